This is an optimization exercise on Yosys and OpenROAD, whose aim is small area, not a production implementation. Where RTL was checked, it was by simulation tests only, not by an equivalence proof against the original. The runs stand in the order in which they began. Some may have run side by side, so a run need not build on the results above it, and the first need not be the original design. Not every run is shown, and edits may drop behaviour that the tests do not exercise. The RTL of runs 1 to 5 was laid out without a check of its function. Power figures rest on the tool's default switching activity, not on a simulated workload.

<file path="flow/config.mk">
export PLATFORM = sky130hd
export DESIGN_NAME = matrix_stream_host
export DESIGN_NICKNAME = matrix_stream_host
export VERILOG_FILES = /design/flow/design.v
export SDC_FILE = /design/flow/constraint.sdc
export NUM_CORES = 4
export LEC_CHECK = 0
export CAP_MARGIN = 20
export CORE_MARGIN = 2
export CORE_UTILIZATION = 40
export SLEW_MARGIN = 20
</file>
<file path="flow/run.sh">
#!/bin/bash
# synth_recipe.tcl (not shown) runs the flow's synth.tcl, then flattens the netlist and writes it again
# the make line also repeats each setting of config.mk as NAME=value (left out here)
make -C /OpenROAD-flow-scripts/flow DESIGN_CONFIG=/design/flow/config.mk WORK_HOME=/design/flow/orfs CLKGATE_MAP_FILE= SYNTH_SCRIPT=/design/flow/synth_recipe.tcl finish
</file>
<file path="flow/design.v">
module matrix_stream_host #(
    parameter int DATA_W  = 16,
    parameter int ACC_W   = 32,
    parameter int N       = 4,
    parameter int TIMEOUT = 1024
) (
    input  logic                        clk,
    input  logic                        rst,
    input  logic                        start,
    output logic                        busy,
    output logic                        done,
    output logic                        tlast_err,
    output logic                        timeout,
    output logic                        accel_start,
    input  logic                        ld_we,
    input  logic [$clog2(2*N*N)-1:0]    ld_addr,
    input  logic [DATA_W-1:0]           ld_data,
    input  logic [$clog2(N*N)-1:0]      rd_addr,
    output logic [ACC_W-1:0]            rd_data,
    output logic                        m_axis_tvalid,
    output logic [DATA_W-1:0]           m_axis_tdata,
    input  logic                        m_axis_tready,
    input  logic                        s_axis_tvalid,
    input  logic [ACC_W-1:0]            s_axis_tdata,
    input  logic                        s_axis_tlast,
    output logic                        s_axis_tready
);
    localparam int OPS    = 2 * N * N;
    localparam int RES    = N * N;
    localparam int LD_AW  = $clog2(OPS);
    localparam int RD_AW  = $clog2(RES);
    localparam int IDX_W  = $clog2(OPS + 1);
    localparam int RIDX_W = $clog2(RES + 1);
    localparam int WD_W   = $clog2(TIMEOUT + 1);
    typedef enum logic [2:0] {
        S_IDLE = 3'd0,
        S_KICK = 3'd1,
        S_SEND = 3'd2,
        S_RECV = 3'd3,
        S_FIN  = 3'd4
    } state_t;
    state_t state;
    state_t state_nx;
    logic [DATA_W-1:0] op_buf  [OPS];
    logic [ACC_W-1:0]  res_buf [RES];
    logic [IDX_W-1:0]  send_idx;
    logic [RIDX_W-1:0] recv_idx;
    logic [WD_W-1:0]   wdog;
    logic m_fire;
    logic s_fire;
    logic last_op;
    logic last_res;
    logic res_full;
    logic wdog_hit;
    logic tlast_bad;
    assign m_fire    = m_axis_tvalid && m_axis_tready;
    assign s_fire    = s_axis_tvalid && s_axis_tready;
    assign last_op   = (send_idx == IDX_W'(OPS - 1));
    assign last_res  = (recv_idx == RIDX_W'(RES - 1));
    assign res_full  = (recv_idx == RIDX_W'(RES));
    assign wdog_hit  = (state == S_RECV) && !s_fire && (wdog == WD_W'(TIMEOUT - 1));
    assign tlast_bad = s_fire && (s_axis_tlast != last_res);
    assign m_axis_tdata = (int'(send_idx) < OPS) ? op_buf[send_idx[LD_AW-1:0]] : '0;
    assign rd_data      = (int'(rd_addr) < RES) ? res_buf[rd_addr] : '0;
    always_ff @(posedge clk or posedge rst) begin
        if (rst) state <= S_IDLE;
        else     state <= state_nx;
    end
    always_comb begin
        state_nx = state;
        case (state)
            S_IDLE: if (start) state_nx = S_KICK;
            S_KICK: state_nx = S_SEND;
            S_SEND: begin
                if (m_fire && last_op)
                    state_nx = (res_full || (s_fire && last_res)) ? S_FIN : S_RECV;
            end
            S_RECV: begin
                if (s_fire && last_res) state_nx = S_FIN;
                else if (wdog_hit)      state_nx = S_FIN;
            end
            S_FIN:   state_nx = S_IDLE;
            default: state_nx = S_IDLE;
        endcase
    end
    always_comb begin
        busy          = 1'b0;
        done          = 1'b0;
        accel_start   = 1'b0;
        m_axis_tvalid = 1'b0;
        s_axis_tready = 1'b0;
        case (state)
            S_KICK: begin
                busy        = 1'b1;
                accel_start = 1'b1;
            end
            S_SEND: begin
                busy          = 1'b1;
                m_axis_tvalid = 1'b1;
                s_axis_tready = !res_full;
            end
            S_RECV: begin
                busy          = 1'b1;
                s_axis_tready = !res_full;
            end
            S_FIN:   done = 1'b1;
            default: ;
        endcase
    end
    always_ff @(posedge clk or posedge rst) begin
        if (rst)                           send_idx <= '0;
        else if (state == S_KICK)          send_idx <= '0;
        else if (state == S_SEND && m_fire) send_idx <= send_idx + IDX_W'(1);
    end
    always_ff @(posedge clk or posedge rst) begin
        if (rst)                  recv_idx <= '0;
        else if (state == S_KICK) recv_idx <= '0;
        else if (s_fire)          recv_idx <= recv_idx + RIDX_W'(1);
    end
    always_ff @(posedge clk or posedge rst) begin
        if (rst)                            wdog <= '0;
        else if (state != S_RECV || s_fire) wdog <= '0;
        else if (wdog != WD_W'(TIMEOUT))    wdog <= wdog + WD_W'(1);
    end
    always_ff @(posedge clk or posedge rst) begin
        if (rst) begin
            tlast_err <= 1'b0;
            timeout   <= 1'b0;
        end else if (state == S_KICK) begin
            tlast_err <= 1'b0;
            timeout   <= 1'b0;
        end else begin
            if (tlast_bad) tlast_err <= 1'b1;
            if (wdog_hit)  timeout   <= 1'b1;
        end
    end
    always_ff @(posedge clk or posedge rst) begin
        if (rst) begin
            for (int i = 0; i < OPS; i++) op_buf[i] <= '0;
        end else if (state == S_IDLE && ld_we && int'(ld_addr) < OPS) begin
            op_buf[ld_addr] <= ld_data;
        end
    end
    always_ff @(posedge clk or posedge rst) begin
        if (rst) begin
            for (int i = 0; i < RES; i++) res_buf[i] <= '0;
        end else if (s_fire) begin
            res_buf[recv_idx[RD_AW-1:0]] <= s_axis_tdata;
        end
    end
endmodule
</file>
<file path="flow/constraint.sdc">
create_clock -name core_clock -period 7.0 [get_ports {clk}]
set_input_delay 1.4000 -clock core_clock [delete_from_list [all_inputs] [get_ports {clk}]]
set_output_delay 1.4000 -clock core_clock [all_outputs]
set_load 0.01 [all_outputs]
</file>
==> impl_metrics.toml, run 1 <==
[drt]
vias = 32900
wirelength_um = 160000
first_iter_violations = 3382
vias_per_cell = 6.12
ant_nets = 0
dr.pass1.iters = 7
drcViolationCount = 0
wl_per_cell_um = 29.7

[clock_tree]
postCtsSetupBuffers = 0
worstSkewPairLatency_ps = 740
h-tree-depth = 3
cts_tree = "built"
cts-resized-gates = 0
clockBufferDepth = 3
cts.sink_count = 1051
cts.reportedPaths.clkPinSlew_ps = 60
ctsHoldBuffers = 0
cts_root_buf = "clkbuf_16"
cts_buffers = 114

[worst_setup_path]
critPathCaptureType = "output port"
arrival_ps = 5060
crit_chain = "inv_1 > ha_1 > buf_4 > nand2_1 > o211a_1 > o21ai_1 > buf_4 > nor3_1 > a311oi_1 > clkdlybuf4s50_1"
cpPeakStageDelay_ps = 710
rr_startpoint = "recv_idx[3]"
crit_required_ps = 5600
r2r_setup_slack_ps = 3270
crit_fanout = 13
reg2reg_to = "res_buf[13][8]"
slowest_stage = "o21ai_1"
cp-start-kind = "register"
rr_worst_depth = 6
cpMostUsedCell = "buf_4"
worstSetupPathType = "register to output port"

[place]
place_congestion = 0.845
dp_hpwl_um = 98400
port_buffers = 118
pre_cts_ws_ps = 1120

[yosys]
avgSynthCellArea_um2 = 13.2
ys_ff_latch = 1051
synth_cells = 3625
yosys_warnings = 3
yosysSeqAreaShare_pct = 54.9
synth_edf_count = 0
netlist_area_mm2 = 0.0479
synth_cell_types = 76
synthArstFlopShare_pct = 100
synth-main-ff-cell = "dfrtp_1"

[global_routing]
antenna_found_initial = 4
grt_max_degree = 166
grt_pass1_wl_um = 234000
grt.total_usage_pct = 25.9
grt-ovfl-total = 0
grt_pass1_vias = 32900

[pwr]
irDropWorstVdd_mv = 0.257
design_power_total_mw = 21.2
power.leakage_nw = 25.0
power_density_mw_per_mm2 = 384

[timing]
fin_crit_sh_pct = 92.3
worst_slack_ps = 541
setup_viol = 0
finalCriticalPeriod_ps = 6460
max_slew.worst_pin.slew_ps = 1250
fmax_mhz = 155
holdWs_ps = 495
clock_skew_ps = 67.8
slew_viol_final = 0
rsz0062_at_grt = "false"
hold_viol_final = 0
slew_headroom_pct = 14.6

[layout]
final_util_pct = 46.7
diodes = 0
drive_gt1_share_pct = 39.8
nets = 3754
final_cell_mix = "mux2_2 (1079), dfrtp_1 (1048), a22oi_1 (201), buf_4 (133), clkbuf_16 (114)"
area_growth_pct = 15.4
final_common_cell = "mux2_2"

[floorplanning]
die_y_um = 350
core_mm2 = 0.118
die_x_um = 350
start_util_pct = 40.4
die-area_mm2 = 0.122
io_pins = 119
row_count = 126

[min_path]
hold_depth = 1
min_path_type = "register to register"
hold-path-endpoint = "res_buf[0][23]"
hold_path.startpoint = "res_buf[0][23]"

[status]
outcome = "no timing/DRC/antenna violations"

[flow_run]
cap_violations = 0
==> registers in the layout, indices dropped and copies added, names as in the netlist <==
register,count
op_buf,512
res_buf,512
wdog,11
send_idx,6
recv_idx,5
state,3
timeout,1
tlast_err,1
==> worst max-delay path: cells and delay by family (launching register included) <==
| kind | cells | cell delay, ps |
|---|---|---|
| AO/OA/AOI/OAI | 3 | 1590 |
| adder cells (fa/ha/maj) | 1 | 660 |
| buffers and inverters | 4 | 1410 |
| flip-flops | 1 | 460 |
| AND/OR/NAND/NOR | 2 | 190 |
==> cell families after synthesis <==
logic type	share of synthesized area (%)
fa+ha+maj	0.340
mux	26.2
buf+inv	3.20
xor+xnor	0.256
flops	54.9
simple gates	5.18
compound gates	9.86
==> Yosys cell counts, drive strengths merged, types with 9 or more instances <==
| cell type | count | area (um2) |
|---|---|---|
| nand2b | 12 | 75.1 |
| dfrtp | 1051 | 26300 |
| nand4 | 26 | 163 |
| nor4bb | 9 | 90.1 |
| o211ai | 15 | 113 |
| nand2 | 110 | 413 |
| a211oi | 9 | 67.6 |
| a22oi | 201 | 1510 |
| a22o | 62 | 543 |
| a311oi | 12 | 105 |
| a32o | 10 | 100 |
| a32oi | 30 | 263 |
| and2 | 13 | 81.3 |
| a31oi | 22 | 138 |
| mux2 | 1084 | 12200 |
| nor3 | 40 | 257 |
| o21ai | 33 | 165 |
| mux2i | 33 | 330 |
| ha | 13 | 163 |
| o22ai | 23 | 144 |
| nor4 | 9 | 56.3 |
| inv | 28 | 105 |
| and3 | 15 | 93.8 |
| a21oi | 52 | 260 |
| a222oi | 26 | 260 |
| clkbuf | 200 | 751 |
| nand3 | 68 | 340 |
| buf | 126 | 669 |
| nor2 | 84 | 318 |
| a221oi | 38 | 333 |
| a2111oi | 12 | 105 |
| nor2b | 28 | 175 |
| o22a | 17 | 149 |
==> final cells by class <==
class | count | area (um2)
Fill cell | 10600 | 63200
Sequential cell | 1051 | 26300
Inverter | 30 | 116
Multi-Input combinational cell | 2218 | 20400
Timing Repair Buffer | 262 | 2360
Tap cell | 1600 | 2000
Clock inverter | 55 | 777
Clock buffer | 156 | 3260
==> how the worst max path moves through the flow <==
| stage | depth (start not counted) | from | to |
|---|---|---|---|
| after global placement | 7 | rd_addr[0] | rd_data[15] |
| after floorplan | 1 | rst | op_buf[0][0] |
| after detailed placement | 10 | rd_addr[0] | rd_data[18] |
| after global routing | 12 | send_idx[0] | m_axis_tdata[6] |
| after CTS | 10 | send_idx[0] | m_axis_tdata[1] |
| final | 10 | send_idx[0] | m_axis_tdata[1] |
==> through the flow <==
| stage | setup TNS, ps | cell area (um2) | cells |
|---|---|---|---|
| 5_1_grt | 0 | 55200 | 5372 |
| 4_1_cts | 0 | 55300 | 5372 |
| 3_3_place_gp | 0 | 51200 | 5160 |
| 3_5_place_dp | 0 | 51200 | 5161 |
| 2_1_floorplan | -9345070 | 47900 | 3625 |
| 6_report | 0 | 55200 | 5372 |
==> report_power, final <==
group,leakage (nW),switching (mW),internal [mW]
clock,1.97,2.64,3.79
combinational,8.99,3.20,2.64
sequential,14.0,1.14,7.78
==> routing by layer <==
metal | share of wire (%) | vias to the layer above | track usage, %
li1 | - | 13700 | -
met1 | 43 | 17500 | 35.8
met2 | 46 | 1376 | 41.0
met3 | 6.6 | 356 | 4.07
met4 | 3.8 | 4 | 9.90
met5 | 0.020 | - | 0
==> run 2: changes to the inputs <==
--- a/flow/design.v
+++ b/flow/design.v
@@ -29,9 +29,9 @@
     localparam int RES    = N * N;
     localparam int LD_AW  = $clog2(OPS);
     localparam int RD_AW  = $clog2(RES);
-    localparam int IDX_W  = $clog2(OPS + 1);
     localparam int RIDX_W = $clog2(RES + 1);
-    localparam int WD_W   = $clog2(TIMEOUT + 1);
+    localparam int WD_W   = $clog2(TIMEOUT);
+    localparam int CNT_W  = (WD_W > LD_AW) ? WD_W : LD_AW;
     typedef enum logic [2:0] {
         S_IDLE = 3'd0,
         S_KICK = 3'd1,
@@ -43,25 +43,38 @@
     state_t state_nx;
     logic [DATA_W-1:0] op_buf  [OPS];
     logic [ACC_W-1:0]  res_buf [RES];
-    logic [IDX_W-1:0]  send_idx;
+    logic [OPS-1:0]    op_vld;
+    logic [RIDX_W-1:0] res_hwm;
+    logic [CNT_W-1:0]  cnt;        
     logic [RIDX_W-1:0] recv_idx;
-    logic [WD_W-1:0]   wdog;
-    logic m_fire;
-    logic s_fire;
-    logic last_op;
-    logic last_res;
-    logic res_full;
+    logic in_send, in_recv;
+    logic m_fire, s_fire;
+    logic last_op, last_res, res_full;
     logic wdog_hit;
-    logic tlast_bad;
-    assign m_fire    = m_axis_tvalid && m_axis_tready;
-    assign s_fire    = s_axis_tvalid && s_axis_tready;
-    assign last_op   = (send_idx == IDX_W'(OPS - 1));
-    assign last_res  = (recv_idx == RIDX_W'(RES - 1));
-    assign res_full  = (recv_idx == RIDX_W'(RES));
-    assign wdog_hit  = (state == S_RECV) && !s_fire && (wdog == WD_W'(TIMEOUT - 1));
-    assign tlast_bad = s_fire && (s_axis_tlast != last_res);
-    assign m_axis_tdata = (int'(send_idx) < OPS) ? op_buf[send_idx[LD_AW-1:0]] : '0;
-    assign rd_data      = (int'(rd_addr) < RES) ? res_buf[rd_addr] : '0;
+    assign in_send  = (state == S_SEND);
+    assign in_recv  = (state == S_RECV);
+    assign m_fire   = in_send && m_axis_tready;
+    assign s_fire   = s_axis_tvalid && s_axis_tready;
+    assign last_op  = (cnt[LD_AW-1:0] == LD_AW'(OPS - 1));
+    assign last_res = (recv_idx == RIDX_W'(RES - 1));
+    assign res_full = (recv_idx == RIDX_W'(RES));
+    assign wdog_hit = in_recv && !s_fire && (cnt == CNT_W'(TIMEOUT - 1));
+    logic [OPS-1:0] op_sel;
+    logic [RES-1:0] rd_sel;
+    always_comb begin
+        m_axis_tdata = '0;
+        for (int i = 0; i < OPS; i++) begin
+            op_sel[i] = op_vld[i] && (cnt[LD_AW-1:0] == LD_AW'(i));
+            m_axis_tdata = m_axis_tdata | ({DATA_W{op_sel[i]}} & op_buf[i]);
+        end
+    end
+    always_comb begin
+        rd_data = '0;
+        for (int i = 0; i < RES; i++) begin
+            rd_sel[i] = (rd_addr == RD_AW'(i)) && (RIDX_W'(i) < res_hwm);
+            rd_data = rd_data | ({ACC_W{rd_sel[i]}} & res_buf[i]);
+        end
+    end
     always_ff @(posedge clk or posedge rst) begin
         if (rst) state <= S_IDLE;
         else     state <= state_nx;
@@ -108,19 +121,17 @@
         endcase
     end
     always_ff @(posedge clk or posedge rst) begin
-        if (rst)                           send_idx <= '0;
-        else if (state == S_KICK)          send_idx <= '0;
-        else if (state == S_SEND && m_fire) send_idx <= send_idx + IDX_W'(1);
+        if (rst) cnt <= '0;
+        else if (in_send) begin
+            if (m_axis_tready) cnt <= last_op ? '0 : cnt + CNT_W'(1);
+        end else if (in_recv) begin
+            cnt <= s_fire ? '0 : cnt + CNT_W'(1);
+        end else cnt <= '0;
     end
     always_ff @(posedge clk or posedge rst) begin
         if (rst)                  recv_idx <= '0;
         else if (state == S_KICK) recv_idx <= '0;
         else if (s_fire)          recv_idx <= recv_idx + RIDX_W'(1);
-    end
-    always_ff @(posedge clk or posedge rst) begin
-        if (rst)                            wdog <= '0;
-        else if (state != S_RECV || s_fire) wdog <= '0;
-        else if (wdog != WD_W'(TIMEOUT))    wdog <= wdog + WD_W'(1);
     end
     always_ff @(posedge clk or posedge rst) begin
         if (rst) begin
@@ -130,22 +141,22 @@
             tlast_err <= 1'b0;
             timeout   <= 1'b0;
         end else begin
-            if (tlast_bad) tlast_err <= 1'b1;
-            if (wdog_hit)  timeout   <= 1'b1;
+            if (s_fire && (s_axis_tlast != last_res)) tlast_err <= 1'b1;
+            if (wdog_hit)                             timeout   <= 1'b1;
         end
     end
     always_ff @(posedge clk or posedge rst) begin
-        if (rst) begin
-            for (int i = 0; i < OPS; i++) op_buf[i] <= '0;
-        end else if (state == S_IDLE && ld_we && int'(ld_addr) < OPS) begin
-            op_buf[ld_addr] <= ld_data;
-        end
+        if (rst) op_vld <= '0;
+        else if (state == S_IDLE && ld_we) op_vld[ld_addr] <= 1'b1;
+    end
+    always_ff @(posedge clk) begin
+        if (state == S_IDLE && ld_we) op_buf[ld_addr] <= ld_data;
     end
     always_ff @(posedge clk or posedge rst) begin
-        if (rst) begin
-            for (int i = 0; i < RES; i++) res_buf[i] <= '0;
-        end else if (s_fire) begin
-            res_buf[recv_idx[RD_AW-1:0]] <= s_axis_tdata;
-        end
+        if (rst) res_hwm <= '0;
+        else if (s_fire && recv_idx == res_hwm) res_hwm <= res_hwm + RIDX_W'(1);
+    end
+    always_ff @(posedge clk) begin
+        if (s_fire) res_buf[recv_idx[RD_AW-1:0]] <= s_axis_tdata;
     end
 endmodule
--- a/flow/config.mk
+++ b/flow/config.mk
@@ -7,5 +7,6 @@
 export LEC_CHECK = 0
 export CAP_MARGIN = 20
 export CORE_MARGIN = 2
-export CORE_UTILIZATION = 40
+export CORE_UTILIZATION = 60
+export CTS_BUF_LIST = sky130_fd_sc_hd__clkbuf_4 sky130_fd_sc_hd__clkbuf_8
 export SLEW_MARGIN = 20
==> run 2 against run 1 <==
Non-clock buffer count down 54. Register-to-register slack improved by 330 ps. Die area down 44%. Via count decreased by 29%. Synthesized area decreased by 17%. Worst hold slack worse by 24 ps. Flip-flop and latch count is 30 higher. Maximum frequency up 7.5%. Clock power down 22%. Global-route usage up 8.0 points. Combinational power shrank 78%. Core utilization grew 23 points. Largest cell class unchanged.
==> impl_metrics.toml, run 2 <==
[worst_setup_path]
arrival_ps = 4610
crit_fanout = 14
rr_worst_depth = 5
critPathCaptureType = "output port"
cp-startpoint = "rd_addr[1]"
reg2reg_to = "res_buf[7][1]"
cp-start-kind = "input port"
r2r_setup_slack_ps = 3600
rr_startpoint = "recv_idx[3]"
worstSetupPathType = "input port to output port"
crit_required_ps = 5600

[yosys]
yosysMostFrequentCell = "edfxtp_1"
avgSynthCellArea_um2 = 18.0
synth_edf_count = 1024
synthMuxAreaShare_pct = 0.0786
yosysSeqAreaShare_pct = 80.9
synth_fa_ha_area_share_pct = 0.503
synth-main-ff-cell = "edfxtp_1"
synth_cells = 2209
synth_commonest_cells = "edfxtp_1 (1024), a22oi_1 (304), a222oi_1 (116)"
synth-xor-area-share_pct = 0.550
synthArstFlopShare_pct = 5.27
synth_cell_types = 67
netlist_area_mm2 = 0.0398
synth_comb_area_leader = "compound AO/OA/AOI/OAI gates"
synthTopCellsByArea = "edfxtp_1 (77%), a22oi_1 (5.7%), dfrtp_1 (3.6%)"
ys_ff_latch = 1081
synth_top_area_share_pct = 77.3
yosys_warnings = 1
synth_compound_area_share_pct = 11.1
synth-simple-area-share_pct = 5.38
synth_top_area_cell = "edfxtp_1"

[drt]
vias_per_cell = 6.84
drcViolationCount = 0
ant_nets = 0
vias = 23500
wl_per_cell_um = 33.4
first_iter_violations = 3349
wirelength_um = 115000
dr.pass1.iters = 9

[clock_tree]
cts_buffers = 166
clockBufferDepth = 3
worstSkewPairLatency_ps = 810
cts_root_buf = "clkbuf_8"
h-tree-depth = 4
cts.reportedPaths.clkPinSlew_ps = 60
ctsHoldBuffers = 0
cts.sink_count = 1081
cts-resized-gates = 0
postCtsSetupBuffers = 0
cts_tree = "built"

[place]
place_congestion = 0.846
pre_cts_ws_ps = 1010
dp_hpwl_um = 62200
port_buffers = 118
placedCellCount = 3144

[global_routing]
grt_max_degree = 58
grt.total_usage_pct = 33.9
grt-ovfl-total = 0
grt_pass1_vias = 23300
grt_pass1_wl_um = 161000
antenna_found_initial = 5

[floorplanning]
die_x_um = 262
start_util_pct = 60.5
row_count = 94
io_pins = 119
core_mm2 = 0.0657
die_y_um = 262
die-area_mm2 = 0.0684

[layout]
area_growth_pct = 15.0
fin_cells = 3439
final_cell_mix = "edfxtp_1 (1024), a22oi_1 (304), clkbuf_8 (168), clkdlybuf4s50_1 (118), a222oi_1 (116)"
nets = 2528
final_util_pct = 69.6
final_common_cell = "edfxtp_1"
drive_gt1_share_pct = 16.2

[min_path]
hold_path.startpoint = "op_vld[1]"
hold-path-endpoint = "op_vld[1]"
min_path_type = "register to register"
hold_depth = 1

[timing]
fin_crit_sh_pct = 85.9
tns_ps = 0
rsz0062_at_grt = "false"
slew_viol_final = 0
finalCriticalPeriod_ps = 6010
fmax_mhz = 166
hold_viol_final = 0
setup_viol = 0
clock_skew_ps = 26.2
holdWs_ps = 471
slew_headroom_pct = 24.8
worst_slack_ps = 990
max_slew.worst_pin.slew_ps = 1130

[pwr]
power.leakage_nw = 14.8
power_density_mw_per_mm2 = 303
irDropWorstVdd_mv = 0.204

[flow_run]
cap_violations = 0

[status]
outcome = "no timing/DRC/antenna violations"
-- run 2: area by class of cell --
cell class / instances / area (um2)
Tap cell: 864 / 1080
Inverter: 16 / 60.1
Sequential cell: 1081 / 32200
Clock inverter: 76 / 484
Fill cell: 4246 / 20000
Multi-Input combinational cell: 975 / 7410
Clock buffer: 216 / 2670
Antenna cell: 3 / 7.51
Timing Repair Buffer: 208 / 1870
-- run 2: logic make-up after synthesis --
family / Yosys count
DFF: 1081
AOI/OAI and AO/OA: 544
and+or+nand+nor: 387
buffers and inverters: 153
xor gates and xnor gates: 25
adders and majority gates: 16
muxes: 3
-- run 2: worst max-delay path, cell delays in order --
cell	delay, ps
clkdlybuf4s50_1	560
nand2b_1	530
nor2_1	720
buf_4	330
a22oi_1	80
o21ai_0	290
a2111o_1	150
clkdlybuf4s50_1	540
-- run 2: metrics by stage --
step	instance area, um2	total power [mW]
4_1_cts	45700	13.9
5_1_grt	45800	14.3
3_3_place_gp	42600	8.93
6_report	45800	13.9
3_5_place_dp	42600	8.96
2_1_floorplan	39800	8.28
-- run 2: layer usage --
metal | wire length [um] | GRT usage, % | part of all wire (%)
met1 | 40500 | 41.7 | 35
met2 | 58900 | 58.4 | 51
met3 | 10700 | 7.28 | 9.4
met4 | 4500 | 14.8 | 3.9
met5 | 13 | 0 | 0.011
-- run 2: how the worst max path moves through the flow --
stage	depth (start not counted)	slack (ps)	endpoint
after detailed placement	8	1010	rd_data[11]
after floorplan	5	2050	res_buf[0][0]
final	8	990	rd_data[11]
after global routing	8	850	rd_data[11]
after CTS	8	1000	rd_data[11]
after global placement	8	1060	rd_data[11]
-- run 2: power breakdown --
group | internal (mW) | total, mW | switching (mW)
Clock | 2.65 | 5.02 | 2.37
Sequential | 7.38 | 7.57 | 0.193
Combinational | 0.472 | 1.28 | 0.804
==> run 3: changes to the inputs <==
==> flow/flow/run.sh (new file) <==
#!/bin/bash
set -o pipefail
export CTS_ARGS="-sink_clustering_enable -repair_clock_nets -dont_use_dummy_load -buf_list {sky130_fd_sc_hd__clkbuf_4 sky130_fd_sc_hd__clkbuf_8}"
export BUFFER_PORTS_ARGS="-buffer_cell sky130_fd_sc_hd__buf_1"
cp standard.sh standard_sh.txt
bash standard.sh > standard.log 2>&1
==> flow/standard.sh (new file) <==
#!/bin/bash
# synth_recipe.tcl (not shown) runs the flow's synth.tcl, then flattens the netlist and writes it again
# the make line also repeats each setting of config.mk as NAME=value (left out here)
make -C /OpenROAD-flow-scripts/flow DESIGN_CONFIG=/design/flow/config.mk WORK_HOME=/design/flow/orfs CLKGATE_MAP_FILE= SYNTH_SCRIPT=/design/flow/synth_recipe.tcl "${@:-finish}"
removed: flow/run.sh
==> run 3 against run 2 <==
Non-clock buffer count shrank 10. Critical path depth did not move. Synthesized area unchanged. Core utilization is 2.5 points lower. Cell area shrank 3.6%. Routed wire length shrank 0.60%. Critical endpoint is now m_axis_tdata[6]. Largest cell class unchanged. Largest power group unchanged. Highest routed layer unchanged.
==> impl_metrics.toml, run 3 <==
[timing]
worst_slack_ps = 1450
setup_viol = 0
finalCriticalPeriod_ps = 5550
max_slew.worst_pin.slew_ps = 1250
fin_crit_sh_pct = 79.3
hold_viol_final = 0
fmax_mhz = 180
clock_skew_ps = 63.9
slew_viol_final = 0
slew_headroom_pct = 16.6
tns_ps = 0
rsz0062_at_grt = "false"

[clock_tree]
cts_root_buf = "clkbuf_8"
cts.sink_count = 1081
cts.reportedPaths.clkPinSlew_ps = 60
worstSkewPairLatency_ps = 820
cts_buffers = 166
cts_tree = "built"
cts-resized-gates = 0
postCtsSetupBuffers = 0
ctsHoldBuffers = 0
clockBufferDepth = 3
h-tree-depth = 4

[drt]
wirelength_um = 114000
drcViolationCount = 0
wl_per_cell_um = 34.5
dr.pass1.iters = 7
vias_per_cell = 7.04
ant_nets = 0
vias = 23300
first_iter_violations = 3595

[yosys]
synth_cell_types = 67
yosys_warnings = 1
yosysMostFrequentCell = "edfxtp_1"
synth-main-ff-cell = "edfxtp_1"
synth_top_area_cell = "edfxtp_1"
synthArstFlopShare_pct = 5.27
yosysSeqAreaShare_pct = 80.9
synthTopCellsByArea = "edfxtp_1 (77%), a22oi_1 (5.7%), dfrtp_1 (3.6%)"
ys_ff_latch = 1081
avgSynthCellArea_um2 = 18.0
synth_edf_count = 1024
synth_cells = 2209
synth_commonest_cells = "edfxtp_1 (1024), a22oi_1 (304), a222oi_1 (116)"
synth_top_area_share_pct = 77.3
netlist_area_mm2 = 0.0398

[floorplanning]
row_count = 94
start_util_pct = 60.5
die_x_um = 262
core_mm2 = 0.0657
die-area_mm2 = 0.0684
die_y_um = 262
io_pins = 119

[global_routing]
grt_pass1_wl_um = 160000
met1_usage_pct = 42.6
grt_use_met2_pct = 58.2
grt-ovfl-total = 0
use_met3_pct = 6.78
grt_pass1_vias = 22800
top_usage_layer = "met2"
grt.total_usage_pct = 33.8
antenna_found_initial = 4
grt_max_degree = 58

[worst_setup_path]
critPathCaptureType = "output port"
crit_required_ps = 5600
cp-start-kind = "register"
crit_fanout = 16
arrival_ps = 4150
worstSetupPathType = "register to output port"

[pwr]
power.leakage_nw = 14.0
irDropWorstVdd_mv = 0.251
power_density_mw_per_mm2 = 292

[place]
port_buffers = 118
dp_hpwl_um = 60800
place_congestion = 0.833
pre_cts_ws_ps = 1540

[min_path]
min_path_type = "register to register"

[layout]
fill_cells = 4444
final_common_cell = "edfxtp_1"
area_growth_pct = 10.8
drive_gt1_share_pct = 14.0
nets = 2518
final_cell_mix = "edfxtp_1 (1024), a22oi_1 (304), clkbuf_8 (166), a222oi_1 (116), buf_1 (103)"

[flow_run]
cap_violations = 0

[status]
outcome = "no timing/DRC/antenna violations"
-- run 3: final timing paths --
check                      depth (start not counted)         endpoint  slack, ps        start
max reg2reg                                        5  res_buf[15][29]       3810  recv_idx[2]
min reg2reg                                        1        op_vld[1]        470    op_vld[1]
min                                                1        op_vld[1]        470    op_vld[1]
min in group asynchronous                          3        tlast_err        830          rst
max                                                8  m_axis_tdata[6]       1450       cnt[0]
max in group asynchronous                          3       op_vld[15]       5680          rst
-- run 3: critical path, stage by stage (launching register included) --
cell and delay (ps):
dfrtp_1 460, ha_1 410, and3_1 280, ha_1 240, and2_1 550, a222oi_1 460, nand4_1 160, or4_1 630
buf_1 200
-- run 3: cell type report --
type	instances	area (um2)	area share [%]
Multi-Input combinational cell	975	7430	16.8
Sequential cell	1081	32200	73.0
Inverter	16	60.1	0.136
Timing Repair Buffer	198	1070	2.43
Clock buffer	166	2280	5.18
Tap cell	864	1080	2.45
Antenna cell	2	5.00	0.0113
-- run 3: power by group --
part	total [mW]	switching, mW	internal [mW]
registers	7.58	0.194	7.38
logic	1.15	0.802	0.346
clock network	4.17	2.09	2.08
-- run 3: stage by stage --
step / hold WS [ps] / util, % / power (mW) / std cells / area, um2
after floorplan: 434 / - / 8.28 / 2209 / 39800
after global placement: 450 / 63.5 / 8.80 / 3132 / 41800
after detailed placement: 454 / 63.5 / 8.83 / 3133 / 41800
after CTS: 468 / 67.0 / 12.9 / 3299 / 44100
after global routing: 494 / 67.1 / 13.3 / 3301 / 44100
final: 470 / 67.1 / 12.9 / 3302 / 44100
-- run 3: kinds of logic (layout without fill, tap and decap cells) --
family,after synthesis,count (layout),synth area share (%)
DFF,1081,1081,80.9
AOI/OAI and AO/OA,544,544,11.1
and+or+nand+nor,387,387,5.38
buffers and inverters,153,380,1.56
xor gates and xnor gates,25,25,0.550
adders and majority gates,16,16,0.503
muxes,3,3,0.0786
other,0,2,0
-- run 3: routing by layer --
metal,part of all wire (%),wire length [um]
met1,36,41000
met2,51,57700
met3,9.8,11200
met4,3.7,4230
met5,0.011,13
==> run 4: changes to the inputs <==
==> flow/flow/run.sh (replaced) <==
#!/bin/bash
set -o pipefail
export CTS_ARGS="-sink_clustering_enable -repair_clock_nets -dont_use_dummy_load -sink_clustering_size 16 -sink_clustering_max_diameter 60 -buf_list {sky130_fd_sc_hd__clkbuf_4 sky130_fd_sc_hd__clkbuf_8}"
export BUFFER_PORTS_ARGS="-buffer_cell sky130_fd_sc_hd__buf_1"
cp standard.sh standard_sh.txt
bash standard.sh > standard.log 2>&1
==> run 4 against run 3 <==
Core utilization decreased by 1.8 points. Critical endpoint unchanged. Synthesized cell count unchanged. Still clean on timing, DRC and antenna. Synthesized area unchanged.
==> impl_metrics.toml, run 4 <==
[timing]
rsz0062_at_grt = "false"
setup_viol = 0
finalCriticalPeriod_ps = 5530
slew_viol_final = 0
tns_ps = 0
clock_skew_ps = 54.0
fmax_mhz = 181
hold_viol_final = 0
max_slew.worst_pin.slew_ps = 1230
slew_headroom_pct = 17.8
fin_crit_sh_pct = 79.0

[yosys]
synth-main-ff-cell = "edfxtp_1"
netlist_area_mm2 = 0.0398
synth_cells = 2209
synthMuxAreaShare_pct = 0.0786
synth_edf_count = 1024
avgSynthCellArea_um2 = 18.0
synth-simple-area-share_pct = 5.38
synth_cell_types = 67
yosysMostFrequentCell = "edfxtp_1"
synth_top_area_share_pct = 77.3
synth_comb_area_leader = "compound AO/OA/AOI/OAI gates"
synthArstFlopShare_pct = 5.27
synth_compound_area_share_pct = 11.1
synth_fa_ha_area_share_pct = 0.503
yosys_warnings = 1
synth_top_area_cell = "edfxtp_1"
synthTopCellsByArea = "edfxtp_1 (77%), a22oi_1 (5.7%), dfrtp_1 (3.6%)"
synth-xor-area-share_pct = 0.550
yosysSeqAreaShare_pct = 80.9
synth_commonest_cells = "edfxtp_1 (1024), a22oi_1 (304), a222oi_1 (116)"
ys_ff_latch = 1081

[global_routing]
grt.total_usage_pct = 33.3
grt_pass1_wl_um = 159000
antenna_found_initial = 3
grt_max_degree = 58
grt-ovfl-total = 0
grt_pass1_vias = 22100

[drt]
wirelength_um = 113000
vias_per_cell = 7.11
dr.pass1.iters = 9
vias = 22800
first_iter_violations = 3488
drcViolationCount = 0
wl_per_cell_um = 35.3
ant_nets = 0

[layout]
final_cell_mix = "edfxtp_1 (1024), a22oi_1 (304), a222oi_1 (116), buf_1 (103), clkbuf_8 (79)"
final_util_pct = 65.3
nets = 2431
area_growth_pct = 7.83
final_common_cell = "edfxtp_1"
drive_gt1_share_pct = 10.8

[worst_setup_path]
worstSetupPathType = "register to output port"
crit_fanout = 16
cp-start-kind = "register"
critPathCaptureType = "output port"
rr_worst_depth = 5
arrival_ps = 4130
crit_required_ps = 5600

[floorplanning]
die-area_mm2 = 0.0684
start_util_pct = 60.5
io_pins = 119
die_y_um = 262
die_x_um = 262
row_count = 94
core_mm2 = 0.0657

[place]
port_buffers = 118
place_congestion = 0.833
dp_hpwl_um = 60800

[clock_tree]
cts.sink_count = 1081
worstSkewPairLatency_ps = 710
cts-resized-gates = 0
cts_tree = "built"
h-tree-depth = 3
postCtsSetupBuffers = 0
cts_root_buf = "clkbuf_8"
cts_buffers = 79
ctsHoldBuffers = 0
clockBufferDepth = 3
cts.reportedPaths.clkPinSlew_ps = 90

[min_path]
hold_depth = 1
min_path_type = "register to register"

[flow_run]
cap_violations = 0

[status]
outcome = "no timing/DRC/antenna violations"

[pwr]
power.leakage_nw = 13.4
irDropWorstVdd_mv = 0.203
design_power_total_mw = 11.6
power_density_mw_per_mm2 = 270
## run 4: changes by cell type in the layout (fill, tap and decap cells not counted)
cell	before	now
clkbuf_8	166	79
diode_2	2	1
## run 4: final cells by class
cell class | instances | area [um2]
sequential | 1081 | 32200
fill | 4567 | 22800
multi-input combinational | 975 | 7430
clock buffer | 79 | 1090
tap | 864 | 1080
timing repair buffer | 198 | 1070
inverter | 16 | 60.1
antenna | 1 | 2.50
## run 4: routing by layer
layer	global-route usage, %	vias to the layer above	share of wire, %
li1	-	9449	-
met1	42.8	11800	36
met2	57.6	1347	51
met3	5.83	257	9.2
met4	12.0	2	3.8
met5	0	-	0.011
## run 4: final timing paths
path / startpoint / to / slack, ps
min in group asynchronous: rst / recv_idx[1] / 880
min: op_vld[29] / op_vld[29] / 480
max: cnt[0] / m_axis_tdata[6] / 1470
max reg2reg: recv_idx[3] / res_buf[3][19] / 3830
max in group asynchronous: rst / op_vld[26] / 5600
min reg2reg: op_vld[29] / op_vld[29] / 480
## run 4: where the power goes
group	internal, mW	switching [mW]	leakage (nW)	total, mW
combinational	0.346	0.801	2.83	1.15
sequential	7.36	0.195	9.97	7.56
clock	1.02	1.86	0.568	2.88
## run 4: logic make-up after synthesis
logic type,after synthesis
xor gates and xnor gates,25
buffers and inverters,153
and+or+nand+nor,387
AOI/OAI and AO/OA,544
muxes,3
adders and majority gates,16
DFF,1081
## run 4: per-stage QoR
| step | worst slack, ps | area [um2] | hold WS [ps] | std cells |
|---|---|---|---|---|
| 2_1_floorplan | 2050 | 39800 | 434 | 2209 |
| 3_3_place_gp | 1600 | 41800 | 450 | 3132 |
| 3_5_place_dp | 1540 | 41800 | 454 | 3133 |
| 4_1_cts | 1510 | 42900 | 478 | 3212 |
| 5_1_grt | 1370 | 42900 | 503 | 3214 |
| 6_report | 1470 | 42900 | 480 | 3214 |
## run 4: critical path, cell delays in order, from the launching register on
cell	delay [ps]
dfrtp_1	470
ha_1	400
and3_1	280
ha_1	240
and2_1	550
a222oi_1	470
nand4_1	170
or4_1	640
buf_1	200
==> run 5: changes to the inputs <==
==> flow/flow/run.sh (replaced) <==
#!/bin/bash
set -o pipefail
export CTS_ARGS="-sink_clustering_enable -repair_clock_nets -dont_use_dummy_load -sink_clustering_size 20 -sink_clustering_max_diameter 80 -buf_list {sky130_fd_sc_hd__clkbuf_8 sky130_fd_sc_hd__clkbuf_16}"
export BUFFER_PORTS_ARGS="-buffer_cell sky130_fd_sc_hd__buf_1"
cp standard.sh standard_sh.txt
bash standard.sh > standard.log 2>&1
==> run 5 against run 4 <==
Still clean on timing, DRC and antenna. Register-to-register slack barely moved. Count of clock-buffer cells in the layout down 19. Die area unchanged. Synthesized cell count is the same. Synthesized area did not move. Worst setup slack improved by 32 ps. First-iteration DRC count about the same. Largest power group unchanged.
==> impl_metrics.toml, run 5 <==
[pwr]
intPower_mw = 9.22
p_switching_mw = 2.89
switching_share_pct = 23.8
power_frac_seq_pct = 62.4
irDropWorstVdd_mv = 0.186
combPwrFrac_pct = 9.5
power_density_mw_per_mm2 = 280
power.leakage_nw = 13.5
p_clk_share_pct = 28.1

[worst_setup_path]
rr_startpoint = "recv_idx[2]"
cp-start-kind = "input port"
reg2reg_to = "res_buf[3][15]"
arrival_ps = 4100
crit_required_ps = 5600
critPathCaptureType = "output port"
worstSetupPathType = "input port to output port"
rr_worst_depth = 5
r2r_setup_slack_ps = 3830
crit_fanout = 13

[flow_run]
cap_violations = 0

[floorplanning]
start_util_pct = 60.5
core_mm2 = 0.0657
die_y_um = 262
die_x_um = 262
die-area_mm2 = 0.0684
io_pins = 119
row_count = 94

[yosys]
yosysSeqAreaShare_pct = 80.9
synth_edf_count = 1024
netlist_area_mm2 = 0.0398
yosys_warnings = 1
synthArstFlopShare_pct = 5.27
synth_top_area_cell = "edfxtp_1"
synth-main-ff-cell = "edfxtp_1"
ys_ff_latch = 1081
synth_cells = 2209
synth_cell_types = 67
synth_top_area_share_pct = 77.3
synthTopCellsByArea = "edfxtp_1 (77%), a22oi_1 (5.7%), dfrtp_1 (3.6%)"
avgSynthCellArea_um2 = 18.0
synth_commonest_cells = "edfxtp_1 (1024), a22oi_1 (304), a222oi_1 (116)"
yosysMostFrequentCell = "edfxtp_1"

[clock_tree]
worstSkewPairLatency_ps = 660
cts_buffers = 60
cts_tree = "built"
cts.reportedPaths.clkPinSlew_ps = 70
ctsHoldBuffers = 0
cts_root_buf = "clkbuf_16"
clockBufferDepth = 3
postCtsSetupBuffers = 0
cts-resized-gates = 0
h-tree-depth = 2
cts.sink_count = 1081

[min_path]
hold-path-endpoint = "op_vld[1]"
min_path_type = "register to register"
hold_depth = 1
hold_path.startpoint = "op_vld[1]"

[place]
place_congestion = 0.833
dp_hpwl_um = 60800
pre_cts_ws_ps = 1540
port_buffers = 118

[timing]
slew_headroom_pct = 18.3
rsz0062_at_grt = "false"
tns_ps = 0
finalCriticalPeriod_ps = 5500
max_slew.worst_pin.slew_ps = 1230
setup_viol = 0
hold_viol_final = 0
worst_slack_ps = 1500
fmax_mhz = 182
fin_crit_sh_pct = 78.6
holdWs_ps = 477
clock_skew_ps = 46.7
slew_viol_final = 0

[layout]
area_growth_pct = 8.88
drive_gt1_share_pct = 10.1
nets = 2412
final_common_cell = "edfxtp_1"
final_cell_mix = "edfxtp_1 (1024), a22oi_1 (304), a222oi_1 (116), buf_1 (103), buf_4 (78)"

[drt]
drcViolationCount = 0
ant_nets = 0
vias_per_cell = 7.09
first_iter_violations = 3487
wl_per_cell_um = 35.4
vias = 22700
wirelength_um = 113000
dr.pass1.iters = 9

[global_routing]
antenna_found_initial = 2
grt-ovfl-total = 0
grt_pass1_wl_um = 158000
grt.total_usage_pct = 33.2
grt_max_degree = 58
grt_pass1_vias = 22100

[status]
outcome = "no timing/DRC/antenna violations"
[run 5: power by group through the flow]
stage,sequential (mW),clock [mW],combinational [mW]
floorplan,7.59,0,0.685
global placement,7.69,0,1.11
detailed placement,7.70,0,1.13
CTS,7.55,3.42,1.14
global route,7.59,3.62,1.23
finish,7.56,3.41,1.15
[run 5: worst max path at each step]
stage,from,endpoint,slack (ps),depth (start not counted)
final,rd_addr[3],rd_data[11],1500,8
after global routing,rd_addr[3],rd_data[22],1400,8
after CTS,rd_addr[3],rd_data[22],1560,8
after detailed placement,rd_addr[2],rd_data[22],1540,8
after global placement,rd_addr[3],rd_data[22],1600,8
after floorplan,s_axis_tvalid,res_buf[0][0],2050,5
[run 5: cell families (layout without fill, tap and decap cells)]
kind of cell | after synthesis | after routing | share of synthesized area, %
fa+ha+maj | 16 | 16 | 0.503
compound gates | 544 | 544 | 11.1
flops | 1081 | 1081 | 80.9
buf+inv | 153 | 274 | 1.56
mux | 3 | 3 | 0.0786
other cells | 0 | 2 | 0
xor+xnor | 25 | 25 | 0.550
simple gates | 387 | 387 | 5.38
[run 5: final cells by class]
class,count,area [um2]
well taps,864,1080
inverters,16,60.1
fillers,4490,22400
clock buffers,60,1500
multi-input cells,975,7430
flip-flops and latches,1081,32200
diodes,2,5.00
repair buffers,198,1070
[run 5: routing by layer]
layer	part of all wire, %	global-route usage (%)
met1	36	42.9
met2	51	58.1
met3	9.3	4.89
met4	3.5	11.3
met5	0.011	0
[run 5: critical path, stage by stage]
cell	delay, ps
buf_1	330
nand2_1	330
a2111oi_4	1060
buf_4	400
a22oi_1	140
nand3_1	140
a2111o_1	130
buf_1	160
[run 5: stage by stage]
stage | instance area [um2] | util, % | cells | power (mW)
after floorplan | 39800 | - | 2209 | 8.28
after global placement | 41800 | 63.5 | 3132 | 8.80
after detailed placement | 41800 | 63.5 | 3133 | 8.83
after CTS | 43300 | 65.8 | 3193 | 12.1
after global routing | 43300 | 65.9 | 3194 | 12.4
final | 43300 | 65.9 | 3196 | 12.1
==> run 6: changes to the inputs <==
--- a/flow/design.v
+++ b/flow/design.v
@@ -41,8 +41,8 @@
     } state_t;
     state_t state;
     state_t state_nx;
-    logic [DATA_W-1:0] op_buf  [OPS];
-    logic [ACC_W-1:0]  res_buf [RES];
+    logic [OPS-1:0][DATA_W-1:0] op_buf;
+    logic [RES-1:0][ACC_W-1:0]  res_buf;
     logic [OPS-1:0]    op_vld;
     logic [RIDX_W-1:0] res_hwm;
     logic [CNT_W-1:0]  cnt;        
@@ -149,14 +149,41 @@
         if (rst) op_vld <= '0;
         else if (state == S_IDLE && ld_we) op_vld[ld_addr] <= 1'b1;
     end
+    logic idle_q, act_q;
+    always_ff @(posedge clk or posedge rst) begin
+        if (rst) begin
+            idle_q <= 1'b1;
+            act_q  <= 1'b0;
+        end else begin
+            idle_q <= (state_nx == S_IDLE);
+            act_q  <= (state_nx == S_SEND) || (state_nx == S_RECV);
+        end
+    end
+    logic [OPS-1:0] op_we, op_hold;
+    always_comb begin
+        for (int i = 0; i < OPS; i++) begin
+            op_we[i]   = (state == S_IDLE) && ld_we && (ld_addr == LD_AW'(i));
+            op_hold[i] = !(idle_q && ld_we && (ld_addr == LD_AW'(i)));
+        end
+    end
     always_ff @(posedge clk) begin
-        if (state == S_IDLE && ld_we) op_buf[ld_addr] <= ld_data;
+        for (int i = 0; i < OPS; i++)
+            op_buf[i] <= ({DATA_W{op_we[i]}} & ld_data) | ({DATA_W{op_hold[i]}} & op_buf[i]);
     end
     always_ff @(posedge clk or posedge rst) begin
         if (rst) res_hwm <= '0;
         else if (s_fire && recv_idx == res_hwm) res_hwm <= res_hwm + RIDX_W'(1);
     end
+    logic [RES-1:0] res_we, res_hold;
+    always_comb begin
+        for (int i = 0; i < RES; i++) begin
+            res_we[i]   = s_fire && (recv_idx[RD_AW-1:0] == RD_AW'(i));
+            res_hold[i] = !(s_axis_tvalid && act_q && !res_full &&
+                            (recv_idx[RD_AW-1:0] == RD_AW'(i)));
+        end
+    end
     always_ff @(posedge clk) begin
-        if (s_fire) res_buf[recv_idx[RD_AW-1:0]] <= s_axis_tdata;
+        for (int i = 0; i < RES; i++)
+            res_buf[i] <= ({ACC_W{res_we[i]}} & s_axis_tdata) | ({ACC_W{res_hold[i]}} & res_buf[i]);
     end
 endmodule
==> flow/flow/run.sh (replaced) <==
#!/bin/bash
set -o pipefail
export CTS_ARGS="-sink_clustering_enable -repair_clock_nets -dont_use_dummy_load -sink_clustering_size 16 -sink_clustering_max_diameter 60 -buf_list {sky130_fd_sc_hd__clkbuf_4 sky130_fd_sc_hd__clkbuf_8}"
export REMOVE_ABC_BUFFERS=1
export BUFFER_PORTS_ARGS="-buffer_cell sky130_fd_sc_hd__buf_1"
cp standard.sh standard_sh.txt
bash standard.sh > standard.log 2>&1
--- a/flow/config.mk
+++ b/flow/config.mk
@@ -8,5 +8,5 @@
 export CAP_MARGIN = 20
 export CORE_MARGIN = 2
 export CORE_UTILIZATION = 60
-export CTS_BUF_LIST = sky130_fd_sc_hd__clkbuf_4 sky130_fd_sc_hd__clkbuf_8
+export GPL_TIMING_DRIVEN = 0
 export SLEW_MARGIN = 20
==> run 6 against run 5 <==
Register-to-register slack worse by 280 ps. Largest cell class unchanged. Critical path depth up 3. Largest power group unchanged. Flip-flop and latch count up 2. Count of clock-buffer cells in the layout up 20. First-iteration DRC count up 92%.
==> impl_metrics.toml, run 6 <==
[layout]
fill_cells = 4997
nets = 3575
drive_gt1_share_pct = 10.0
area_growth_pct = 7.74
final_util_pct = 65.6
final_cell_mix = "a22o_1 (1042), dfxtp_1 (1024), a22oi_1 (311), buf_1 (102), a222oi_1 (88)"
register_area_mm2 = 0.0220
final_area_mm2 = 0.0433
final_common_cell = "a22o_1"
multi_input_area_mm2 = 0.0170
fin_cells = 4359

[worst_setup_path]
crit_required_ps = 5600
critPathCaptureType = "output port"
arrival_ps = 5000
worstSetupPathType = "input port to output port"
crit_fanout = 12
cp-start-kind = "input port"

[pwr]
switching_share_pct = 29.5
design_power_total_mw = 15.2
irDropWorstVdd_mv = 0.354
power_density_mw_per_mm2 = 352
power.leakage_nw = 16.6
p_clk_share_pct = 19.8
intPower_mw = 10.7
p_switching_mw = 4.49
power_frac_seq_pct = 60.1
combPwrFrac_pct = 20.2

[clock_tree]
cts.reportedPaths.clkPinSlew_ps = 80
ctsHoldBuffers = 0
cts_buffers = 80
worstSkewPairLatency_ps = 740
h-tree-depth = 3
cts.sink_count = 1083
cts_tree = "built"
cts_root_buf = "clkbuf_8"
cts-resized-gates = 0
clockBufferDepth = 3
postCtsSetupBuffers = 0

[place]
dp_hpwl_um = 96600
post_dp_cell_area_mm2 = 0.0421
placedCellCount = 4274
pre_cts_ws_ps = 847
place_congestion = 0.948
port_buffers = 118

[drt]
first_iter_violations = 6680
dr_wl_met3_um = 24400
dr.pass1.iters = 10
drcViolationCount = 0
vias_per_cell = 8.00
ant_nets = 0
vias = 34900
m1WireLength_um = 60200
wirelength_um = 156000
met2_length_um = 63800
wl_per_cell_um = 35.8
top_layer = "met5"

[yosys]
synth_top_area_cell = "dfxtp_1"
synth_top_area_share_pct = 51.0
yosys_warnings = 1
synthTopCellsByArea = "dfxtp_1 (51%), a22o_1 (23%), a22oi_1 (5.8%)"
synth-main-ff-cell = "dfxtp_1"
yosysSeqAreaShare_pct = 54.7
synthArstFlopShare_pct = 5.45
synth_cell_types = 65
netlist_area_mm2 = 0.0402
synth_commonest_cells = "a22o_1 (1042), dfxtp_1 (1024), a22oi_1 (311)"
avgSynthCellArea_um2 = 11.1
yosysMostFrequentCell = "a22o_1"
synth_edf_count = 0
synth_cells = 3609
ys_ff_latch = 1083

[global_routing]
antenna_found_initial = 10
grt_pass1_wl_um = 225000
grt.total_usage_pct = 43.4
grt_pass1_vias = 34000
grt_max_degree = 60
grt-ovfl-total = 0

[floorplanning]
die_y_um = 263
die-area_mm2 = 0.0690
core_mm2 = 0.0660
start_util_pct = 60.9
io_pins = 119
row_count = 94
die_x_um = 263

[timing]
clock_skew_ps = 68.6
slew_headroom_pct = 11.1
hold_viol_final = 0
holdWs_ps = 452
finalCriticalPeriod_ps = 6400
max_slew.worst_pin.slew_ps = 1330
fin_crit_sh_pct = 91.4
worst_slack_ps = 600
setup_viol = 0
fmax_mhz = 156
rsz0062_at_grt = "false"
slew_viol_final = 0
tns_ps = 0

[flow_run]
cap_violations = 0

[min_path]
min_path_type = "register to register"

[status]
outcome = "no timing/DRC/antenna violations"
==> run 6: cell types whose count changed after synthesis, moves of 31 or more <==
cell / before / now
a22o_1: 13 / 1042
buf_1: 1 / 42
buf_2: 22 / 97
clkbuf_1: 111 / 286
dfxtp_1: 0 / 1024
edfxtp_1: 1024 / 0
o21bai_1: 31 / 0
==> run 6: cells by family (layout without fill, tap and decap cells) <==
group | count (synthesis) | count (layout) | synth area share, %
buffers and inverters | 446 | 328 | 4.50
multiplexers | 1 | 1 | 0.0280
AND/OR/NAND/NOR | 469 | 469 | 6.36
other | 0 | 4 | 0
adder cells (fa/ha/maj) | 18 | 18 | 0.561
AO/OA/AOI/OAI | 1568 | 1568 | 33.3
flip-flops | 1083 | 1083 | 54.7
XOR/XNOR | 24 | 24 | 0.523
==> run 6: final timing paths <==
path                             from           to  slack (ps)  cells after the start
hold / removal             op_vld[27]   op_vld[27]         450                      1
hold reg to reg            op_vld[27]   op_vld[27]         450                      1
setup reg to reg               idle_q  op_buf[149]        3550                      4
setup / recovery           rd_addr[1]   rd_data[4]         600                     11
max in group asynchronous         rst  recv_idx[0]        5670                      2
min in group asynchronous         rst    op_vld[5]         820                      2
==> run 6: layer usage <==
| layer | vias up | global-route usage (%) |
|---|---|---|
| met5 | - | 0 |
| met3 | 568 | 16.2 |
| met1 | 17300 | 59.2 |
| met2 | 3072 | 61.6 |
| met4 | 12 | 18.7 |
| li1 | 13900 | - |
==> run 6: area by class of cell <==
type	instances	area share, %
Sequential cell	1083	50.8
Multi-Input combinational cell	2080	39.2
Timing Repair Buffer	232	4.80
Clock buffer	80	2.54
Tap cell	864	2.50
Inverter	16	0.145
Antenna cell	4	0.0231
==> run 6: power by group through the flow <==
stage                     Sequential [mW]  Clock [mW]  Combinational (mW)
after floorplan                      8.87           0                2.11
after global placement               9.06           0                2.68
after CTS                            9.07        2.98                3.02
final                                9.15        3.01                3.07
after global routing                 9.31        3.19                3.27
after detailed placement             9.19           0                3.00
==> run 6: critical path, stage by stage <==
cell	delay (ps)
buf_1	550
nand2b_1	450
nor4_2	930
buf_4	310
buf_2	270
buf_2	280
buf_4	190
a22oi_1	100
and4_1	220
nand4_1	120
buf_1	170
==> run 7: changes to the inputs <==
--- a/flow/config.mk
+++ b/flow/config.mk
@@ -5,8 +5,7 @@
 export SDC_FILE = /design/flow/constraint.sdc
 export NUM_CORES = 4
 export LEC_CHECK = 0
-export CAP_MARGIN = 20
+export CAP_MARGIN = 5
 export CORE_MARGIN = 2
 export CORE_UTILIZATION = 60
-export GPL_TIMING_DRIVEN = 0
-export SLEW_MARGIN = 20
+export SLEW_MARGIN = 5
==> run 7 against run 6 <==
Sequential power is essentially flat. Largest power group unchanged. Worst setup slack better by 500 ps. Synthesized area unchanged. Critical endpoint is now rd_data[30]. Non-clock buffer count up 5. Highest routed layer unchanged.
==> impl_metrics.toml, run 7 <==
[status]
outcome = "no timing/DRC/antenna violations"

[yosys]
avgSynthCellArea_um2 = 11.1
synth_cells = 3609
yosysSeqAreaShare_pct = 54.7
yosys_warnings = 1
synth_top_area_share_pct = 51.0
yosysMostFrequentCell = "a22o_1"
synth_top_area_cell = "dfxtp_1"
synth-main-ff-cell = "dfxtp_1"
synth_commonest_cells = "a22o_1 (1042), dfxtp_1 (1024), a22oi_1 (311)"
synth_cell_types = 65
synthArstFlopShare_pct = 5.45
synthTopCellsByArea = "dfxtp_1 (51%), a22o_1 (23%), a22oi_1 (5.8%)"
netlist_area_mm2 = 0.0402
synth_edf_count = 0
ys_ff_latch = 1083

[timing]
max_slew.worst_pin.slew_ps = 1410
finalCriticalPeriod_ps = 5900
hold_viol_final = 0
slew_viol_final = 0
clock_skew_ps = 42.4
fmax_mhz = 170
setup_viol = 0
rsz0062_at_grt = "false"
fin_crit_sh_pct = 84.2
slew_headroom_pct = 4.94
tns_ps = 0

[global_routing]
grt.total_usage_pct = 43.9
grt_pass1_wl_um = 227000
grt_max_degree = 60
grt_pass1_vias = 33600
grt-ovfl-total = 0
antenna_found_initial = 9

[floorplanning]
die_y_um = 263
io_pins = 119
die_x_um = 263
row_count = 94
start_util_pct = 60.9
die-area_mm2 = 0.0690
core_mm2 = 0.0660

[min_path]
hold_path.startpoint = "op_vld[18]"
min_path_type = "register to register"
hold_depth = 1
hold-path-endpoint = "op_vld[18]"

[flow_run]
cap_violations = 0

[clock_tree]
h-tree-depth = 3
clockBufferDepth = 3
postCtsSetupBuffers = 0
cts_root_buf = "clkbuf_8"
cts.sink_count = 1083
ctsHoldBuffers = 0
cts_buffers = 80
cts-resized-gates = 0
cts_tree = "built"
worstSkewPairLatency_ps = 730
cts.reportedPaths.clkPinSlew_ps = 70

[drt]
first_iter_violations = 6179
drcViolationCount = 0
wirelength_um = 157000
wl_per_cell_um = 36.0
vias = 34900
vias_per_cell = 8.00
ant_nets = 0
dr.pass1.iters = 8

[worst_setup_path]
critPathCaptureType = "output port"
rr_worst_depth = 6
reg2reg_to = "res_buf[408]"
arrival_ps = 4500
rr_startpoint = "recv_idx[2]"
crit_fanout = 12
crit_required_ps = 5600
r2r_setup_slack_ps = 3550
cp-start-kind = "input port"
worstSetupPathType = "input port to output port"

[pwr]
irDropWorstVdd_mv = 0.245
power_density_mw_per_mm2 = 358
power.leakage_nw = 16.3

[layout]
fin_cells = 4364
nets = 3580
fill_cells = 5244
final_util_pct = 64.0
final_area_mm2 = 0.0422
final_common_cell = "a22o_1"
area_growth_pct = 5.15
drive_gt1_share_pct = 7.95
final_cell_mix = "a22o_1 (1042), dfxtp_1 (1024), a22oi_1 (311), buf_4 (119), buf_1 (107)"

[place]
dp_hpwl_um = 87800
place_congestion = 0.930
post_dp_cell_area_mm2 = 0.0411
port_buffers = 118
placedCellCount = 4280
==> run 7: cell types whose count changed in the layout (fill, tap and decap cells not counted), sizes merged <==
| cell | change |
|---|---|
| buf | -6 |
| clkbuf | +11 |
==> run 7: logic make-up after synthesis <==
family	share of synthesized area [%]
AO/OA/AOI/OAI	33.3
XOR/XNOR	0.523
adder cells (fa/ha/maj)	0.561
buffers and inverters	4.50
flip-flops	54.7
multiplexers	0.0280
AND/OR/NAND/NOR	6.36
==> run 7: through the flow <==
step	hold slack [ps]	power [mW]	setup slack, ps
2_1_floorplan	420	11.0	882
3_3_place_gp	433	11.9	1420
3_5_place_dp	437	12.1	1320
4_1_cts	455	15.0	1310
5_1_grt	470	15.7	1150
6_report	451	15.1	1100
==> run 7: layer usage <==
| metal | GRT usage [%] | routed length, um | share of wire, % | vias up |
|---|---|---|---|---|
| li1 | - | - | - | 14000 |
| met1 | 61.4 | 60600 | 39 | 17300 |
| met2 | 61.3 | 63400 | 40 | 3046 |
| met3 | 13.8 | 24100 | 15 | 605 |
| met4 | 21.0 | 8680 | 5.5 | 8 |
| met5 | 0 | 62 | 0.040 | - |
==> run 7: area by class of cell <==
cell class / count / area [um2] / area share, %
inverters: 16 / 60.1 / 0.142
diodes: 4 / 10.0 / 0.0237
multi-input cells: 2080 / 16700 / 39.5
well taps: 864 / 1080 / 2.56
clock buffers: 80 / 1100 / 2.61
repair buffers: 237 / 1350 / 3.20
flip-flops and latches: 1083 / 22000 / 52.0
==> run 7: how the worst max path moves through the flow <==
stage / from / endpoint / slack (ps) / cells after the start
global route: rd_addr[0] / rd_data[30] / 1150 / 8
global placement: rd_addr[0] / rd_data[30] / 1420 / 8
detailed placement: rd_addr[0] / rd_data[22] / 1320 / 8
finish: rd_addr[0] / rd_data[30] / 1100 / 8
floorplan: rd_addr[1] / rd_data[25] / 880 / 5
CTS: rd_addr[0] / rd_data[22] / 1310 / 8
==> run 7: power by group <==
part | switching, mW | total, mW | internal [mW] | leakage [nW]
registers | 1.14 | 9.15 | 8.01 | 9.17
logic | 1.33 | 2.95 | 1.61 | 6.58
clock network | 1.98 | 3.01 | 1.03 | 0.575
total | 4.46 | 15.1 | 10.7 | 16.3
==> run 7: worst max-delay path: stages <==
cell       delay [ps]
buf_1             540
nand2b_1          340
nor4_2           1200
buf_4             420
a2bb2oi_1         100
o211ai_1           90
or3_1             210
buf_1             190
==> run 8: changes to the inputs <==
--- a/flow/config.mk
+++ b/flow/config.mk
@@ -5,7 +5,8 @@
 export SDC_FILE = /design/flow/constraint.sdc
 export NUM_CORES = 4
 export LEC_CHECK = 0
-export CAP_MARGIN = 5
+export CAP_MARGIN = 20
 export CORE_MARGIN = 2
 export CORE_UTILIZATION = 60
-export SLEW_MARGIN = 5
+export CTS_BUF_LIST = sky130_fd_sc_hd__clkbuf_4 sky130_fd_sc_hd__clkbuf_8
+export SLEW_MARGIN = 20
==> run 8 against run 7 <==
Still clean. Worst hold slack got worse by 3.3 ps. Die area did not move. Via count rose by 0.41%. Cell area rose by 0.40%. Worst setup slack improved by 320 ps. Clock skew rose by 14 ps. Synthesized area did not move. Non-clock buffer count rose by 5. Clock power barely moved. Cell count rose by 0.11%. Register-to-register slack improved by 60 ps. Maximum frequency rose by 5.8%. Largest cell class unchanged.
==> impl_metrics.toml, run 8 <==
[flow_run]
cap_violations = 0

[global_routing]
grt_max_degree = 60
antenna_found_initial = 6
grt.total_usage_pct = 43.8
grt-ovfl-total = 0
grt_pass1_vias = 33500
grt_pass1_wl_um = 227000

[yosys]
synth_top_area_share_pct = 51.0
synth-main-ff-cell = "dfxtp_1"
synth_edf_count = 0
synth_cell_types = 65
avgSynthCellArea_um2 = 11.1
yosysMostFrequentCell = "a22o_1"
ys_ff_latch = 1083
yosys_warnings = 1
synth_top_area_cell = "dfxtp_1"
synthTopCellsByArea = "dfxtp_1 (51%), a22o_1 (23%), a22oi_1 (5.8%)"
yosysSeqAreaShare_pct = 54.7
synth_commonest_cells = "a22o_1 (1042), dfxtp_1 (1024), a22oi_1 (311)"
synth_cells = 3609
synthArstFlopShare_pct = 5.45
netlist_area_mm2 = 0.0402

[timing]
finalCriticalPeriod_ps = 5580
rsz0062_at_grt = "false"
fmax_mhz = 179
hold_viol_final = 0
setup_viol = 0
clock_skew_ps = 56.7
fin_crit_sh_pct = 79.7
slew_headroom_pct = 15.2
slew_viol_final = 0
max_slew.worst_pin.slew_ps = 1270
tns_ps = 0

[clock_tree]
ctsHoldBuffers = 0
cts_root_buf = "clkbuf_8"
worstSkewPairLatency_ps = 750
cts-resized-gates = 0
postCtsSetupBuffers = 0
cts_buffers = 80
cts.reportedPaths.clkPinSlew_ps = 60
cts_tree = "built"
cts.sink_count = 1083
clockBufferDepth = 3
h-tree-depth = 3

[worst_setup_path]
critPathCaptureType = "output port"
slowest_stage = "nor2_2"
worstSetupPathType = "input port to output port"
cpMostUsedCell = "buf_1"
crit_fanout = 14
crit_required_ps = 5600
arrival_ps = 4180
crit_chain = "buf_1 > nand2b_1 > nor2_2 > buf_4 > a22oi_1 > o2111a_1 > nand4_1 > buf_1"
cp-start-kind = "input port"
cpPeakStageDelay_ps = 770

[drt]
dr.pass1.iters = 13
vias = 35100
drcViolationCount = 0
dr_wl_met3_um = 25000
wl_per_cell_um = 36.0
met2_length_um = 63400
first_iter_violations = 6320
ant_nets = 0
vias_per_cell = 8.02
wirelength_um = 157000
top_layer = "met5"
m1WireLength_um = 60800

[pwr]
irDropWorstVdd_mv = 0.352
power.leakage_nw = 16.4
power_density_mw_per_mm2 = 357

[layout]
final_common_cell = "a22o_1"
final_cell_mix = "a22o_1 (1042), dfxtp_1 (1024), a22oi_1 (311), buf_4 (119), buf_1 (107)"
fin_cells = 4369
fill_cells = 5247
nets = 3585
area_growth_pct = 5.57
register_area_mm2 = 0.0220
multi_input_area_mm2 = 0.0167
drive_gt1_share_pct = 8.28

[floorplanning]
die_y_um = 263
start_util_pct = 60.9
io_pins = 119
die-area_mm2 = 0.0690
row_count = 94
core_mm2 = 0.0660
die_x_um = 263

[place]
place_congestion = 0.930
placedCellCount = 4282
dp_hpwl_um = 87900
port_buffers = 118

[status]
outcome = "no timing/DRC/antenna violations"

[min_path]
min_path_type = "register to register"
run 8: cell counts after synthesis:
No cell type changed its count.
run 8: cell families after synthesis:
logic type      share of synthesized area, %
compound gates                          33.3
flops                                   54.7
simple gates                            6.36
buf+inv                                 4.50
xor+xnor                               0.523
fa+ha+maj                              0.561
mux                                   0.0280
run 8: worst max-delay path, delay by kind of cell:
kind | cells | cell delay (ps)
buffers and inverters | 3 | 1070
and+or+nand+nor | 3 | 1310
AOI/OAI and AO/OA | 2 | 370
run 8: power by group:
part	internal (mW)	switching (mW)
Sequential	8.01	1.14
Clock	1.03	1.99
Combinational	1.62	1.35
run 8: path summary, 6_finish.rpt:
| kind | startpoint | endpoint | depth (start not counted) | slack, ps |
|---|---|---|---|---|
| setup / recovery | rd_addr[1] | rd_data[16] | 8 | 1420 |
| hold / removal | op_vld[19] | op_vld[19] | 1 | 450 |
| min in group asynchronous | rst | op_vld[6] | 3 | 870 |
| hold reg to reg | op_vld[19] | op_vld[19] | 1 | 450 |
| setup reg to reg | recv_idx[2] | res_buf[402] | 6 | 3610 |
| max in group asynchronous | rst | op_vld[31] | 3 | 5630 |
run 8: metal layers:
| layer | track usage, % | vias to the layer above |
|---|---|---|
| met2 | 60.5 | 3121 |
| met1 | 60.9 | 17400 |
| met5 | 0.277 | - |
| met3 | 16.0 | 605 |
| met4 | 20.1 | 6 |
| li1 | - | 14000 |
run 8: stage by stage:
step                total power [mW]  area [um2]  setup slack, ps  utilization (%)  hold slack (ps)
global placement                11.9       41100             1420             62.3              433
detailed placement              12.1       41200             1520             62.4              436
floorplan                       11.0       38400              882                -              420
global route                    15.7       42400             1300             64.3              470
finish                          15.1       42400             1420             64.3              447
CTS                             15.0       42300             1520             64.1              449
run 8: final cells by class:
class                   instances  share of cell area, %
clock buffers                  80                   2.60
flip-flops and latches       1083                   51.8
well taps                     864                   2.55
diodes                          4                 0.0236
multi-input cells            2080                   39.5
inverters                      16                  0.142
repair buffers                242                   3.42
==> run 9: changes to the inputs <==
--- a/flow/design.v
+++ b/flow/design.v
@@ -43,8 +43,7 @@
     state_t state_nx;
     logic [OPS-1:0][DATA_W-1:0] op_buf;
     logic [RES-1:0][ACC_W-1:0]  res_buf;
-    logic [OPS-1:0]    op_vld;
-    logic [RIDX_W-1:0] res_hwm;
+    logic                       clr_q;
     logic [CNT_W-1:0]  cnt;        
     logic [RIDX_W-1:0] recv_idx;
     logic in_send, in_recv;
@@ -59,19 +58,16 @@
     assign last_res = (recv_idx == RIDX_W'(RES - 1));
     assign res_full = (recv_idx == RIDX_W'(RES));
     assign wdog_hit = in_recv && !s_fire && (cnt == CNT_W'(TIMEOUT - 1));
-    logic [OPS-1:0] op_sel;
-    logic [RES-1:0] rd_sel;
     always_comb begin
         m_axis_tdata = '0;
-        for (int i = 0; i < OPS; i++) begin
-            op_sel[i] = op_vld[i] && (cnt[LD_AW-1:0] == LD_AW'(i));
-            m_axis_tdata = m_axis_tdata | ({DATA_W{op_sel[i]}} & op_buf[i]);
-        end
+        for (int i = 0; i < OPS; i++)
+            if (cnt[LD_AW-1:0] == LD_AW'(i)) m_axis_tdata = m_axis_tdata | op_buf[i];
     end
+    logic [RES-1:0] rd_sel;
     always_comb begin
         rd_data = '0;
         for (int i = 0; i < RES; i++) begin
-            rd_sel[i] = (rd_addr == RD_AW'(i)) && (RIDX_W'(i) < res_hwm);
+            rd_sel[i] = (rd_addr == RD_AW'(i)) && !clr_q;
             rd_data = rd_data | ({ACC_W{rd_sel[i]}} & res_buf[i]);
         end
     end
@@ -146,8 +142,8 @@
         end
     end
     always_ff @(posedge clk or posedge rst) begin
-        if (rst) op_vld <= '0;
-        else if (state == S_IDLE && ld_we) op_vld[ld_addr] <= 1'b1;
+        if (rst) clr_q <= 1'b1;
+        else     clr_q <= 1'b0;
     end
     logic idle_q, act_q;
     always_ff @(posedge clk or posedge rst) begin
@@ -163,23 +159,19 @@
     always_comb begin
         for (int i = 0; i < OPS; i++) begin
             op_we[i]   = (state == S_IDLE) && ld_we && (ld_addr == LD_AW'(i));
-            op_hold[i] = !(idle_q && ld_we && (ld_addr == LD_AW'(i)));
+            op_hold[i] = !(idle_q && ld_we && (ld_addr == LD_AW'(i))) && !clr_q;
         end
     end
     always_ff @(posedge clk) begin
         for (int i = 0; i < OPS; i++)
             op_buf[i] <= ({DATA_W{op_we[i]}} & ld_data) | ({DATA_W{op_hold[i]}} & op_buf[i]);
     end
-    always_ff @(posedge clk or posedge rst) begin
-        if (rst) res_hwm <= '0;
-        else if (s_fire && recv_idx == res_hwm) res_hwm <= res_hwm + RIDX_W'(1);
-    end
     logic [RES-1:0] res_we, res_hold;
     always_comb begin
         for (int i = 0; i < RES; i++) begin
             res_we[i]   = s_fire && (recv_idx[RD_AW-1:0] == RD_AW'(i));
             res_hold[i] = !(s_axis_tvalid && act_q && !res_full &&
-                            (recv_idx[RD_AW-1:0] == RD_AW'(i)));
+                            (recv_idx[RD_AW-1:0] == RD_AW'(i))) && !clr_q;
         end
     end
     always_ff @(posedge clk) begin
==> flow/flow/run.sh (replaced) <==
#!/bin/bash
set -o pipefail
here=$(pwd)
bash standard.sh synth > standard_synth.log 2>&1
export CTS_ARGS="-sink_clustering_enable -repair_clock_nets -dont_use_dummy_load -sink_clustering_size 16 -sink_clustering_max_diameter 60 -buf_list {sky130_fd_sc_hd__clkbuf_4 sky130_fd_sc_hd__clkbuf_8}"
export REMOVE_ABC_BUFFERS=1
export BUFFER_PORTS_ARGS="-buffer_cell sky130_fd_sc_hd__buf_1"
for s in GLOBAL_PLACE RESIZE CTS GLOBAL_ROUTE; do export PRE_${s}_TCL=$here/flow/hooks.tcl; done
bash standard.sh > standard.log 2>&1
==> flow/flow/hooks.tcl (new file) <==
# Keep placement/route repair on the small buffers.
set_dont_use [get_lib_cells {sky130_fd_sc_hd__buf_4 sky130_fd_sc_hd__buf_6 sky130_fd_sc_hd__buf_8 sky130_fd_sc_hd__buf_12 sky130_fd_sc_hd__buf_16}]
==> flow/config.mk (replaced) <==
export PLATFORM = sky130hd
export DESIGN_NAME = matrix_stream_host
export DESIGN_NICKNAME = matrix_stream_host
export VERILOG_FILES = /design/flow/design.v
export SDC_FILE = /design/flow/constraint.sdc
export NUM_CORES = 4
export LEC_CHECK = 0
export CAP_MARGIN = 10
export CORE_MARGIN = 2
export CORE_UTILIZATION = 60
export SLEW_MARGIN = 10
==> run 9 against run 8 <==
Via count fell by 1.4%. First-iteration DRC count fell by 8.9%. Maximum frequency fell by 11%. Highest routed layer unchanged. Largest power group unchanged.
==> impl_metrics.toml, run 9 <==
[min_path]
hold-path-endpoint = "op_buf[425]"
hold_depth = 1
min_path_type = "register to register"
hold_path.startpoint = "op_buf[425]"

[floorplanning]
die_x_um = 260
row_count = 93
start_util_pct = 60.8
die-area_mm2 = 0.0675
die_y_um = 260
io_pins = 119
core_mm2 = 0.0646

[drt]
dr.pass1.iters = 8
drcViolationCount = 0
first_iter_violations = 5758
vias_per_cell = 7.87
vias = 34600
wl_per_cell_um = 36.5
wirelength_um = 160000
ant_nets = 0

[global_routing]
grt-ovfl-total = 0
grt_pass1_vias = 33400
grt_max_degree = 63
grt.total_usage_pct = 46.0
antenna_found_initial = 7
grt_pass1_wl_um = 229000

[place]
dp_hpwl_um = 95600
port_buffers = 118
place_congestion = 1.02

[yosys]
synth_cell_types = 65
netlist_area_mm2 = 0.0393
yosys_warnings = 1
synth_commonest_cells = "a22o_1 (1065), dfxtp_1 (1024), a22oi_1 (338)"
synth_top_area_cell = "dfxtp_1"
synthTopCellsByArea = "dfxtp_1 (52%), a22o_1 (24%), a22oi_1 (6.5%)"
yosysSeqAreaShare_pct = 53.7
synth-main-ff-cell = "dfxtp_1"
synth_cells = 3615
synthArstFlopShare_pct = 2.20
ys_ff_latch = 1047
synth_edf_count = 0
yosysMostFrequentCell = "a22o_1"
avgSynthCellArea_um2 = 10.9
synth_top_area_share_pct = 52.2

[worst_setup_path]
worstSetupPathType = "register to output port"
cp-start-kind = "register"
critPathCaptureType = "output port"
arrival_ps = 4840
r2r_setup_slack_ps = 2780
rr_startpoint = "recv_idx[2]"
crit_required_ps = 5600
reg2reg_to = "res_buf[314]"
crit_fanout = 62
rr_worst_depth = 6

[pwr]
design_power_total_mw = 10.7
power_density_mw_per_mm2 = 254
irDropWorstVdd_mv = 0.209
power.leakage_nw = 16.2

[timing]
clock_skew_ps = 38.1
slew_headroom_pct = 5.22
finalCriticalPeriod_ps = 6240
slew_viol_final = 0
fin_crit_sh_pct = 89.2
fmax_mhz = 160
hold_viol_final = 0
rsz0062_at_grt = "false"
setup_viol = 0
tns_ps = 0
max_slew.worst_pin.slew_ps = 1420

[flow_run]
cap_violations = 0

[clock_tree]
cts_buffers = 77
h-tree-depth = 3
cts.sink_count = 1047
cts.reportedPaths.clkPinSlew_ps = 80
cts_tree = "built"
cts_root_buf = "clkbuf_8"
ctsHoldBuffers = 0
clockBufferDepth = 3
worstSkewPairLatency_ps = 730
postCtsSetupBuffers = 0
cts-resized-gates = 0

[layout]
drive_gt1_share_pct = 7.03
nets = 3607
final_common_cell = "a22o_1"
fill_cells = 5229
area_growth_pct = 7.18
final_cell_mix = "a22o_1 (1065), dfxtp_1 (1024), a22oi_1 (338), nand2_1 (179), buf_1 (102)"

[status]
outcome = "no timing/DRC/antenna violations"
==> run 9: cell count changes in the layout (fill, tap and decap cells not counted), moves of 38 or more <==
cell / before / now
dlygate4sd1_1: 0 / 92
dfrtp_1: 58 / 18
nand2_1: 67 / 179
a222oi_1: 88 / 24
a21oi_1: 6 / 44
and3_1: 49 / 10
a221oi_1: 5 / 45
buf_4: 119 / 0
nand4_1: 72 / 27
nand3_1: 59 / 21
==> run 9: layer usage <==
layer | vias up | part of all wire [%] | GRT usage, % | wire length, um
met5 | - | 0.010 | 0 | 16
met4 | 4 | 8.0 | 32.8 | 12800
met3 | 732 | 13 | 12.5 | 20700
met2 | 2936 | 43 | 69.7 | 69700
met1 | 17000 | 36 | 56.6 | 57200
li1 | 13900 | - | - | -
==> run 9: area by class of cell <==
type | instances | area [um2] | area share (%)
sequential | 1047 | 21100 | 50.1
multi-input combinational | 2145 | 17100 | 40.6
timing repair buffer | 248 | 1740 | 4.12
tap | 855 | 1070 | 2.54
clock buffer | 77 | 1060 | 2.52
inverter | 13 | 48.8 | 0.116
antenna | 6 | 15.0 | 0.0357
==> run 9: logic make-up after synthesis <==
logic type,after synthesis,synth area share (%)
multiplexers,32,0.851
XOR/XNOR,11,0.245
AND/OR/NAND/NOR,483,6.47
buffers and inverters,423,4.31
other,1,0.00955
AO/OA/AOI/OAI,1607,34.1
flip-flops,1047,53.7
adder cells (fa/ha/maj),11,0.351
==> run 9: worst max-delay path: stages (launching register included) <==
cell and delay [ps]:
dfrtp_4 1050, dlygate4sd1_1 670, nor4bb_2 100, dlygate4sd1_1 560, a22o_1 400, a221oi_2 230
o2111ai_1 220, or4_1 670, buf_1 170
==> run 9: power by group <==
part           switching, mW  internal [mW]  total [mW]
Clock                   1.92          0.992        2.92
Sequential             0.213           6.21        6.42
Combinational          0.992          0.365        1.36
Total                   3.13           7.56        10.7
==> run 9: worst max-delay path by stage <==
stage                  endpoint  slack (ps)        from  cells after the start
4_1_cts        m_axis_tdata[15]         910      cnt[2]                      8
6_report       m_axis_tdata[15]         760      cnt[2]                      8
3_3_place_gp        rd_data[30]        1550  rd_addr[3]                      7
3_5_place_dp         rd_data[7]        1450  rd_addr[3]                      7
2_1_floorplan       rd_data[15]        1030  rd_addr[0]                      5
5_1_grt        m_axis_tdata[12]         740      cnt[2]                      7
==> run 9: through the flow <==
step	std cells	worst slack (ps)	hold slack, ps	utilization (%)	area [um2]
2_1_floorplan	3205	1030	443	-	37600
3_3_place_gp	4301	1550	457	63.4	40900
3_5_place_dp	4301	1450	460	63.4	40900
4_1_cts	4378	914	480	65.0	42000
5_1_grt	4389	735	495	65.2	42100
6_report	4391	756	480	65.2	42100
==> run 10: changes to the inputs <==
==> flow/flow/run.sh (replaced) <==
#!/bin/bash
set -o pipefail
here=$(pwd)
bash standard.sh synth > standard_synth.log 2>&1
export CTS_ARGS="-sink_clustering_enable -repair_clock_nets -dont_use_dummy_load -sink_clustering_size 16 -sink_clustering_max_diameter 60 -buf_list {sky130_fd_sc_hd__clkbuf_4 sky130_fd_sc_hd__clkbuf_8}"
export REMOVE_ABC_BUFFERS=1
export BUFFER_PORTS_ARGS="-buffer_cell sky130_fd_sc_hd__buf_1"
for s in GLOBAL_PLACE RESIZE GLOBAL_ROUTE; do export PRE_${s}_TCL=$here/flow/hooks.tcl; done
bash standard.sh > standard.log 2>&1
==> flow/flow/hooks.tcl (replaced) <==
# Keep placement/route repair on the small buffers.
set_dont_use [get_lib_cells {sky130_fd_sc_hd__buf_4 sky130_fd_sc_hd__buf_6 sky130_fd_sc_hd__buf_8 sky130_fd_sc_hd__buf_12 sky130_fd_sc_hd__buf_16 sky130_fd_sc_hd__bufbuf_* sky130_fd_sc_hd__clkdlybuf4* sky130_fd_sc_hd__dlygate* sky130_fd_sc_hd__dlymetal* sky130_fd_sc_hd__clkbuf_4 sky130_fd_sc_hd__clkbuf_8 sky130_fd_sc_hd__clkbuf_16}]
--- a/flow/config.mk
+++ b/flow/config.mk
@@ -7,5 +7,5 @@
 export LEC_CHECK = 0
 export CAP_MARGIN = 10
 export CORE_MARGIN = 2
-export CORE_UTILIZATION = 60
+export CORE_UTILIZATION = 70
 export SLEW_MARGIN = 10
==> run 10 against run 9 <==
Now fails the layout checks on max-capacitance violations, max-slew violations. Non-clock buffer count is 53 higher. Register-to-register slack better by 80 ps. Clock power is 1% lower. Largest cell class unchanged. Cell count is 1.3% lower. Power is 0.51% lower. Highest routed layer unchanged. First-iteration DRC count is 21% higher. Worst hold slack better by 6.9 ps. Largest power group unchanged. Worst setup slack worse by 230 ps. Synthesized cell count stayed put. Cell area is 1.6% lower.
==> impl_metrics.toml, run 10 <==
[yosys]
synth-main-ff-cell = "dfxtp_1"
synth_commonest_cells = "a22o_1 (1065), dfxtp_1 (1024), a22oi_1 (338)"
synthArstFlopShare_pct = 2.20
netlist_area_mm2 = 0.0393
yosysMostFrequentCell = "a22o_1"
synthTopCellsByArea = "dfxtp_1 (52%), a22o_1 (24%), a22oi_1 (6.5%)"
synth_edf_count = 0
synth_cell_types = 65
synth_cells = 3615
synth_top_area_cell = "dfxtp_1"
yosys_warnings = 1
avgSynthCellArea_um2 = 10.9
yosysSeqAreaShare_pct = 53.7
ys_ff_latch = 1047
synth_top_area_share_pct = 52.2

[clock_tree]
cts.reportedPaths.clkPinSlew_ps = 100
worstSkewPairLatency_ps = 740
cts_root_buf = "clkbuf_8"
cts-resized-gates = 0
cts.sink_count = 1047
postCtsSetupBuffers = 0
clockBufferDepth = 3
ctsHoldBuffers = 0
cts_tree = "built"
cts_buffers = 76
h-tree-depth = 3

[place]
port_buffers = 118
placedCellCount = 4250
dp_hpwl_um = 99800
pre_cts_ws_ps = 1510
place_congestion = 1.05

[drt]
wirelength_um = 157000
ant_nets = 0
vias_per_cell = 8.28
wl_per_cell_um = 36.2
first_iter_violations = 6949
vias = 35900
dr.pass1.iters = 10
drcViolationCount = 0

[timing]
setup_viol = 0
hold_viol_final = 0
finalCriticalPeriod_ps = 6470
max_slew.worst_pin.slew_ps = 1500
worst_slack_ps = 528
clock_skew_ps = 46.2
rsz0062_at_grt = "false"
fmax_mhz = 155
fin_crit_sh_pct = 92.5
slew_headroom_pct = -0.131
slew_viol_final = 15
tns_ps = 0

[floorplanning]
die_y_um = 241
die-area_mm2 = 0.0580
core_mm2 = 0.0553
start_util_pct = 71.0
row_count = 86
io_pins = 119
die_x_um = 241

[min_path]
hold_path.startpoint = "op_buf[8]"
min_path_type = "register to register"

[pwr]
power_frac_seq_pct = 60.1
power.leakage_nw = 15.7
intPower_mw = 7.53
p_switching_mw = 3.11
power_density_mw_per_mm2 = 257
irDropWorstVdd_mv = 0.200
combPwrFrac_pct = 12.9
switching_share_pct = 29.2
p_clk_share_pct = 27.0

[status]
violations = "max-capacitance violations, max-slew violations"
outcome = "finished with violations"

[global_routing]
grt.total_usage_pct = 52.8
grt_pass1_vias = 34300
antenna_found_initial = 6
grt_max_degree = 33
grt-ovfl-total = 0
grt_pass1_wl_um = 225000

[layout]
final_util_pct = 74.9
drive_gt1_share_pct = 7.84
final_common_cell = "a22o_1"
fill_cells = 3830
fin_cells = 4335
area_growth_pct = 5.52
nets = 3659
final_cell_mix = "a22o_1 (1065), dfxtp_1 (1024), a22oi_1 (338), buf_1 (217), nand2_1 (179)"

[worst_setup_path]
critPathCaptureType = "output port"
arrival_ps = 5070
rr_startpoint = "state[0]"
worstSetupPathType = "register to output port"
crit_chain = "inv_1 > ha_1 > nor4b_2 > buf_1 > a22oi_1 > nand4_1 > a2111oi_0 > buf_1 > nand2_1 > buf_1"
cpMostUsedCell = "buf_1"
cp-startpoint = "cnt[0]"
crit_required_ps = 5600
slowest_stage = "nor4b_2"
cpPeakStageDelay_ps = 1070
cp-start-kind = "register"
crit_fanout = 14

[flow_run]
cap_violations = 2
==> run 10: per-stage QoR <==
step	power [mW]	cell area, um2	hold WS [ps]
floorplan	7.08	37600	443
global placement	7.75	40300	455
detailed placement	7.79	40300	464
CTS	10.5	41400	488
global route	10.8	41400	497
finish	10.6	41400	487
==> run 10: layout make-up <==
cell class              instances  area [um2]  area share [%]
flip-flops and latches       1047       21100            50.9
multi-input cells            2145       17100            41.2
repair buffers                301        1230            2.98
clock buffers                  76        1050            2.52
well taps                     748         936            2.26
inverters                      13        48.8           0.118
diodes                          5        12.5          0.0302
==> run 10: power by group through the flow <==
stage | clock [mW] | sequential, mW | combinational (mW)
2_1_floorplan | 0 | 6.48 | 0.601
3_3_place_gp | 0 | 6.50 | 1.24
3_5_place_dp | 0 | 6.51 | 1.28
4_1_cts | 2.82 | 6.38 | 1.28
5_1_grt | 3.02 | 6.42 | 1.39
6_report | 2.88 | 6.39 | 1.37
==> run 10: critical path, delay by kind of cell (launching register included) <==
| kind | cells | cell delay, ps |
|---|---|---|
| compound gates | 2 | 460 |
| fa+ha+maj | 1 | 860 |
| simple gates | 3 | 1460 |
| flops | 1 | 440 |
| buf+inv | 4 | 1130 |
==> run 10: worst paths after layout <==
kind,to,slack (ps),cells after the start
min in group asynchronous,state[1],530,2
setup / recovery,m_axis_tdata[2],530,10
max in group asynchronous,cnt[4],5200,3
setup reg to reg,op_buf[42],2860,5
hold / removal,op_buf[8],490,1
hold reg to reg,op_buf[8],490,1
==> run 10: metal layers <==
| metal | routed length [um] | GRT usage [%] | share of wire, % |
|---|---|---|---|
| met5 | 84 | 0 | 0.053 |
| met4 | 16700 | 45.8 | 11 |
| met3 | 25000 | 18.2 | 16 |
| met2 | 64100 | 75.9 | 41 |
| met1 | 51200 | 62.9 | 33 |
==> run 10: cells by family after synthesis <==
group	after synthesis	synth area share, %
muxes	32	0.851
xor gates and xnor gates	11	0.245
buffers and inverters	423	4.31
DFF	1047	53.7
other	1	0.00955
adders and majority gates	11	0.351
AOI/OAI and AO/OA	1607	34.1
and+or+nand+nor	483	6.47
==> run 11: changes to the inputs <==
==> flow/flow/run.sh (replaced) <==
#!/bin/bash
# The standard layout (standard synthesis unchanged), with:
# - CTS dummy loads disabled and explicit sink clustering,
# - minimum-size port buffers,
# - synthesis (ABC) buffers removed at floorplan.
# Each tool's output goes to the ORFS logs; make's output to standard.log.
set -o pipefail
export CTS_ARGS="-sink_clustering_enable -repair_clock_nets -dont_use_dummy_load -sink_clustering_size 16 -sink_clustering_max_diameter 60 -buf_list {sky130_fd_sc_hd__clkbuf_4 sky130_fd_sc_hd__clkbuf_8}"
export REMOVE_ABC_BUFFERS=1
export BUFFER_PORTS_ARGS="-buffer_cell sky130_fd_sc_hd__buf_1"
bash standard.sh > standard.log 2>&1
--- a/flow/config.mk
+++ b/flow/config.mk
@@ -7,5 +7,5 @@
 export LEC_CHECK = 0
 export CAP_MARGIN = 10
 export CORE_MARGIN = 2
-export CORE_UTILIZATION = 70
+export CORE_UTILIZATION = 60
 export SLEW_MARGIN = 10
removed: flow/flow/hooks.tcl
==> run 11 against run 10 <==
The run now finishes clean. Combinational power hardly changed. First-iteration DRC count is 21% lower. Non-clock buffer count is 50 lower. Sequential power is essentially flat. Synthesized cell count unchanged. Clock skew up 35 ps. Critical path depth shrank 3. Maximum frequency increased by 6.9%. Cell count increased by 1.4%. Clock power is 1% higher. Critical path type unchanged. Highest routed layer unchanged.
==> impl_metrics.toml, run 11 <==
[drt]
wl_per_cell_um = 36.3
ant_nets = 0
vias_per_cell = 7.91
first_iter_violations = 5515
dr.pass1.iters = 9
drcViolationCount = 0
vias = 34800
wirelength_um = 160000

[floorplanning]
row_count = 93
die_x_um = 260
die-area_mm2 = 0.0675
die_y_um = 260
core_mm2 = 0.0646
io_pins = 119
start_util_pct = 60.8

[layout]
drive_gt1_share_pct = 9.68
fin_cells = 4394
multi_input_area_mm2 = 0.0170
area_growth_pct = 6.44
register_area_mm2 = 0.0211
final_area_mm2 = 0.0418
final_cell_mix = "a22o_1 (1065), dfxtp_1 (1024), a22oi_1 (338), nand2_1 (179), buf_4 (131)"
final_common_cell = "a22o_1"
fill_cells = 5178
nets = 3611

[timing]
finalCriticalPeriod_ps = 6050
slew_headroom_pct = 4.79
fmax_mhz = 165
holdWs_ps = 485
setup_viol = 0
fin_crit_sh_pct = 86.5
tns_ps = 0
max_slew.worst_pin.slew_ps = 1430
rsz0062_at_grt = "false"
clock_skew_ps = 80.9
slew_viol_final = 0
hold_viol_final = 0

[clock_tree]
cts_tree = "built"
clockBufferDepth = 3
cts_buffers = 78
ctsHoldBuffers = 0
cts.reportedPaths.clkPinSlew_ps = 90
worstSkewPairLatency_ps = 750
cts.sink_count = 1047
cts-resized-gates = 0
h-tree-depth = 3
cts_root_buf = "clkbuf_8"
postCtsSetupBuffers = 0

[global_routing]
grt_pass1_vias = 33300
grt_pass1_wl_um = 229000
grt.total_usage_pct = 45.9
grt_max_degree = 58
grt-ovfl-total = 0
antenna_found_initial = 4

[worst_setup_path]
r2r_setup_slack_ps = 3460
crit_fanout = 17
rr_startpoint = "state[0]"
arrival_ps = 4650
rr_worst_depth = 4
cp-start-kind = "register"
critPathCaptureType = "output port"
crit_required_ps = 5600
reg2reg_to = "op_buf[20]"
worstSetupPathType = "register to output port"

[pwr]
combPwrFrac_pct = 12.6
power.leakage_nw = 15.9
switching_share_pct = 29.1
p_switching_mw = 3.11
p_clk_share_pct = 27.4
intPower_mw = 7.57
power_density_mw_per_mm2 = 256
irDropWorstVdd_mv = 0.152
power_frac_seq_pct = 60.0

[yosys]
yosysMostFrequentCell = "a22o_1"
yosys_warnings = 1
synthTopCellsByArea = "dfxtp_1 (52%), a22o_1 (24%), a22oi_1 (6.5%)"
synth_top_area_cell = "dfxtp_1"
synth-main-ff-cell = "dfxtp_1"
ys_ff_latch = 1047
netlist_area_mm2 = 0.0393
synth_edf_count = 0
synth_cell_types = 65
synth_cells = 3615
yosysSeqAreaShare_pct = 53.7
synth_commonest_cells = "a22o_1 (1065), dfxtp_1 (1024), a22oi_1 (338)"
synth_top_area_share_pct = 52.2
synthArstFlopShare_pct = 2.20
avgSynthCellArea_um2 = 10.9

[min_path]
min_path_type = "register to register"
hold_depth = 1
hold_path.startpoint = "res_buf[397]"
hold-path-endpoint = "res_buf[397]"

[place]
post_dp_cell_area_mm2 = 0.0407
port_buffers = 118
place_congestion = 1.01
dp_hpwl_um = 91900
placedCellCount = 4309

[flow_run]
cap_violations = 0

[status]
outcome = "no timing/DRC/antenna violations"
## run 11: how the worst max path moves through the flow
stage	from	end	slack, ps
floorplan	rd_addr[0]	rd_data[15]	1030
global placement	rd_addr[3]	rd_data[21]	1590
detailed placement	rd_addr[3]	rd_data[21]	1540
CTS	cnt[2]	m_axis_tdata[8]	1220
global route	cnt[2]	m_axis_tdata[8]	980
finish	cnt[3]	m_axis_tdata[11]	950
## run 11: logic make-up (layout without fill, tap and decap cells)
kind of cell / after synthesis / in the layout / synth area share, %
compound gates: 1607 / 1607 / 34.1
flops: 1047 / 1047 / 53.7
simple gates: 483 / 483 / 6.47
buf+inv: 423 / 342 / 4.31
mux: 32 / 32 / 0.851
fa+ha+maj: 11 / 11 / 0.351
xor+xnor: 11 / 11 / 0.245
other cells: 1 / 6 / 0.00955
## run 11: through the flow
stage | total power, mW | worst slack, ps | util [%]
after floorplan | 7.08 | 1030 | -
after CTS | 10.6 | 1220 | 64.7
after global placement | 7.79 | 1590 | 63.0
after detailed placement | 7.82 | 1540 | 63.0
final | 10.7 | 945 | 64.7
after global routing | 10.9 | 977 | 64.7
## run 11: power groups by stage
stage / clock network (mW) / registers (mW) / logic, mW
floorplan: 0 / 6.48 / 0.601
global placement: 0 / 6.53 / 1.26
detailed placement: 0 / 6.54 / 1.28
CTS: 2.90 / 6.40 / 1.28
global route: 3.12 / 6.44 / 1.37
finish: 2.92 / 6.41 / 1.35
## run 11: routing by layer
metal	part of all wire [%]	GRT usage (%)	vias to the layer above
li1	-	-	13900
met5	0.0069	0	-
met2	43	68.9	3018
met1	35	56.3	16900
met4	8.8	35.1	2
met3	13	12.1	877
## run 11: cell type report
type,count,share of cell area [%]
Tap cell,855,2.56
Multi-Input combinational cell,2145,40.8
Antenna cell,5,0.0299
Sequential cell,1047,50.4
Clock buffer,78,2.57
Inverter,13,0.117
Timing Repair Buffer,251,3.52
## run 11: critical path, stage by stage, from the launching register on
cell	delay (ps)
dfrtp_2	630
buf_4	410
and4b_1	670
a22o_1	420
a221oi_1	690
o211ai_1	290
or4_1	640
buf_1	200
==> run 12: changes to the inputs <==
--- a/flow/config.mk
+++ b/flow/config.mk
@@ -8,4 +8,5 @@
 export CAP_MARGIN = 10
 export CORE_MARGIN = 2
 export CORE_UTILIZATION = 60
+export GPL_ROUTABILITY_DRIVEN = 0
 export SLEW_MARGIN = 10
==> run 12 against run 11 <==
The layout now fails its checks (max-capacitance violations, max-slew violations). Flip-flop and latch count unchanged. Worst hold slack worse by 2.2 ps. Highest routed layer unchanged. Non-clock buffer count decreased by 11. Worst setup slack got worse by 50 ps. Maximum frequency is 0.82% lower.
==> impl_metrics.toml, run 12 <==
[status]
outcome = "finished with violations"
violations = "max-capacitance violations, max-slew violations"

[floorplanning]
die-area_mm2 = 0.0675
row_count = 93
core_mm2 = 0.0646
die_x_um = 260
start_util_pct = 60.8
io_pins = 119
die_y_um = 260

[timing]
setup_viol = 0
tns_ps = 0
slew_headroom_pct = -0.390
hold_viol_final = 0
rsz0062_at_grt = "false"
slew_viol_final = 12
fin_crit_sh_pct = 87.2
worst_slack_ps = 896
finalCriticalPeriod_ps = 6100
fmax_mhz = 164
max_slew.worst_pin.slew_ps = 1500
clock_skew_ps = 41.4

[yosys]
yosysSeqAreaShare_pct = 53.7
synth-main-ff-cell = "dfxtp_1"
avgSynthCellArea_um2 = 10.9
yosysMostFrequentCell = "a22o_1"
synth_top_area_share_pct = 52.2
ys_ff_latch = 1047
synth_cell_types = 65
synthArstFlopShare_pct = 2.20
synthTopCellsByArea = "dfxtp_1 (52%), a22o_1 (24%), a22oi_1 (6.5%)"
yosys_warnings = 1
netlist_area_mm2 = 0.0393
synth_cells = 3615
synth_edf_count = 0
synth_top_area_cell = "dfxtp_1"
synth_commonest_cells = "a22o_1 (1065), dfxtp_1 (1024), a22oi_1 (338)"

[worst_setup_path]
cp-start-kind = "register"
critPathCaptureType = "output port"
crit_fanout = 19
arrival_ps = 4700
crit_chain = "inv_1 > ha_1 > and4b_1 > a222oi_1 > nand4_1 > or3_1 > buf_1"
worstSetupPathType = "register to output port"
crit_required_ps = 5600
r2r_setup_slack_ps = 2960
slowest_stage = "a222oi_1"
cpPeakStageDelay_ps = 1070

[drt]
wl_per_cell_um = 35.8
dr.pass1.iters = 6
wirelength_um = 157000
drcViolationCount = 0
first_iter_violations = 5713
vias = 34600
ant_nets = 0
vias_per_cell = 7.89

[global_routing]
grt_max_degree = 56
grt_pass1_wl_um = 226000
antenna_found_initial = 4
grt_pass1_vias = 33400
grt.total_usage_pct = 45.2
grt-ovfl-total = 0

[layout]
area_growth_pct = 6.22
multi_input_area_mm2 = 0.0170
final_util_pct = 64.6
register_area_mm2 = 0.0211
nets = 3599
final_cell_mix = "a22o_1 (1065), dfxtp_1 (1024), a22oi_1 (338), nand2_1 (179), buf_4 (119)"
fill_cells = 5179
drive_gt1_share_pct = 9.40
final_common_cell = "a22o_1"
final_area_mm2 = 0.0417

[flow_run]
cap_violations = 1

[clock_tree]
cts.sink_count = 1047
cts-resized-gates = 0
cts_root_buf = "clkbuf_8"
postCtsSetupBuffers = 0
ctsHoldBuffers = 0
cts_tree = "built"
h-tree-depth = 3
clockBufferDepth = 3
cts_buffers = 77
cts.reportedPaths.clkPinSlew_ps = 100
worstSkewPairLatency_ps = 730

[pwr]
power_density_mw_per_mm2 = 255
power.leakage_nw = 15.9
irDropWorstVdd_mv = 0.171

[place]
pre_cts_ws_ps = 1550
port_buffers = 118
post_dp_cell_area_mm2 = 0.0406
dp_hpwl_um = 90100

[min_path]
min_path_type = "register to register"
run 12: changes by cell type in the layout (fill, tap and decap cells not counted):
cell      previous run  this run
a21oi_1             46        44
a21oi_2              1         3
buf_12               1         0
buf_4              131       119
buf_8                0         1
clkbuf_4             0         1
clkbuf_8            78        77
nor2b_1             12        13
nor2b_2              2         1
nor4_2               2         1
nor4_4               0         1
run 12: critical path: cells and delay by family, from the launching register on:
family	cells	cell delay, ps
simple gates	3	1600
buf+inv	2	230
compound gates	1	1070
flops	1	460
fa+ha+maj	1	630
run 12: final cells by class:
class | instances | share of cell area [%]
Timing Repair Buffer | 240 | 3.32
Sequential cell | 1047 | 50.6
Tap cell | 855 | 2.56
Inverter | 13 | 0.117
Multi-Input combinational cell | 2145 | 40.9
Clock buffer | 77 | 2.54
Antenna cell | 5 | 0.0300
run 12: final timing paths:
| kind | to | depth (start not counted) | startpoint |
|---|---|---|---|
| min in group asynchronous | state[1] | 2 | rst |
| worst min-delay path | op_buf[366] | 1 | op_buf[366] |
| worst min register to register | op_buf[366] | 1 | op_buf[366] |
| worst max register to register | op_buf[45] | 5 | state[0] |
| worst max-delay path | m_axis_tdata[13] | 7 | cnt[0] |
| max in group asynchronous | cnt[2] | 2 | rst |
run 12: through the flow:
step | cells | hold slack (ps) | power (mW)
floorplan | 3205 | 443 | 7.08
detailed placement | 4297 | 459 | 7.81
finish | 4382 | 483 | 10.6
global placement | 4297 | 457 | 7.78
CTS | 4374 | 484 | 10.6
global route | 4379 | 496 | 10.9
run 12: kinds of logic (layout without fill, tap and decap cells):
group           after synthesis  in the layout  synth area share (%)
compound gates             1607           1607                  34.1
xor+xnor                     11             11                 0.245
fa+ha+maj                    11             11                 0.351
buf+inv                     423            330                  4.31
flops                      1047           1047                  53.7
mux                          32             32                 0.851
other cells                   1              6               0.00955
simple gates                483            483                  6.47
run 12: per-layer routing:
metal  GRT usage, %  share of wire, %  vias up
li1               -                 -    13900
met1           56.4                36    16800
met2           68.5                43     3029
met3           10.5                13      808
met4           33.1               8.6        4
met5              0             0.014        -
run 12: where the power goes:
group | internal [mW] | switching, mW | total, mW | leakage [nW]
clock network | 0.991 | 1.90 | 2.89 | 0.554
registers | 6.21 | 0.207 | 6.42 | 8.55
logic | 0.361 | 0.976 | 1.34 | 6.75
total | 7.56 | 3.09 | 10.6 | 15.9
==> run 13: changes to the inputs <==
==> flow/flow/run.sh (replaced) <==
#!/bin/bash
# The standard layout (standard synthesis unchanged), with:
# - CTS dummy loads disabled and explicit sink clustering,
# - minimum-size port buffers,
# - synthesis (ABC) buffers removed at floorplan,
set -o pipefail
export CTS_ARGS="-sink_clustering_enable -repair_clock_nets -dont_use_dummy_load -sink_clustering_size 16 -sink_clustering_max_diameter 60 -buf_list {sky130_fd_sc_hd__clkbuf_4 sky130_fd_sc_hd__clkbuf_8}"
export REMOVE_ABC_BUFFERS=1
export BUFFER_PORTS_ARGS="-buffer_cell sky130_fd_sc_hd__buf_1"
bash standard.sh place > standard_place.log 2>&1
bash standard.sh SLEW_MARGIN=30 CAP_MARGIN=30 finish > standard.log 2>&1
==> run 13 against run 12 <==
The run now finishes clean. Die area stayed put. Clock skew is 1.8 ps lower. Maximum frequency grew 1.6%. Power grew 0.11%. First-iteration DRC count shrank 3.5%. Synthesized area unchanged. Global-route usage is the same. Worst hold slack gained 0.59 ps. Critical path type unchanged. Highest routed layer unchanged.
==> impl_metrics.toml, run 13 <==
[clock_tree]
cts-resized-gates = 0
worstSkewPairLatency_ps = 730
h-tree-depth = 3
postCtsSetupBuffers = 0
ctsHoldBuffers = 0
cts_root_buf = "clkbuf_8"
cts_buffers = 77
cts_tree = "built"
cts.sink_count = 1047
cts.reportedPaths.clkPinSlew_ps = 100
clockBufferDepth = 3

[floorplanning]
die-area_mm2 = 0.0675
die_y_um = 260
core_mm2 = 0.0646
die_x_um = 260
row_count = 93
io_pins = 119
start_util_pct = 60.8

[yosys]
synth_top_area_share_pct = 52.2
synthArstFlopShare_pct = 2.20
synth_edf_count = 0
synth_cell_types = 65
synth_cells = 3615
synth-main-ff-cell = "dfxtp_1"
avgSynthCellArea_um2 = 10.9
synthTopCellsByArea = "dfxtp_1 (52%), a22o_1 (24%), a22oi_1 (6.5%)"
yosys_warnings = 1
netlist_area_mm2 = 0.0393
synth_top_area_cell = "dfxtp_1"
yosysSeqAreaShare_pct = 53.7
yosysMostFrequentCell = "a22o_1"
synth_commonest_cells = "a22o_1 (1065), dfxtp_1 (1024), a22oi_1 (338)"
ys_ff_latch = 1047

[global_routing]
grt_max_degree = 56
grt.total_usage_pct = 45.2
antenna_found_initial = 4
grt_pass1_wl_um = 226000
grt_pass1_vias = 33400
grt-ovfl-total = 0

[worst_setup_path]
crit_required_ps = 5600
worstSetupPathType = "register to output port"
arrival_ps = 4610
critPathCaptureType = "output port"
crit_fanout = 26
cp-start-kind = "register"

[timing]
rsz0062_at_grt = "false"
worst_slack_ps = 990
finalCriticalPeriod_ps = 6010
max_slew.worst_pin.slew_ps = 1150
setup_viol = 0
slew_viol_final = 0
clock_skew_ps = 39.6
hold_viol_final = 0
fmax_mhz = 166
slew_headroom_pct = 23.4
holdWs_ps = 484
tns_ps = 0
fin_crit_sh_pct = 85.9

[layout]
final_cell_mix = "a22o_1 (1065), dfxtp_1 (1024), a22oi_1 (338), nand2_1 (178), buf_4 (119)"
area_growth_pct = 6.62
final_common_cell = "a22o_1"
final_area_mm2 = 0.0419
nets = 3601
final_util_pct = 64.8
drive_gt1_share_pct = 9.90

[drt]
dr.pass1.iters = 9
ant_nets = 0
first_iter_violations = 5512
wl_per_cell_um = 35.7
vias = 34400
wirelength_um = 157000
drcViolationCount = 0
vias_per_cell = 7.84

[min_path]
min_path_type = "register to register"

[pwr]
irDropWorstVdd_mv = 0.171
power_density_mw_per_mm2 = 255
power.leakage_nw = 15.9

[flow_run]
cap_violations = 0

[place]
pre_cts_ws_ps = 1550
dp_hpwl_um = 90100
post_dp_cell_area_mm2 = 0.0406
port_buffers = 118

[status]
outcome = "no timing/DRC/antenna violations"
run 13: cell counts after synthesis:
Identical to the previous run, type by type.
run 13: critical path, cell delays in order (launching register included):
cell	delay [ps]
dfrtp_2	810
buf_4	400
and4b_1	580
a22o_1	380
a221oi_1	650
o211ai_1	250
or4_1	620
buf_1	190
run 13: final timing paths:
check                             from                to  slack [ps]  depth (start not counted)
min reg2reg                op_buf[366]       op_buf[366]         480                          1
max reg2reg                recv_idx[3]       res_buf[44]        3710                          6
max                             cnt[3]  m_axis_tdata[11]         990                          7
min                        op_buf[366]       op_buf[366]         480                          1
max in group asynchronous          rst            cnt[2]        5940                          2
min in group asynchronous          rst          state[2]         690                          2
run 13: cell families (layout without fill, tap and decap cells):
family	Yosys count	in the layout	synth area share, %
muxes	32	32	0.851
xor gates and xnor gates	11	11	0.245
buffers and inverters	423	332	4.31
other	1	5	0.00955
adders and majority gates	11	11	0.351
and+or+nand+nor	483	483	6.47
DFF	1047	1047	53.7
AOI/OAI and AO/OA	1607	1607	34.1
run 13: where the power goes:
group	switching [mW]	leakage, nW	internal (mW)
Clock	1.90	0.554	0.991
Combinational	0.988	6.76	0.364
Sequential	0.207	8.55	6.21
run 13: cell type report:
| type | instances | area (um2) |
|---|---|---|
| timing repair buffer | 242 | 1390 |
| tap | 855 | 1070 |
| inverter | 13 | 48.8 |
| sequential | 1047 | 21100 |
| multi-input combinational | 2145 | 17200 |
| antenna | 4 | 10.0 |
| clock buffer | 77 | 1060 |
| fill | 5175 | 22700 |
run 13: through the flow:
stage / std cells / power, mW
2_1_floorplan: 3205 / 7.08
3_3_place_gp: 4297 / 7.78
3_5_place_dp: 4297 / 7.81
4_1_cts: 4374 / 10.6
5_1_grt: 4380 / 10.9
6_report: 4383 / 10.7
run 13: metal layers:
metal	GRT usage, %	up-vias	part of all wire [%]
li1	-	13900	-
met1	56.4	16800	36
met2	68.5	2900	43
met3	10.5	782	13
met4	33.1	2	8.5
met5	0	-	0.0083
==> run 14: changes to the inputs <==
--- a/flow/config.mk
+++ b/flow/config.mk
@@ -8,5 +8,5 @@
 export CAP_MARGIN = 10
 export CORE_MARGIN = 2
 export CORE_UTILIZATION = 60
-export GPL_ROUTABILITY_DRIVEN = 0
+export PLACE_DENSITY = 0.85
 export SLEW_MARGIN = 10
==> run 14 against run 13 <==
Still clean. Synthesized area stayed put. Sequential power barely moved. Worst hold slack improved by 0.83 ps. Count of clock-buffer cells in the layout increased by 1. Worst setup slack got worse by 150 ps. Maximum frequency is 2.4% lower. Critical endpoint is now m_axis_tdata[14]. Largest cell class unchanged.
==> impl_metrics.toml, run 14 <==
[status]
outcome = "no timing/DRC/antenna violations"

[yosys]
synth_edf_count = 0
yosysSeqAreaShare_pct = 53.7
synthArstFlopShare_pct = 2.20
avgSynthCellArea_um2 = 10.9
synth-main-ff-cell = "dfxtp_1"
ys_ff_latch = 1047
synth_cells = 3615
synth_top_area_share_pct = 52.2
synthTopCellsByArea = "dfxtp_1 (52%), a22o_1 (24%), a22oi_1 (6.5%)"
synth_top_area_cell = "dfxtp_1"
synth_cell_types = 65
yosysMostFrequentCell = "a22o_1"
yosys_warnings = 1
synth_commonest_cells = "a22o_1 (1065), dfxtp_1 (1024), a22oi_1 (338)"
netlist_area_mm2 = 0.0393

[clock_tree]
postCtsSetupBuffers = 0
cts_root_buf = "clkbuf_8"
worstSkewPairLatency_ps = 740
cts-resized-gates = 0
cts.reportedPaths.clkPinSlew_ps = 100
ctsHoldBuffers = 0
cts_buffers = 78
cts_tree = "built"
cts.sink_count = 1047
clockBufferDepth = 3
h-tree-depth = 3

[worst_setup_path]
path_delay_family = "compound AO/OA/AOI/OAI gates"
crit_chain = "ha_1 > and3_1 > ha_1 > a222oi_1 > o21ai_0 > a2111oi_0 > nand3_1 > buf_1"
cpMostUsedCell = "ha_1"
crit_required_ps = 5600
worstSetupPathType = "register to output port"
crit_fanout = 16
worst-path-stages = 8
slowest_stage = "a222oi_1"
reg2reg_to = "res_buf[508]"
cpPeakStageDelay_ps = 990
rr_startpoint = "recv_idx[3]"
arrival_ps = 4750
critPathCaptureType = "output port"
cp-startpoint = "cnt[0]"
r2r_setup_slack_ps = 3210
rr_worst_depth = 6
crit_buf_inv = 1
endpoint = "m_axis_tdata[14]"
cp-start-kind = "register"

[pwr]
power_density_mw_per_mm2 = 254
irDropWorstVdd_mv = 0.239
power.leakage_nw = 15.9

[layout]
final_cell_mix = "a22o_1 (1065), dfxtp_1 (1024), a22oi_1 (338), nand2_1 (178), buf_4 (110)"
final_common_cell = "a22o_1"
drive_gt1_share_pct = 9.57
area_growth_pct = 6.83
nets = 3597
fill_cells = 4972

[floorplanning]
core_mm2 = 0.0646
die_x_um = 260
die_y_um = 260
row_count = 93
io_pins = 119
start_util_pct = 60.8
die-area_mm2 = 0.0675

[timing]
slew_headroom_pct = 20.6
fmax_mhz = 162
clock_skew_ps = 95.9
slew_viol_final = 0
rsz0062_at_grt = "false"
fin_crit_sh_pct = 87.9
setup_viol = 0
holdWs_ps = 484
tns_ps = 0
max_slew.worst_pin.slew_ps = 1190
hold_viol_final = 0
finalCriticalPeriod_ps = 6150

[place]
place_congestion = 1.04
port_buffers = 118
dp_hpwl_um = 85600

[drt]
wl_per_cell_um = 34.1
drcViolationCount = 0
wirelength_um = 150000
first_iter_violations = 7491
vias_per_cell = 8.00
vias = 35100
ant_nets = 0
dr.pass1.iters = 10

[global_routing]
grt_pass1_vias = 32900
grt_pass1_wl_um = 216000
grt.total_usage_pct = 42.7
grt-ovfl-total = 0
grt_max_degree = 50
antenna_found_initial = 10

[min_path]
min_path_type = "register to register"

[flow_run]
cap_violations = 0
## run 14: worst register-to-register path, stage by stage (launching register included)
cell and delay, ps:
dfrtp_1 970, and4bb_2 360, nor3_2 540, nand2_1 460, nor2_4 640, buf_4 510
a22o_1 210
## run 14: power by group
group	switching (mW)	leakage, nW	internal (mW)
registers	0.204	8.55	6.21
logic	0.990	6.77	0.359
clock network	1.89	0.561	1.00
total	3.08	15.9	7.57
## run 14: worst min path at each step
stage	to	startpoint	slack [ps]	depth (start not counted)
2_1_floorplan	op_buf[194]	op_buf[194]	440	1
3_3_place_gp	op_buf[359]	op_buf[359]	460	1
3_5_place_dp	op_buf[130]	op_buf[130]	460	1
4_1_cts	op_buf[74]	op_buf[74]	490	1
5_1_grt	op_buf[107]	op_buf[107]	500	1
6_report	op_buf[224]	op_buf[224]	480	1
## run 14: stage by stage
stage	power [mW]	area (um2)	std cells	util (%)	setup WS, ps
finish	10.6	41900	4385	65.0	845
global route	10.9	41900	4383	64.9	1010
CTS	10.5	41600	4367	64.4	1290
detailed placement	7.78	40500	4289	62.8	1530
global placement	7.75	40500	4289	62.8	1610
floorplan	7.08	37600	3205	-	1030
## run 14: layout make-up
cell class / instances / area [um2] / share of cell area, %
multi-input combinational: 2145 / 17200 / 41.0
sequential: 1047 / 21100 / 50.3
antenna: 10 / 25.0 / 0.0597
clock buffer: 78 / 1070 / 2.56
timing repair buffer: 237 / 1460 / 3.48
inverter: 13 / 48.8 / 0.116
tap: 855 / 1070 / 2.55
## run 14: cell families after synthesis
| kind of cell | share of synthesized area, % |
|---|---|
| AND/OR/NAND/NOR | 6.47 |
| flip-flops | 53.7 |
| AO/OA/AOI/OAI | 34.1 |
| adder cells (fa/ha/maj) | 0.351 |
| multiplexers | 0.851 |
| buffers and inverters | 4.31 |
| other | 0.00955 |
| XOR/XNOR | 0.245 |
## run 14: metal layers
layer	part of all wire, %	vias up	wire, um	track usage [%]
met4	6.2	4	9300	22.9
met1	36	16800	54000	58.0
met2	39	3615	58800	56.9
met5	0.019	-	29	0
li1	-	13900	-	-
met3	18	738	27500	18.0

==> what the ideal ports hide <==
How much do the figures lean on ideal ports? The routed layouts below were timed once more, with nothing changed but the port constraints.
Step 1 (the two cells are an assumption about what drives the block):
set clk [get_ports {clk}]
set_driving_cell -lib_cell sky130_fd_sc_hd__clkbuf_16 $clk
set_driving_cell -lib_cell sky130_fd_sc_hd__buf_2 [delete_from_list [all_inputs] $clk]
Step 2 times the ports against the registers' clock, not the clock port: input delays grow and output delays shrink by t, the midpoint of the rising clock arrivals with the driver on.
a / b / c = ideal / step 1 / step 2; a / b = the first two.
| run | t (ns) | setup WS [ns] | clock arrival spread, ns | worst data-port slew with drivers (ns) |
|---|---|---|---|---|
| run 1 | 0.778 | 0.541 / 0.469 / 1.094 | 0.070 / 0.069 | 0.18 |
| run 2 | 0.870 | 0.990 / 0.942 / 0.942 | 0.038 / 0.038 | 0.13 |
| run 3 | 0.845 | 1.449 / 1.379 / 1.379 | 0.069 / 0.070 | 0.13 |
| run 4 | 0.746 | 1.469 / 1.404 / 1.473 | 0.056 / 0.056 | 0.13 |
| run 5 | 0.705 | 1.501 / 1.431 / 1.431 | 0.060 / 0.061 | 0.13 |
| run 6 | 0.768 | 0.600 / 0.512 / 0.512 | 0.068 / 0.069 | 0.13 |
| run 7 | 0.774 | 1.104 / 1.045 / 1.045 | 0.053 / 0.053 | 0.14 |
| run 8 | 0.777 | 1.424 / 1.368 / 1.368 | 0.084 / 0.084 | 0.14 |
| run 9 | 0.773 | 0.756 / 0.693 / 1.322 | 0.046 / 0.046 | 0.12 |
| run 10 | 0.774 | 0.528 / 0.460 / 1.211 | 0.064 / 0.064 | 0.09 |
| run 11 | 0.778 | 0.945 / 0.874 / 1.463 | 0.082 / 0.081 | 0.09 |
| run 12 | 0.772 | 0.896 / 0.828 / 1.424 | 0.052 / 0.053 | 0.11 |
| run 13 | 0.765 | 0.990 / 0.923 / 1.433 | 0.056 / 0.056 | 0.10 |
| run 14 | 0.763 | 0.845 / 0.781 / 1.321 | 0.103 / 0.104 | 0.10 |
The setup slack of run 6, which loses most, moves by -0.088 ns with the drivers and by -0.088 ns with both steps.
